This design comes from an exercise in tuning for a short achievable clock period and few clock cycles on the open sky130 flow, not from production work. At most, simulation tests tie the RTL to the original design; equivalence was not proved. The runs stand in the order in which they began. Some may have run side by side, so a run need not build on the results above it, and the first need not be the original design. Not every run is shown, and edits may drop behaviour that the tests do not exercise. Function not checked in run 1: the RTL went through the layout flow alone. No driver is modelled on the clock port, so clocking that relies on it looks cheaper here than on a real chip. Power is estimated from default activity; no workload was simulated.

[design/flow/design.v]
`timescale 1ns/100ps
package pipeCpuPkg;
  typedef logic [16-1:0]      word_t;       
  typedef logic [4-1:0]  regAddr_t;    
  typedef logic [8-1:0] imemAddr_t;
  typedef logic [8-1:0] dmemAddr_t;
  typedef enum logic [3:0] {
    OP_ADD = 4'd0,
    OP_SUB = 4'd1,
    OP_AND = 4'd2,
    OP_NOR = 4'd3,
    OP_SLL = 4'd4,
    OP_SRL = 4'd5,
    OP_SRA = 4'd6,
    OP_LW  = 4'd8,
    OP_SW  = 4'd9,
    OP_LLB = 4'd10,
    OP_HLT = 4'd15
  } opcode_t;
  typedef enum logic [1:0] {FWD_NONE, FWD_DM, FWD_WB} fwdSel_t;
  typedef enum logic [2:0] {
    ALU_ADD, ALU_SUB, ALU_AND, ALU_NOR,
    ALU_SLL, ALU_SRL, ALU_SRA,
    ALU_PASSB    
  } aluOp_t;
endpackage
`timescale 1ns/100ps
`timescale 1ns/100ps
`timescale 1ns/100ps
`timescale 1ns/100ps
`timescale 1ns/100ps
`timescale 1ns/100ps
module pipeCpu (
  input  logic                  clk,
  input  logic                  rstN,
  input  logic                  imemWrEn,     
  input  pipeCpuPkg::imemAddr_t imemWrAddr,
  input  pipeCpuPkg::word_t     imemWrData,
  output pipeCpuPkg::word_t     pc,
  output logic                  hlt,
  output logic                  wbEn,         
  output pipeCpuPkg::regAddr_t  wbAddr,
  output pipeCpuPkg::word_t     wbData
);
  function automatic logic [15:0] add16(input logic [15:0] a, input logic [15:0] b,
                                        input logic cin);
    logic [15:0] g, p, gg, pp;
    g  = a & b;
    p  = a ^ b;
    gg = g;
    pp = p;
    gg[0] = g[0] | (p[0] & cin);
    for (int d = 1; d < 16; d = d * 2) begin
      for (int i = 15; i >= d; i--) begin
        gg[i] = gg[i] | (pp[i] & gg[i-d]);
        pp[i] = pp[i] & pp[i-d];
      end
    end
    add16 = p ^ {gg[14:0], cin};
  endfunction
  function automatic logic [7:0] add8(input logic [7:0] a, input logic [7:0] b);
    logic [7:0] g, p, gg, pp;
    g  = a & b;
    p  = a ^ b;
    gg = g;
    pp = p;
    for (int d = 1; d < 8; d = d * 2) begin
      for (int i = 7; i >= d; i--) begin
        gg[i] = gg[i] | (pp[i] & gg[i-d]);
        pp[i] = pp[i] & pp[i-d];
      end
    end
    add8 = p ^ {gg[6:0], 1'b0};
  endfunction
  logic [15:0] imem0 [0:63];
  logic [15:0] imem1 [0:63];
  logic [15:0] imem2 [0:63];
  logic [15:0] imem3 [0:63];
  always_ff @(posedge clk) begin
    if (imemWrEn && imemWrAddr[1:0] == 2'd0) imem0[imemWrAddr[7:2]] <= imemWrData;
  end
  always_ff @(posedge clk) begin
    if (imemWrEn && imemWrAddr[1:0] == 2'd1) imem1[imemWrAddr[7:2]] <= imemWrData;
  end
  always_ff @(posedge clk) begin
    if (imemWrEn && imemWrAddr[1:0] == 2'd2) imem2[imemWrAddr[7:2]] <= imemWrData;
  end
  always_ff @(posedge clk) begin
    if (imemWrEn && imemWrAddr[1:0] == 2'd3) imem3[imemWrAddr[7:2]] <= imemWrData;
  end
  logic [15:0] w0, w1, w2, w3;
  logic [15:0] lineA [0:3];
  logic [15:0] lineB [0:3];
  logic [15:0] lineC [0:3];
  logic [7:0]  fa;
  logic [63:0] rlOH;                
  logic [8:0]  pcD;                 
  logic [1:0]  c;                   
  logic [15:0] m0, m1;
  logic        lineCross;
  always_comb begin
    case (fa[1:0])
      2'd0:    begin m0 = lineA[0]; m1 = lineA[1]; end
      2'd1:    begin m0 = lineA[1]; m1 = lineA[2]; end
      2'd2:    begin m0 = lineA[2]; m1 = lineA[3]; end
      default: begin m0 = lineA[3]; m1 = lineB[0]; end
    endcase
  end
  assign lineCross = (fa[1:0] == 2'd3 && c != 2'd0) || (fa[1:0] == 2'd2 && c == 2'd2);
  function automatic logic [15:0] preload(input logic [7:0] a, input logic [15:0] memv);
    preload = (imemWrEn && imemWrAddr == a) ? imemWrData : memv;
  endfunction
  always_ff @(posedge clk) begin
    if (!rstN) begin
      w0 <= preload(8'd0, imem0[0]);
      w1 <= preload(8'd1, imem1[0]);
      w2 <= preload(8'd2, imem2[0]);
      w3 <= preload(8'd3, imem3[0]);
    end else if (c == 2'd2) begin
      w0 <= w2;
      w1 <= w3;
      w2 <= m0;
      w3 <= m1;
    end else if (c == 2'd1) begin
      w0 <= w1;
      w1 <= w2;
      w2 <= w3;
      w3 <= m0;
    end
  end
  always_ff @(posedge clk) begin
    if (!rstN) begin
      lineA[0] <= preload(8'd4, imem0[1]);
      lineA[1] <= preload(8'd5, imem1[1]);
      lineA[2] <= preload(8'd6, imem2[1]);
      lineA[3] <= preload(8'd7, imem3[1]);
      lineB[0] <= preload(8'd8, imem0[2]);
      lineB[1] <= preload(8'd9, imem1[2]);
      lineB[2] <= preload(8'd10, imem2[2]);
      lineB[3] <= preload(8'd11, imem3[2]);
    end else if (lineCross) begin
      lineA[0] <= lineB[0];
      lineA[1] <= lineB[1];
      lineA[2] <= lineB[2];
      lineA[3] <= lineB[3];
      lineB[0] <= lineC[0];
      lineB[1] <= lineC[1];
      lineB[2] <= lineC[2];
      lineB[3] <= lineC[3];
    end
  end
  logic [15:0] lineRead0, lineRead1, lineRead2, lineRead3;
  always_comb begin
    lineRead0 = '0;
    lineRead1 = '0;
    lineRead2 = '0;
    lineRead3 = '0;
    for (int i = 0; i < 64; i++) begin
      lineRead0 = lineRead0 | ({16{rlOH[i]}} & imem0[i]);
      lineRead1 = lineRead1 | ({16{rlOH[i]}} & imem1[i]);
      lineRead2 = lineRead2 | ({16{rlOH[i]}} & imem2[i]);
      lineRead3 = lineRead3 | ({16{rlOH[i]}} & imem3[i]);
    end
  end
  always_ff @(posedge clk) begin
    lineC[0] <= lineRead0;
    lineC[1] <= lineRead1;
    lineC[2] <= lineRead2;
    lineC[3] <= lineRead3;
  end
  logic [8:0] pcInc1, pcInc2;
  logic [7:0] faInc1, faInc2;
  assign pcInc1 = pcD + 9'd1;
  assign pcInc2 = pcD + 9'd2;
  assign faInc1 = fa + 8'd1;
  assign faInc2 = fa + 8'd2;
  always_ff @(posedge clk or negedge rstN) begin
    if (!rstN) begin
      fa  <= 8'd4;
      rlOH <= 64'd8;
      pcD <= 9'd0;
    end else begin
      if (c == 2'd2) begin
        fa  <= faInc2;
        pcD <= pcInc2;
      end else if (c == 2'd1) begin
        fa  <= faInc1;
        pcD <= pcInc1;
      end
      if (lineCross) rlOH <= {rlOH[62:0], rlOH[63]};
    end
  end
  logic [15:0] rAdd, rOth, rL, rRes;
  logic        rEn, rSelAdd, rSelL;
  logic [3:0]  rDest;
  assign rRes = rSelAdd ? rAdd : rSelL ? rL : rOth;
  logic [15:0] regs [1:15];
  always_ff @(posedge clk or negedge rstN) begin
    if (!rstN) begin
      for (int i = 1; i < 16; i++) regs[i] <= '0;
    end else if (rEn) begin
      regs[rDest] <= rRes;
    end
  end
  function automatic logic [15:0] rfRead(input logic [3:0] a);
    if (a == 4'd0)               rfRead = '0;
    else if (rEn && rDest == a)  rfRead = rRes;
    else                         rfRead = regs[a];
  endfunction
  logic [3:0] op0, rd0, rs0, rt0, b0, op1, rd1, rs1, rt1, b1;
  logic W0, S0, H0, L0, A0;
  logic W1, S1, H1, L1, A1, R1rs, R1b;
  assign op0 = w0[15:12]; assign rd0 = w0[11:8]; assign rs0 = w0[7:4]; assign rt0 = w0[3:0];
  assign op1 = w1[15:12]; assign rd1 = w1[11:8]; assign rs1 = w1[7:4]; assign rt1 = w1[3:0];
  assign A0 = (op0 <= 4'd6);
  assign A1 = (op1 <= 4'd6);
  assign W0 = (A0 | op0 == 4'd8 | op0 == 4'd10) & (rd0 != 4'd0);
  assign W1 = (A1 | op1 == 4'd8 | op1 == 4'd10) & (rd1 != 4'd0);
  assign L0 = (op0 == 4'd8) & (rd0 != 4'd0);
  assign L1 = (op1 == 4'd8) & (rd1 != 4'd0);
  assign S0 = (op0 == 4'd9);
  assign S1 = (op1 == 4'd9);
  assign H0 = (op0 == 4'd15);
  assign H1 = (op1 == 4'd15);
  assign b0 = S0 ? rd0 : rt0;
  assign b1 = S1 ? rd1 : rt1;
  assign R1rs = (W1 & (A1 | L1)) | S1;
  assign R1b  = (W1 & (op1 <= 4'd3)) | S1;
  logic        dW, dS, dH, dLlb, dAS, dLd;
  logic [3:0]  dDest;
  logic        eW, eS, eH, eLlb, eAS, eLd;
  logic [3:0]  eDest;
  logic [15:0] eImm;
  logic        haltD;
  logic late0, late1;
  assign late0 = dW && !dLlb && dDest == rs0;
  assign late1 = dW && !dLlb && dDest == rs1;
  logic pairOK;
  assign pairOK = !H0 && !(W0 && W1) && !(S0 && S1) && !(W0 && H1) &&
                  !(W0 && ((R1rs && rs1 == rd0) || (R1b && b1 == rd0))) &&
                  !(S0 && L1 && late0);
  logic agi0, agi1, stall, go;
  assign agi0  = L0 && late0;
  assign agi1  = L1 && pairOK && late1;
  assign stall = agi0 | agi1;
  assign go    = !haltD && !stall;
  assign c     = !go ? 2'd0 : pairOK ? 2'd2 : 2'd1;
  logic gW, gS, gH, ws, ss, ls;
  assign gW = W0 | (pairOK & W1);
  assign gS = S0 | (pairOK & S1);
  assign gH = H0 | (pairOK & H1);
  assign ws = !W0;                  
  assign ss = !S0;                  
  assign ls = !L0;                  
  logic [15:0] vRs0, vB0, vRs1, vB1;
  assign vRs0 = rfRead(rs0);
  assign vB0  = rfRead(b0);
  assign vRs1 = rfRead(rs1);
  assign vB1  = rfRead(b1);
  logic [3:0]  wOp, wRd, wRs, wRt, lRs, lImm, sRs, sRd, sImm;
  logic [7:0]  wImm8;
  assign wOp   = ws ? op1 : op0;
  assign wRd   = ws ? rd1 : rd0;
  assign wRs   = ws ? rs1 : rs0;
  assign wRt   = ws ? rt1 : rt0;
  assign wImm8 = ws ? w1[7:0] : w0[7:0];
  assign lRs   = ls ? rs1 : rs0;
  assign lImm  = ls ? rt1 : rt0;
  assign sRs   = ss ? rs1 : rs0;
  assign sRd   = ss ? rd1 : rd0;
  assign sImm  = ss ? rt1 : rt0;
  logic p1S, p1O, p1L;
  assign p1S = dW && dAS;
  assign p1O = dW && !dAS && !dLd;
  assign p1L = dW && dLd;
  logic        dSub, dAnd, dNor, dSll, dSrl, dSra, dByp;
  logic [15:0] dImm, dA, dB, dSd;
  logic [7:0]  dLb, dSb;
  logic [3:0]  dSh, dLimm, dSimm;
  logic        gA2, gB2, gL2, gLi, gSb2, gSbi, gSd2, dSlate;
  logic        dAs, dAo, dAl, dBs, dBo, dBl, dSbs, dSbo, dSbl, dSds, dSdo, dSdl;
  always_ff @(posedge clk or negedge rstN) begin
    if (!rstN) begin
      dW    <= 1'b0;
      dS    <= 1'b0;
      dH    <= 1'b0;
      haltD <= 1'b0;
    end else begin
      dW    <= go & gW;
      dS    <= go & gS;
      dH    <= go & gH;
      haltD <= haltD | (go & gH);
    end
  end
  always_ff @(posedge clk) begin
    dDest  <= wRd;
    dAS    <= (wOp == 4'd0) || (wOp == 4'd1);
    dSub   <= (wOp == 4'd1);
    dAnd   <= (wOp == 4'd2);
    dNor   <= (wOp == 4'd3);
    dSll   <= (wOp == 4'd4);
    dSrl   <= (wOp == 4'd5);
    dSra   <= (wOp == 4'd6);
    dLd    <= (wOp == 4'd8);
    dLlb   <= (wOp == 4'd10);
    dImm   <= {{8{wImm8[7]}}, wImm8};
    dSh    <= wRt;
    dA     <= ws ? vRs1 : vRs0;
    dB     <= ws ? vB1 : vB0;
    dLb    <= ls ? vRs1[7:0] : vRs0[7:0];
    dLimm  <= lImm;
    dSb    <= ss ? vRs1[7:0] : vRs0[7:0];
    dSimm  <= sImm;
    dSd    <= ss ? vB1 : vB0;
    dByp   <= S0 && pairOK && L1;           
    dSlate <= ss ? late1 : late0;
    gA2    <= eW && eDest == wRs;
    gB2    <= eW && eDest == wRt;
    gL2    <= eW && eDest == lRs;
    gSb2   <= eW && eDest == sRs;
    gSd2   <= eW && eDest == sRd;
    gLi    <= dW && dLlb && dDest == lRs;
    gSbi   <= dW && dLlb && dDest == sRs;
    dAs    <= p1S && dDest == wRs;
    dAo    <= p1O && dDest == wRs;
    dAl    <= p1L && dDest == wRs;
    dBs    <= p1S && dDest == wRt;
    dBo    <= p1O && dDest == wRt;
    dBl    <= p1L && dDest == wRt;
    dSbs   <= p1S && dDest == sRs;
    dSbo   <= p1O && dDest == sRs;
    dSbl   <= p1L && dDest == sRs;
    dSds   <= p1S && dDest == sRd;
    dSdo   <= p1O && dDest == sRd;
    dSdl   <= p1L && dDest == sRd;
  end
  logic [7:0]   lBase, sBaseD, la, sa;
  logic [255:0] laOH;
  assign lBase  = gLi ? eImm[7:0] : gL2 ? rRes[7:0] : dLb;
  assign sBaseD = gSbi ? eImm[7:0] : gSb2 ? rRes[7:0] : dSb;
  assign la     = add8(lBase, {{4{dLimm[3]}}, dLimm});
  assign sa     = add8(sBaseD, {{4{dSimm[3]}}, dSimm});
  always_comb begin
    for (int i = 0; i < 256; i++) laOH[i] = (la == i[7:0]);
  end
  logic         kSub, kAnd, kNor, kSll, kSrl, kSra, eByp, eSaOK;
  logic         fAs, fAo, fAl, fBs, fBo, fBl, fSbs, fSbo, fSbl, fSds, fSdo, fSdl;
  logic [15:0]  eA, eB, eSd;
  logic [7:0]   eLa, eSb, eSa;
  logic [255:0] eLaOH;
  logic [3:0]   eSh, eSimm;
  always_ff @(posedge clk or negedge rstN) begin
    if (!rstN) begin
      eW <= 1'b0;
      eS <= 1'b0;
      eH <= 1'b0;
    end else begin
      eW <= dW;
      eS <= dS;
      eH <= dH;
    end
  end
  always_ff @(posedge clk) begin
    eDest <= dDest;
    eAS   <= dAS;
    kSub  <= dSub;
    kAnd  <= dAnd;
    kNor  <= dNor;
    kSll  <= dSll;
    kSrl  <= dSrl;
    kSra  <= dSra;
    eLd   <= dLd;
    eLlb  <= dLlb;
    eImm  <= dImm;
    eSh   <= dSh;
    eA    <= gA2 ? rRes : dA;
    eB    <= gB2 ? rRes : dB;
    eLa   <= la;
    eLaOH <= laOH;
    eSa   <= sa;
    eSaOK <= !dSlate;
    eSb   <= gSb2 ? rRes[7:0] : dSb;
    eSimm <= dSimm;
    eSd   <= gSd2 ? rRes : dSd;
    eByp  <= dByp;
    fAs   <= dAs;
    fAo   <= dAo;
    fAl   <= dAl;
    fBs   <= dBs;
    fBo   <= dBo;
    fBl   <= dBl;
    fSbs  <= dSbs;
    fSbo  <= dSbo;
    fSbl  <= dSbl;
    fSds  <= dSds;
    fSdo  <= dSdo;
    fSdl  <= dSdl;
  end
  logic [15:0] dmem [0:255];
  logic [15:0] opA, opB, sum, shl, shr, sra, ldRaw, ldv, othRes, sData, sBase;
  logic [7:0]  sAddr;
  function automatic logic [15:0] fwd(input logic s, input logic o, input logic l,
                                      input logic [15:0] v);
    fwd = ({16{s}} & rAdd) | ({16{o}} & rOth) | ({16{l}} & rL) | ({16{!(s | o | l)}} & v);
  endfunction
  assign opA   = fwd(fAs, fAo, fAl, eA);
  assign opB   = fwd(fBs, fBo, fBl, eB);
  assign sum   = kSub ? add16(opA, ~opB, 1'b1) : add16(opA, opB, 1'b0);
  assign shl   = opA << eSh;
  assign shr   = opA >> eSh;
  assign sra   = $signed(opA) >>> eSh;
  assign sBase = fwd(fSbs, fSbo, fSbl, {8'd0, eSb});
  assign sAddr = eSaOK ? eSa : add8(sBase[7:0], {{4{eSimm[3]}}, eSimm});
  assign sData = fwd(fSds, fSdo, fSdl, eSd);
  logic        mS;
  logic [7:0]  mAddr;
  logic [15:0] mData;
  always_comb begin
    ldRaw = '0;
    for (int i = 0; i < 256; i++) ldRaw = ldRaw | ({16{eLaOH[i]}} & dmem[i]);
  end
  assign ldv = (eByp && eSa == eLa)   ? sData :
               (mS && mAddr == eLa)    ? mData : ldRaw;
  always_comb begin
    othRes = eImm;                                
    if (kAnd) othRes = opA & opB;
    if (kNor) othRes = ~(opA | opB);
    if (kSll) othRes = shl;
    if (kSrl) othRes = shr;
    if (kSra) othRes = sra;
  end
  always_ff @(posedge clk or negedge rstN) begin
    if (!rstN) mS <= 1'b0;
    else       mS <= eS;
  end
  always_ff @(posedge clk) begin
    mAddr <= sAddr;
    mData <= sData;
    if (mS) dmem[mAddr] <= mData;
  end
  logic hltR;
  always_ff @(posedge clk) begin
    rAdd    <= sum;
    rOth    <= othRes;
    rL      <= ldv;
    rSelAdd <= eAS;
    rSelL   <= eLd;
    rDest   <= eDest;
  end
  always_ff @(posedge clk or negedge rstN) begin
    if (!rstN) begin
      rEn    <= 1'b0;
      hltR   <= 1'b0;
      wbEn   <= 1'b0;
      wbAddr <= '0;
      hlt    <= 1'b0;
      pc     <= '0;
    end else begin
      rEn    <= eW;
      hltR   <= hltR | eH | (dH & !eW);
      wbEn   <= rEn;
      wbAddr <= rDest;
      hlt    <= hltR;
      pc     <= {7'd0, pcD};
    end
  end
  always_ff @(posedge clk) begin
    wbData <= rRes;
  end
endmodule
[design/flow/constraint.sdc]
create_clock -name core_clock -period 8.0 [get_ports {clk}]
set_input_delay 1.6000 -clock core_clock [delete_from_list [all_inputs] [get_ports {clk}]]
set_output_delay 1.6000 -clock core_clock [all_outputs]
set_load 0.01 [all_outputs]
[design/flow/flow/run.sh]
#!/bin/bash
# Own layout flow: the standard flow (standard.sh, unchanged synthesis),
# with the port buffers made of a plain buffer cell instead of the one
# buffer_ports picks by default (a slow delay cell here).
set -euo pipefail
export BUFFER_PORTS_ARGS="-buffer_cell sky130_fd_sc_hd__buf_4"
bash standard.sh > standard_flow.log 2>&1
[design/flow/standard.sh]
#!/bin/bash
# synth_recipe.tcl (not shown) runs the flow's synth.tcl, then flattens the netlist and writes it again
# the make line also repeats each setting of config.mk as NAME=value (left out here)
make -C /OpenROAD-flow-scripts/flow DESIGN_CONFIG=/design/flow/config.mk WORK_HOME=/design/flow/orfs CLKGATE_MAP_FILE= SYNTH_SCRIPT=/design/flow/synth_recipe.tcl "${@:-finish}"
[design/flow/config.mk]
export PLATFORM = sky130hd
export DESIGN_NAME = pipeCpu
export DESIGN_NICKNAME = pipeCpu
export VERILOG_FILES = /design/flow/design.v
export SDC_FILE = /design/flow/constraint.sdc
export NUM_CORES = 4
export LEC_CHECK = 0
export CAP_MARGIN = 20
export CORE_MARGIN = 2
export CORE_UTILIZATION = 65
export PLACE_DENSITY = 0.75
export SETUP_SLACK_MARGIN = 4.8
export SLEW_MARGIN = 20
export TNS_END_PERCENT = 5
==> metrics.yaml, run 1 <==
outcome: "stopped before the end"
stop_stage: "5_1_grt"
stop_error: "[ERROR GRT-0232] Routing congestion too high. Check the congestion heatmap in the GUI."
hpwlAfterDp_mm: 1200
synth_xor_area_share_pct: 0.324
std_cell_rows: 268
clock-root-buffer: "clkbuf_16"
synth.mux.area_fraction_pct: 1.53
synth-adder-area-share_pct: 0.294
synthArstFlopShare_pct: 3.63
io_buffers: 57
synth_compound_area_share_pct: 13.1
ys_warn_count: 5
cts_made_buffers: 870
initial_core_util_pct: 65.3
htree_levels: 6
ys_seq_elements: 9362
grt_usage_pct: 75.1
syn_area_um2: 348000
synth-edff-count: 8384
ios: 65
die_x_um: 736
die_h_um: 736
grt_max_degree: 188
yosys_most_used_dff: "edfxtp_1"
ys_types: 107
placed_cell_area_um2: 366000
grt-ovfl-total: 1
synth_comb_area_leader: "compound AO/OA/AOI/OAI gates"
syn_avg_cell_area_um2: 16.9
synth_cells: 20600
synth-seq-area-share_pct: 78.4
dp.cells: 27500
cts.sinks: 9362
routabilityCongestion: 1.26
clock_path_buffers: 4
yosys.area_share.simple_pct: 4.54
layer usage:
metal	GRT usage, %	GRT overflow
met3	64.2	1
met4	66.0	0
met1	79.1	0
met2	86.8	0
met5	42.1	0
metrics by stage:
stage | setup WS (ps) | utilization (%)
detailed placement | 1860 | 68.6
CTS | 3990 | 74.7
global placement | 1750 | 68.6
floorplan | 3890 | -
worst min-delay path by stage:
stage | from | endpoint | slack [ps] | cells after the start
after floorplan | dByp$_DFF_P_ | eByp$_DFF_P_ | 310 | 0
after global placement | dSrl$_DFF_P_ | kSrl$_DFF_P_ | 310 | 0
after detailed placement | dImm[6]$_DFF_P_ | eImm[6]$_DFF_P_ | 310 | 0
after CTS | eLd$_DFF_P_ | rSelL$_DFF_P_ | 330 | 0
cells in the mapped netlist, types with 94 or more instances:
cell / number / area [um2]
clkbuf_1: 1251 / 4700
o21ai_0: 531 / 2660
nand3_1: 154 / 771
dfxtp_1: 638 / 12800
mux2i_1: 273 / 2730
a222oi_1: 119 / 1190
a21oi_1: 127 / 636
inv_1: 110 / 413
nand4_1: 606 / 3790
a22o_1: 1833 / 16100
mux2_2: 140 / 1580
edfxtp_1: 8384 / 252000
or4_1: 94 / 706
a221oi_1: 1831 / 16000
a22oi_1: 807 / 6060
dfrtp_1: 339 / 8480
nand2_1: 981 / 3680
nor2_1: 998 / 3750
buf_1: 164 / 616
logic make-up after synthesis:
logic type,count (synthesis)
buf+inv,1632
mux,478
compound gates,5639
simple gates,3296
xor+xnor,129
other cells,1
fa+ha+maj,79
flops,9362
timing repair:
item | CTS
hold buffers | 0
cloned | 24
setup endpoints to repair | 2111
resized for setup | 529
setup buffers | 68
pin swaps | 105
power groups by stage:
stage                     sequential, mW  combinational, mW  clock, mW
after CTS                           59.9               25.3       41.9
after floorplan                     60.5               8.43          0
after global placement              60.9               21.7          0
after detailed placement            60.9               22.1          0
==> inputs of run 2 (changes only) <==
--- a/design/flow/design.v
+++ b/design/flow/design.v
@@ -95,3 +95,3 @@
   logic [7:0]  fa;
-  logic [63:0] rlOH;                
+  logic [5:0]  rl;
   logic [8:0]  pcD;                 
@@ -151,20 +151,7 @@
   end
-  logic [15:0] lineRead0, lineRead1, lineRead2, lineRead3;
-  always_comb begin
-    lineRead0 = '0;
-    lineRead1 = '0;
-    lineRead2 = '0;
-    lineRead3 = '0;
-    for (int i = 0; i < 64; i++) begin
-      lineRead0 = lineRead0 | ({16{rlOH[i]}} & imem0[i]);
-      lineRead1 = lineRead1 | ({16{rlOH[i]}} & imem1[i]);
-      lineRead2 = lineRead2 | ({16{rlOH[i]}} & imem2[i]);
-      lineRead3 = lineRead3 | ({16{rlOH[i]}} & imem3[i]);
-    end
-  end
   always_ff @(posedge clk) begin
-    lineC[0] <= lineRead0;
-    lineC[1] <= lineRead1;
-    lineC[2] <= lineRead2;
-    lineC[3] <= lineRead3;
+    lineC[0] <= imem0[rl];
+    lineC[1] <= imem1[rl];
+    lineC[2] <= imem2[rl];
+    lineC[3] <= imem3[rl];
   end
@@ -179,3 +166,3 @@
       fa  <= 8'd4;
-      rlOH <= 64'd8;
+      rl  <= 6'd3;
       pcD <= 9'd0;
@@ -189,3 +176,3 @@
       end
-      if (lineCross) rlOH <= {rlOH[62:0], rlOH[63]};
+      if (lineCross) rl <= rl + 6'd1;
     end
@@ -228,5 +215,3 @@
   assign R1b  = (W1 & (op1 <= 4'd3)) | S1;
-  logic        dW, dS, dH, dLlb, dAS, dLd;
-  logic [3:0]  dDest;
-  logic        eW, eS, eH, eLlb, eAS, eLd;
+  logic        eW, eS, eH, eLlb, kLd;
   logic [3:0]  eDest;
@@ -235,4 +220,4 @@
   logic late0, late1;
-  assign late0 = dW && !dLlb && dDest == rs0;
-  assign late1 = dW && !dLlb && dDest == rs1;
+  assign late0 = eW && !eLlb && eDest == rs0;
+  assign late1 = eW && !eLlb && eDest == rs1;
   logic pairOK;
@@ -247,3 +232,3 @@
   assign c     = !go ? 2'd0 : pairOK ? 2'd2 : 2'd1;
-  logic gW, gS, gH, ws, ss, ls;
+  logic gW, gS, gH, ws, ss;
   assign gW = W0 | (pairOK & W1);
@@ -253,3 +238,2 @@
   assign ss = !S0;                  
-  assign ls = !L0;                  
   logic [15:0] vRs0, vB0, vRs1, vB1;
@@ -259,3 +243,9 @@
   assign vB1  = rfRead(b1);
-  logic [3:0]  wOp, wRd, wRs, wRt, lRs, lImm, sRs, sRd, sImm;
+  logic [15:0] base0, base1;
+  logic [7:0]  la0, la1;
+  assign base0 = (eW && eLlb && eDest == rs0) ? eImm : vRs0;
+  assign base1 = (eW && eLlb && eDest == rs1) ? eImm : vRs1;
+  assign la0   = add8(base0[7:0], {{4{rt0[3]}}, rt0});
+  assign la1   = add8(base1[7:0], {{4{rt1[3]}}, rt1});
+  logic [3:0]  wOp, wRd, wRs, wRt;
   logic [7:0]  wImm8;
@@ -266,27 +256,26 @@
   assign wImm8 = ws ? w1[7:0] : w0[7:0];
-  assign lRs   = ls ? rs1 : rs0;
-  assign lImm  = ls ? rt1 : rt0;
-  assign sRs   = ss ? rs1 : rs0;
-  assign sRd   = ss ? rd1 : rd0;
-  assign sImm  = ss ? rt1 : rt0;
-  logic p1S, p1O, p1L;
-  assign p1S = dW && dAS;
-  assign p1O = dW && !dAS && !dLd;
-  assign p1L = dW && dLd;
-  logic        dSub, dAnd, dNor, dSll, dSrl, dSra, dByp;
-  logic [15:0] dImm, dA, dB, dSd;
-  logic [7:0]  dLb, dSb;
-  logic [3:0]  dSh, dLimm, dSimm;
-  logic        gA2, gB2, gL2, gLi, gSb2, gSbi, gSd2, dSlate;
-  logic        dAs, dAo, dAl, dBs, dBo, dBl, dSbs, dSbo, dSbl, dSds, dSdo, dSdl;
+  logic [3:0] sRs, sRd, sImm;
+  assign sRs  = ss ? rs1 : rs0;
+  assign sRd  = ss ? rd1 : rd0;
+  assign sImm = ss ? rt1 : rt0;
+  logic kAS, eFwdS, eFwdO, eFwdL;
+  assign eFwdS = eW && kAS;
+  assign eFwdO = eW && !kAS && !kLd;
+  assign eFwdL = eW && kLd;
+  logic        kSub, kAnd, kNor, kSll, kSrl, kSra;
+  logic        fAs, fAo, fAl, fBs, fBo, fBl, fSbs, fSbo, fSbl, fSds, fSdo, fSdl, eByp;
+  logic [15:0] eA, eB, eSd;
+  logic [7:0]  eLa, eSb, eSa;
+  logic        eSaOK;
+  logic [3:0]  eSh, eSimm;
   always_ff @(posedge clk or negedge rstN) begin
     if (!rstN) begin
-      dW    <= 1'b0;
-      dS    <= 1'b0;
-      dH    <= 1'b0;
+      eW    <= 1'b0;
+      eS    <= 1'b0;
+      eH    <= 1'b0;
       haltD <= 1'b0;
     end else begin
-      dW    <= go & gW;
-      dS    <= go & gS;
-      dH    <= go & gH;
+      eW    <= go & gW;
+      eS    <= go & gS;
+      eH    <= go & gH;
       haltD <= haltD | (go & gH);
@@ -295,107 +284,38 @@
   always_ff @(posedge clk) begin
-    dDest  <= wRd;
-    dAS    <= (wOp == 4'd0) || (wOp == 4'd1);
-    dSub   <= (wOp == 4'd1);
-    dAnd   <= (wOp == 4'd2);
-    dNor   <= (wOp == 4'd3);
-    dSll   <= (wOp == 4'd4);
-    dSrl   <= (wOp == 4'd5);
-    dSra   <= (wOp == 4'd6);
-    dLd    <= (wOp == 4'd8);
-    dLlb   <= (wOp == 4'd10);
-    dImm   <= {{8{wImm8[7]}}, wImm8};
-    dSh    <= wRt;
-    dA     <= ws ? vRs1 : vRs0;
-    dB     <= ws ? vB1 : vB0;
-    dLb    <= ls ? vRs1[7:0] : vRs0[7:0];
-    dLimm  <= lImm;
-    dSb    <= ss ? vRs1[7:0] : vRs0[7:0];
-    dSimm  <= sImm;
-    dSd    <= ss ? vB1 : vB0;
-    dByp   <= S0 && pairOK && L1;           
-    dSlate <= ss ? late1 : late0;
-    gA2    <= eW && eDest == wRs;
-    gB2    <= eW && eDest == wRt;
-    gL2    <= eW && eDest == lRs;
-    gSb2   <= eW && eDest == sRs;
-    gSd2   <= eW && eDest == sRd;
-    gLi    <= dW && dLlb && dDest == lRs;
-    gSbi   <= dW && dLlb && dDest == sRs;
-    dAs    <= p1S && dDest == wRs;
-    dAo    <= p1O && dDest == wRs;
-    dAl    <= p1L && dDest == wRs;
-    dBs    <= p1S && dDest == wRt;
-    dBo    <= p1O && dDest == wRt;
-    dBl    <= p1L && dDest == wRt;
-    dSbs   <= p1S && dDest == sRs;
-    dSbo   <= p1O && dDest == sRs;
-    dSbl   <= p1L && dDest == sRs;
-    dSds   <= p1S && dDest == sRd;
-    dSdo   <= p1O && dDest == sRd;
-    dSdl   <= p1L && dDest == sRd;
-  end
-  logic [7:0]   lBase, sBaseD, la, sa;
-  logic [255:0] laOH;
-  assign lBase  = gLi ? eImm[7:0] : gL2 ? rRes[7:0] : dLb;
-  assign sBaseD = gSbi ? eImm[7:0] : gSb2 ? rRes[7:0] : dSb;
-  assign la     = add8(lBase, {{4{dLimm[3]}}, dLimm});
-  assign sa     = add8(sBaseD, {{4{dSimm[3]}}, dSimm});
-  always_comb begin
-    for (int i = 0; i < 256; i++) laOH[i] = (la == i[7:0]);
-  end
-  logic         kSub, kAnd, kNor, kSll, kSrl, kSra, eByp, eSaOK;
-  logic         fAs, fAo, fAl, fBs, fBo, fBl, fSbs, fSbo, fSbl, fSds, fSdo, fSdl;
-  logic [15:0]  eA, eB, eSd;
-  logic [7:0]   eLa, eSb, eSa;
-  logic [255:0] eLaOH;
-  logic [3:0]   eSh, eSimm;
-  always_ff @(posedge clk or negedge rstN) begin
-    if (!rstN) begin
-      eW <= 1'b0;
-      eS <= 1'b0;
-      eH <= 1'b0;
-    end else begin
-      eW <= dW;
-      eS <= dS;
-      eH <= dH;
-    end
-  end
-  always_ff @(posedge clk) begin
-    eDest <= dDest;
-    eAS   <= dAS;
-    kSub  <= dSub;
-    kAnd  <= dAnd;
-    kNor  <= dNor;
-    kSll  <= dSll;
-    kSrl  <= dSrl;
-    kSra  <= dSra;
-    eLd   <= dLd;
-    eLlb  <= dLlb;
-    eImm  <= dImm;
-    eSh   <= dSh;
-    eA    <= gA2 ? rRes : dA;
-    eB    <= gB2 ? rRes : dB;
-    eLa   <= la;
-    eLaOH <= laOH;
-    eSa   <= sa;
-    eSaOK <= !dSlate;
-    eSb   <= gSb2 ? rRes[7:0] : dSb;
-    eSimm <= dSimm;
-    eSd   <= gSd2 ? rRes : dSd;
-    eByp  <= dByp;
-    fAs   <= dAs;
-    fAo   <= dAo;
-    fAl   <= dAl;
-    fBs   <= dBs;
-    fBo   <= dBo;
-    fBl   <= dBl;
-    fSbs  <= dSbs;
-    fSbo  <= dSbo;
-    fSbl  <= dSbl;
-    fSds  <= dSds;
-    fSdo  <= dSdo;
-    fSdl  <= dSdl;
+    eDest <= wRd;
+    kAS   <= (wOp == 4'd0) || (wOp == 4'd1);
+    kSub  <= (wOp == 4'd1);
+    kAnd  <= (wOp == 4'd2);
+    kNor  <= (wOp == 4'd3);
+    kSll  <= (wOp == 4'd4);
+    kSrl  <= (wOp == 4'd5);
+    kSra  <= (wOp == 4'd6);
+    kLd   <= (wOp == 4'd8);
+    eLlb  <= (wOp == 4'd10);
+    eImm  <= {{8{wImm8[7]}}, wImm8};
+    eSh   <= wRt;
+    eA    <= ws ? vRs1 : vRs0;
+    eB    <= ws ? vB1 : vB0;
+    eLa   <= L0 ? la0 : la1;
+    fAs   <= eFwdS && eDest == wRs;
+    fAo   <= eFwdO && eDest == wRs;
+    fAl   <= eFwdL && eDest == wRs;
+    fBs   <= eFwdS && eDest == wRt;
+    fBo   <= eFwdO && eDest == wRt;
+    fBl   <= eFwdL && eDest == wRt;
+    eSb   <= ss ? vRs1[7:0] : vRs0[7:0];
+    eSa   <= ss ? la1 : la0;
+    eSaOK <= ss ? !late1 : !late0;
+    eSd   <= ss ? vB1 : vB0;
+    eSimm <= sImm;
+    fSbs  <= eFwdS && eDest == sRs;
+    fSbo  <= eFwdO && eDest == sRs;
+    fSbl  <= eFwdL && eDest == sRs;
+    fSds  <= eFwdS && eDest == sRd;
+    fSdo  <= eFwdO && eDest == sRd;
+    fSdl  <= eFwdL && eDest == sRd;
+    eByp  <= S0 && pairOK && L1;    
   end
   logic [15:0] dmem [0:255];
-  logic [15:0] opA, opB, sum, shl, shr, sra, ldRaw, ldv, othRes, sData, sBase;
+  logic [15:0] opA, opB, sum, shl, shr, sra, ldv, othRes, sData, sBase;
   logic [7:0]  sAddr;
@@ -417,8 +337,4 @@
   logic [15:0] mData;
-  always_comb begin
-    ldRaw = '0;
-    for (int i = 0; i < 256; i++) ldRaw = ldRaw | ({16{eLaOH[i]}} & dmem[i]);
-  end
   assign ldv = (eByp && eSa == eLa)   ? sData :
-               (mS && mAddr == eLa)    ? mData : ldRaw;
+               (mS && mAddr == eLa)    ? mData : dmem[eLa];
   always_comb begin
@@ -445,5 +361,5 @@
     rL      <= ldv;
-    rSelAdd <= eAS;
-    rSelL   <= eLd;
-    rDest   <= eDest;
+    rSelAdd <= kAS;
+    rSelL   <= kLd;
+    rDest <= eDest;
   end
@@ -459,3 +375,3 @@
       rEn    <= eW;
-      hltR   <= hltR | eH | (dH & !eW);
+      hltR   <= hltR | eH | (go & gH & !eW);
       wbEn   <= rEn;
==> design/flow/run.sh (new file) <==
#!/bin/bash
# synth_recipe.tcl (not shown) runs the flow's synth.tcl, then flattens the netlist and writes it again
# the make line also repeats each setting of config.mk as NAME=value (left out here)
make -C /OpenROAD-flow-scripts/flow DESIGN_CONFIG=/design/flow/config.mk WORK_HOME=/design/flow/orfs CLKGATE_MAP_FILE= SYNTH_SCRIPT=/design/flow/synth_recipe.tcl finish
--- a/design/flow/config.mk
+++ b/design/flow/config.mk
@@ -9,4 +9,4 @@
 export CORE_MARGIN = 2
-export CORE_UTILIZATION = 65
-export PLACE_DENSITY = 0.75
+export CORE_UTILIZATION = 55
+export PLACE_DENSITY = 0.7
 export SETUP_SLACK_MARGIN = 4.8
removed: design/flow/flow/run.sh
removed: design/flow/standard.sh
==> run 2 against run 1 <==
Now clean on timing, DRC and antenna. Area after synthesis is 2.4% higher. Synthesized cell count shrank 13%.
==> metrics.yaml, run 2 <==
fillers: 42700
syn_area_um2: 357000  # was 348000 um2
synthToLayoutAreaGrowth_pct: 14.6
cts_made_buffers: 859  # was 870
hold_path.class: "primary input to asynchronous set/reset pin"
yosys.area_share.simple_pct: 3.31  # was 4.54%
tns_ps: 0
clock_path_buffers: 4  # unchanged
antenna_found_initial: 88
netlist.area_leader.share_pct: 70.6  # was 72.3%
io_buffers: 57  # unchanged
holdWs_ps: 324
min_period_over_period_pct: 53.8
clk-insertion-delay-late_ps: 1190
drt_first_iter_violations: 32800
critPathMaxFanout: 16
synth-seq-area-share_pct: 74.1  # was 78.4%
htree_levels: 6  # unchanged
synth_compound_area_share_pct: 3.87  # was 13.1%
slew_violations: 0
critPathLaunchType: "primary input"
finalSetupViolCount: 0
grt_usage_pct: 31.9
cts.sinks: 8932  # was 9362
synth_common_cells: "8384 x edfxtp_1, 2375 x mux4_2, 974 x nand2_1"  # was 8384 x edfxtp_1, 1833 x a22o_1, 1831 x a221oi_1
synth_cells: 18000  # was 20600
ir_worst_vdd_v: 0.000321
drc: 0
vias: 195000
critical_path_class: "primary input to register"
grt_pass1_wl_mm: 1480
syn_avg_cell_area_um2: 19.9  # was 16.9 um2
final_cell_mix: "8384 x edfxtp_1, 2375 x mux4_2, 924 x nand2_1"
nets: 18900
ant_nets: 0
synth-adder-area-share_pct: 0.291  # was 0.294%
synth_xor_area_share_pct: 0.268  # was 0.324%
die_x_um: 809  # was 736 um
post-synth-top-area-cell: "edfxtp_1"  # unchanged
ys_warn_count: 5  # unchanged
drive_gt1_share_pct: 28.1
wl_per_cell_um: 37.5
initial_core_util_pct: 55.2  # was 65.3%
rsz0062_at_grt: "yes"
synth_area_leaders: "edfxtp_1 71%, mux4_2 15%, dfrtp_1 1.9%"  # was edfxtp_1 72%, a22o_1 4.6%, a221oi_1 4.6%
hpwlAfterDp_mm: 618  # was 1200 mm
fp.dieArea_um2: 655000
ys_seq_elements: 8932  # was 9362
power.leakage_nw: 132
hold_buffers: 0  # unchanged
ys_types: 105  # was 107
synth_comb_area_leader: "multiplexers"  # was compound AO/OA/AOI/OAI gates
skew_ps: 102
grt_max_degree: 212
grt_pass1_vias: 187000
synthArstFlopShare_pct: 3.12  # was 3.63%
arrival_ps: 5100
required_ps: 8790
routabilityCongestion: 0.985  # was 1.26
wirelength_mm: 1060
tightestPinTransition_ps: 1320
grt-ovfl-total: 0
synth-edff-count: 8384  # unchanged
outcome: "finished clean"  # was stopped before the end
largest_reg_flops: 4096
clock-root-buffer: "clkbuf_16"  # unchanged
ios: 65  # unchanged
final_util_pct: 63.3
die_h_um: 809  # was 736 um
core_area_um2: 646000
slew_headroom_pct: 11.3
max_freq_ghz: 0.232
viasPerCell: 6.90
std_cell_rows: 295  # was 268
yosys_most_used_dff: "edfxtp_1"  # unchanged
worstSetupEndpointType: "register"
path_clk_slew_ps: 60
synth_most_common_cell: "edfxtp_1"  # unchanged
synth.mux.area_fraction_pct: 16.7  # was 1.53%
drtPass1Iterations: 13
final_common_cell: "edfxtp_1"
cts_tree: "done"
hold_viol: 0
fin_crit_ps: 4300
drv_cap: 0
powerDensity_nw_per_um2: 361
==> run 2: cell count changes after synthesis, sizes merged, moves of 369 or more <==
cell | before | now
nand4 | 606 | 64
mux4 | 11 | 2375
clkbuf | 1252 | 780
a22oi | 807 | 365
a221oi | 1833 | 60
a22o | 1833 | 68
dfxtp | 638 | 269
==> run 2: layout make-up <==
cell class              count  area [um2]  share of cell area, %
diodes                     41         103                 0.0251
well taps                8613       10800                   2.64
repair buffers           1151       14300                   3.49
clock inverters           522        5600                   1.37
multi-input cells        7764       90400                   22.1
repair inverters            2        12.5                0.00306
clock buffers            1063       22800                   5.58
inverters                 108         445                  0.109
flip-flops and latches   8932      264000                   64.7
==> run 2: cells by family (layout without fill, tap and decap cells) <==
family          Yosys count  count (layout)
mux                    2946            2947
fa+ha+maj                80              80
simple gates           2594            2599
buf+inv                1283            2846
flops                  8932            8932
other cells               1              48
compound gates         2022            2022
xor+xnor                109             109
==> run 2: worst max-delay path: stages <==
cell,delay (ps)
clkdlybuf4s50_1,610
nor2b_1,160
buf_4,180
and2_1,610
nand2_1,850
nor2_2,1050
==> run 2: worst paths after layout <==
path | startpoint | end | slack (ps) | cells past startpoint
setup / recovery | imemWrAddr[3] | imem2[54][11]$_DFFE_PP_ | 3700 | 6
hold / removal | rstN | regs[4][11]$_DFFE_PN0P_ | 320 | 1
setup reg to reg | w0[4]$_DFFE_PP_ | eLa[7]$_DFF_P_ | 3810 | 18
hold reg to reg | eS$_DFF_PN0_ | mS$_DFF_PN0_ | 340 | 0
max in group asynchronous | rstN | regs[9][1]$_DFFE_PN0P_ | 6070 | 2
min in group core_clock | eS$_DFF_PN0_ | mS$_DFF_PN0_ | 340 | 0
==> run 2: report_power, final <==
group          internal (mW)  switching, mW
Sequential              55.0           3.08
Clock                   23.3           17.7
Combinational           20.0           28.3
==> run 2: routing by layer <==
layer  vias to the layer above  GRT usage [%]  part of all wire [%]  wire [um]
li1                      76300              -                     -          -
met1                    102000           46.6                    38     398000
met2                     13700           47.4                    45     478000
met3                      2244           7.54                    12     130000
met4                        32           12.5                   4.8      51200
met5                         -              0                 0.025        260
==> run 2: what timing repair did <==
item                                    in CTS  in global routing
endpoints found under the setup margin    5300               5770
cloned                                     102                  4
resized for setup                          676                119
setup buffers                              202                 57
pin swaps                                   83                 51
==> run 2: stage by stage <==
step	instance area [um2]	total power, mW	instances	worst slack, ps
6_report	409000	147	28200	3700
5_1_grt	409000	151	28200	3710
4_1_cts	407000	147	28100	3820
3_5_place_dp	371000	101	26200	2360
3_3_place_gp	370000	100	26200	2320
2_1_floorplan	357000	84.0	18000	3670
Testbench counts for the RTL of run 2, summed over its fixed seeds: cycles 11,274.
==> inputs of run 3 (changes only) <==
--- a/design/flow/design.v
+++ b/design/flow/design.v
@@ -215,3 +215,5 @@
   assign R1b  = (W1 & (op1 <= 4'd3)) | S1;
-  logic        eW, eS, eH, eLlb, kLd;
+  logic        dW, dS, dH, dLlb, dAS, dLd;
+  logic [3:0]  dDest;
+  logic        eW, eS, eH, eLlb, eAS, eLd;
   logic [3:0]  eDest;
@@ -220,4 +222,4 @@
   logic late0, late1;
-  assign late0 = eW && !eLlb && eDest == rs0;
-  assign late1 = eW && !eLlb && eDest == rs1;
+  assign late0 = dW && !dLlb && dDest == rs0;
+  assign late1 = dW && !dLlb && dDest == rs1;
   logic pairOK;
@@ -232,3 +234,3 @@
   assign c     = !go ? 2'd0 : pairOK ? 2'd2 : 2'd1;
-  logic gW, gS, gH, ws, ss;
+  logic gW, gS, gH, ws, ss, ls;
   assign gW = W0 | (pairOK & W1);
@@ -238,2 +240,3 @@
   assign ss = !S0;                  
+  assign ls = !L0;                  
   logic [15:0] vRs0, vB0, vRs1, vB1;
@@ -243,9 +246,3 @@
   assign vB1  = rfRead(b1);
-  logic [15:0] base0, base1;
-  logic [7:0]  la0, la1;
-  assign base0 = (eW && eLlb && eDest == rs0) ? eImm : vRs0;
-  assign base1 = (eW && eLlb && eDest == rs1) ? eImm : vRs1;
-  assign la0   = add8(base0[7:0], {{4{rt0[3]}}, rt0});
-  assign la1   = add8(base1[7:0], {{4{rt1[3]}}, rt1});
-  logic [3:0]  wOp, wRd, wRs, wRt;
+  logic [3:0]  wOp, wRd, wRs, wRt, lRs, lImm, sRs, sRd, sImm;
   logic [7:0]  wImm8;
@@ -256,26 +253,27 @@
   assign wImm8 = ws ? w1[7:0] : w0[7:0];
-  logic [3:0] sRs, sRd, sImm;
-  assign sRs  = ss ? rs1 : rs0;
-  assign sRd  = ss ? rd1 : rd0;
-  assign sImm = ss ? rt1 : rt0;
-  logic kAS, eFwdS, eFwdO, eFwdL;
-  assign eFwdS = eW && kAS;
-  assign eFwdO = eW && !kAS && !kLd;
-  assign eFwdL = eW && kLd;
-  logic        kSub, kAnd, kNor, kSll, kSrl, kSra;
-  logic        fAs, fAo, fAl, fBs, fBo, fBl, fSbs, fSbo, fSbl, fSds, fSdo, fSdl, eByp;
-  logic [15:0] eA, eB, eSd;
-  logic [7:0]  eLa, eSb, eSa;
-  logic        eSaOK;
-  logic [3:0]  eSh, eSimm;
+  assign lRs   = ls ? rs1 : rs0;
+  assign lImm  = ls ? rt1 : rt0;
+  assign sRs   = ss ? rs1 : rs0;
+  assign sRd   = ss ? rd1 : rd0;
+  assign sImm  = ss ? rt1 : rt0;
+  logic p1S, p1O, p1L;
+  assign p1S = dW && dAS;
+  assign p1O = dW && !dAS && !dLd;
+  assign p1L = dW && dLd;
+  logic        dSub, dAnd, dNor, dSll, dSrl, dSra, dByp;
+  logic [15:0] dImm, dA, dB, dSd;
+  logic [7:0]  dLb, dSb;
+  logic [3:0]  dSh, dLimm, dSimm;
+  logic        gA2, gB2, gL2, gLi, gSb2, gSbi, gSd2, dSlate;
+  logic        dAs, dAo, dAl, dBs, dBo, dBl, dSbs, dSbo, dSbl, dSds, dSdo, dSdl;
   always_ff @(posedge clk or negedge rstN) begin
     if (!rstN) begin
-      eW    <= 1'b0;
-      eS    <= 1'b0;
-      eH    <= 1'b0;
+      dW    <= 1'b0;
+      dS    <= 1'b0;
+      dH    <= 1'b0;
       haltD <= 1'b0;
     end else begin
-      eW    <= go & gW;
-      eS    <= go & gS;
-      eH    <= go & gH;
+      dW    <= go & gW;
+      dS    <= go & gS;
+      dH    <= go & gH;
       haltD <= haltD | (go & gH);
@@ -284,38 +282,101 @@
   always_ff @(posedge clk) begin
-    eDest <= wRd;
-    kAS   <= (wOp == 4'd0) || (wOp == 4'd1);
-    kSub  <= (wOp == 4'd1);
-    kAnd  <= (wOp == 4'd2);
-    kNor  <= (wOp == 4'd3);
-    kSll  <= (wOp == 4'd4);
-    kSrl  <= (wOp == 4'd5);
-    kSra  <= (wOp == 4'd6);
-    kLd   <= (wOp == 4'd8);
-    eLlb  <= (wOp == 4'd10);
-    eImm  <= {{8{wImm8[7]}}, wImm8};
-    eSh   <= wRt;
-    eA    <= ws ? vRs1 : vRs0;
-    eB    <= ws ? vB1 : vB0;
-    eLa   <= L0 ? la0 : la1;
-    fAs   <= eFwdS && eDest == wRs;
-    fAo   <= eFwdO && eDest == wRs;
-    fAl   <= eFwdL && eDest == wRs;
-    fBs   <= eFwdS && eDest == wRt;
-    fBo   <= eFwdO && eDest == wRt;
-    fBl   <= eFwdL && eDest == wRt;
-    eSb   <= ss ? vRs1[7:0] : vRs0[7:0];
-    eSa   <= ss ? la1 : la0;
-    eSaOK <= ss ? !late1 : !late0;
-    eSd   <= ss ? vB1 : vB0;
-    eSimm <= sImm;
-    fSbs  <= eFwdS && eDest == sRs;
-    fSbo  <= eFwdO && eDest == sRs;
-    fSbl  <= eFwdL && eDest == sRs;
-    fSds  <= eFwdS && eDest == sRd;
-    fSdo  <= eFwdO && eDest == sRd;
-    fSdl  <= eFwdL && eDest == sRd;
-    eByp  <= S0 && pairOK && L1;    
+    dDest  <= wRd;
+    dAS    <= (wOp == 4'd0) || (wOp == 4'd1);
+    dSub   <= (wOp == 4'd1);
+    dAnd   <= (wOp == 4'd2);
+    dNor   <= (wOp == 4'd3);
+    dSll   <= (wOp == 4'd4);
+    dSrl   <= (wOp == 4'd5);
+    dSra   <= (wOp == 4'd6);
+    dLd    <= (wOp == 4'd8);
+    dLlb   <= (wOp == 4'd10);
+    dImm   <= {{8{wImm8[7]}}, wImm8};
+    dSh    <= wRt;
+    dA     <= ws ? vRs1 : vRs0;
+    dB     <= ws ? vB1 : vB0;
+    dLb    <= ls ? vRs1[7:0] : vRs0[7:0];
+    dLimm  <= lImm;
+    dSb    <= ss ? vRs1[7:0] : vRs0[7:0];
+    dSimm  <= sImm;
+    dSd    <= ss ? vB1 : vB0;
+    dByp   <= S0 && pairOK && L1;           
+    dSlate <= ss ? late1 : late0;
+    gA2    <= eW && eDest == wRs;
+    gB2    <= eW && eDest == wRt;
+    gL2    <= eW && eDest == lRs;
+    gSb2   <= eW && eDest == sRs;
+    gSd2   <= eW && eDest == sRd;
+    gLi    <= dW && dLlb && dDest == lRs;
+    gSbi   <= dW && dLlb && dDest == sRs;
+    dAs    <= p1S && dDest == wRs;
+    dAo    <= p1O && dDest == wRs;
+    dAl    <= p1L && dDest == wRs;
+    dBs    <= p1S && dDest == wRt;
+    dBo    <= p1O && dDest == wRt;
+    dBl    <= p1L && dDest == wRt;
+    dSbs   <= p1S && dDest == sRs;
+    dSbo   <= p1O && dDest == sRs;
+    dSbl   <= p1L && dDest == sRs;
+    dSds   <= p1S && dDest == sRd;
+    dSdo   <= p1O && dDest == sRd;
+    dSdl   <= p1L && dDest == sRd;
+  end
+  logic [7:0]   lBase, sBaseD, la, sa;
+  assign lBase  = gLi ? eImm[7:0] : gL2 ? rRes[7:0] : dLb;
+  assign sBaseD = gSbi ? eImm[7:0] : gSb2 ? rRes[7:0] : dSb;
+  assign la     = add8(lBase, {{4{dLimm[3]}}, dLimm});
+  assign sa     = add8(sBaseD, {{4{dSimm[3]}}, dSimm});
+  logic         kSub, kAnd, kNor, kSll, kSrl, kSra, eByp, eSaOK;
+  logic         fAs, fAo, fAl, fBs, fBo, fBl, fSbs, fSbo, fSbl, fSds, fSdo, fSdl;
+  logic [15:0]  eA, eB, eSd;
+  logic [7:0]   eLa, eSb, eSa;
+  logic [3:0]   eSh, eSimm;
+  always_ff @(posedge clk or negedge rstN) begin
+    if (!rstN) begin
+      eW <= 1'b0;
+      eS <= 1'b0;
+      eH <= 1'b0;
+    end else begin
+      eW <= dW;
+      eS <= dS;
+      eH <= dH;
+    end
+  end
+  always_ff @(posedge clk) begin
+    eDest <= dDest;
+    eAS   <= dAS;
+    kSub  <= dSub;
+    kAnd  <= dAnd;
+    kNor  <= dNor;
+    kSll  <= dSll;
+    kSrl  <= dSrl;
+    kSra  <= dSra;
+    eLd   <= dLd;
+    eLlb  <= dLlb;
+    eImm  <= dImm;
+    eSh   <= dSh;
+    eA    <= gA2 ? rRes : dA;
+    eB    <= gB2 ? rRes : dB;
+    eLa   <= la;
+    eSa   <= sa;
+    eSaOK <= !dSlate;
+    eSb   <= gSb2 ? rRes[7:0] : dSb;
+    eSimm <= dSimm;
+    eSd   <= gSd2 ? rRes : dSd;
+    eByp  <= dByp;
+    fAs   <= dAs;
+    fAo   <= dAo;
+    fAl   <= dAl;
+    fBs   <= dBs;
+    fBo   <= dBo;
+    fBl   <= dBl;
+    fSbs  <= dSbs;
+    fSbo  <= dSbo;
+    fSbl  <= dSbl;
+    fSds  <= dSds;
+    fSdo  <= dSdo;
+    fSdl  <= dSdl;
   end
   logic [15:0] dmem [0:255];
-  logic [15:0] opA, opB, sum, shl, shr, sra, ldv, othRes, sData, sBase;
+  logic [15:0] opA, opB, sum, shl, shr, sra, ldRaw, ldv, othRes, sData, sBase;
   logic [7:0]  sAddr;
@@ -337,4 +398,5 @@
   logic [15:0] mData;
+  assign ldRaw = dmem[eLa];
   assign ldv = (eByp && eSa == eLa)   ? sData :
-               (mS && mAddr == eLa)    ? mData : dmem[eLa];
+               (mS && mAddr == eLa)    ? mData : ldRaw;
   always_comb begin
@@ -361,5 +423,5 @@
     rL      <= ldv;
-    rSelAdd <= kAS;
-    rSelL   <= kLd;
-    rDest <= eDest;
+    rSelAdd <= eAS;
+    rSelL   <= eLd;
+    rDest   <= eDest;
   end
@@ -375,3 +437,3 @@
       rEn    <= eW;
-      hltR   <= hltR | eH | (go & gH & !eW);
+      hltR   <= hltR | eH | (dH & !eW);
       wbEn   <= rEn;
==> design/flow/flow/run.sh (new file) <==
#!/bin/bash
# Own layout flow: the standard flow (standard.sh, unchanged synthesis)
# with two changes to how the layout is optimised:
#  - the port buffers use a plain buffer cell instead of the delay cell
#    buffer_ports picks by default;
#  - after placement, before clock tree synthesis, a full setup repair with
#    placement parasitics (post_resize.tcl).
set -euo pipefail
export BUFFER_PORTS_ARGS="-buffer_cell sky130_fd_sc_hd__buf_4"
export POST_RESIZE_TCL="$(pwd)/flow/post_resize.tcl"
bash standard.sh > standard_flow.log 2>&1
==> design/flow/flow/post_resize.tcl (new file) <==
# Setup repair after placement (ideal clocks, placement parasitics)
repair_timing -setup -setup_margin $::env(SETUP_SLACK_MARGIN) -repair_tns 10 -verbose
==> design/flow/standard.sh (new file) <==
#!/bin/bash
# synth_recipe.tcl (not shown) runs the flow's synth.tcl, then flattens the netlist and writes it again
# the make line also repeats each setting of config.mk as NAME=value (left out here)
make -C /OpenROAD-flow-scripts/flow DESIGN_CONFIG=/design/flow/config.mk WORK_HOME=/design/flow/orfs CLKGATE_MAP_FILE= SYNTH_SCRIPT=/design/flow/synth_recipe.tcl "${@:-finish}"
removed: design/flow/run.sh
==> run 3 against run 2 <==
The flow now stops in 3_4_place_resized. Synthesized cell count grew 2.1%. Area after synthesis grew 0.55%.
==> metrics.yaml, run 3 <==
outcome: "stopped before the end"  # was finished clean
stop_stage: "3_4_place_resized"
stop_error: "Error: resize.tcl, 39 can't read \"::env(SETUP_SLACK_MARGIN)\": no such variable"
synth_area_leaders: "edfxtp_1 70%, mux4_2 14%, dfxtp_1 2.1%"  # was edfxtp_1 71%, mux4_2 15%, dfrtp_1 1.9%
io_buffers: 57  # unchanged
ys_types: 94  # was 105
netlist.area_leader.share_pct: 70.2  # was 70.6%
yosys_most_used_dff: "edfxtp_1"  # unchanged
routabilityCongestion: 1.00  # was 0.985
syn_avg_cell_area_um2: 19.6  # was 19.9 um2
synth_cells: 18300  # was 18000
die_x_um: 812  # was 809 um
std_cell_rows: 296  # was 295
ios: 65  # unchanged
synth-seq-area-share_pct: 74.3  # was 74.1%
synthArstFlopShare_pct: 3.12  # about the same
ys_seq_elements: 9048  # was 8932
syn_area_um2: 359000  # was 357000 um2
synth-edff-count: 8384  # unchanged
synth_common_cells: "8384 x edfxtp_1, 2238 x mux4_2, 937 x nand2_1"  # was 8384 x edfxtp_1, 2375 x mux4_2, 974 x nand2_1
die_h_um: 812  # was 809 um
ys_warn_count: 5  # unchanged
synth_most_common_cell: "edfxtp_1"  # unchanged
post-synth-top-area-cell: "edfxtp_1"  # unchanged
initial_core_util_pct: 55.2  # about the same
==> run 3: worst max-delay path by stage <==
| stage | startpoint | endpoint | slack [ps] |
|---|---|---|---|
| 3_3_place_gp | eLa[1]$_DFF_P_ | rL[13]$_DFF_P_ | 2820 |
| 2_1_floorplan | mData[0]$_DFF_P_ | dmem[0][0]$_DFFE_PP_ | 3750 |
==> run 3: cell families after synthesis <==
group | count (synthesis) | synth area share [%]
multiplexers | 2964 | 16.1
other | 1 | 0.00105
XOR/XNOR | 130 | 0.317
flip-flops | 9048 | 74.3
buffers and inverters | 1323 | 1.51
AND/OR/NAND/NOR | 2567 | 3.23
AO/OA/AOI/OAI | 2225 | 4.22
adder cells (fa/ha/maj) | 80 | 0.290
==> run 3: power groups by stage <==
stage | clock network (mW) | logic, mW | registers (mW)
floorplan | 0 | 24.8 | 59.5
global placement | 0 | 39.3 | 60.4
==> run 3: through the flow <==
stage                   std cells  setup slack, ps  cell area [um2]  hold slack (ps)
after floorplan             18300             3750           359000              310
after global placement      26700             2820           373000              310
Testbench counts for the RTL of run 3, summed over its fixed seeds: cycles 11,338.
==> inputs of run 4 (changes only) <==
==> design/flow/flow/post_resize.tcl (replaced) <==
# Setup repair after placement (ideal clocks, placement parasitics)
repair_timing -setup -setup_margin 4.8 -repair_tns 10 -verbose
==> run 4 against run 3 <==
The run now finishes clean. Area after synthesis unchanged. Synthesized cell count stayed put.
==> metrics.yaml, run 4 <==
outcome: "finished clean"  # was stopped before the end
hold_path.class: "register to register"
drive_gt1_share_pct: 28.4
min_period_over_period_pct: 46.3
htree_levels: 6
crit_path_start: "w0[7]$_DFFE_PP_"
synth-seq-area-share_pct: 74.3  # unchanged
critical_path_class: "register to register"
wl_per_cell_um: 37.6
p_clk_share_pct: 27.8
grt_pass1_wl_mm: 1510
fp.dieArea_um2: 659000
crit_end: "dSb[6]$_DFF_P_"
synthToLayoutAreaGrowth_pct: 15.6
ir_worst_vdd_v: 0.000306
power.leakage_nw: 135
vias: 199000
grt-ovfl-total: 0
std_cell_rows: 296  # unchanged
internal_power_mw: 97.8
synth_area_leaders: "edfxtp_1 70%, mux4_2 14%, dfxtp_1 2.1%"  # unchanged
largest_reg_flops: 4096
clk-insertion-delay-late_ps: 1200
syn_area_um2: 359000  # unchanged
ys_seq_elements: 9048  # unchanged
clock_path_buffers: 4
final_common_cell: "edfxtp_1"
fin_cells: 28900
skew_ps: 110
ant_nets: 0
crit_buf_inv: 2
grt_pass1_vias: 192000
hold_viol: 0
nets: 19500
ys_types: 94  # unchanged
cts_made_buffers: 867
powerDensity_nw_per_um2: 353
crit_family: "simple AND/OR/NAND/NOR gates"
die_x_um: 812  # unchanged
r2r_slack_ps: 4300
synthArstFlopShare_pct: 3.12  # unchanged
net-switching-power_mw: 48.5
critPathMaxFanout: 22
viasPerCell: 6.89
cp_cell_sequence: "buf_4 > nand2b_1 > nor3_4 > buf_4 > a22oi_1 > nand4_1 > nor4_1 > a221oi_1 > nand2_1 > nand2_1"
max_freq_ghz: 0.270
synth-edff-count: 8384  # unchanged
rr_endpoint: "dSb[6]$_DFF_P_"
hpwlAfterDp_mm: 664
grt_max_degree: 190
antenna_found_initial: 72
dp.cells: 27000
finalSetupViolCount: 0
tightestPinTransition_ps: 1300
synth_most_common_cell: "edfxtp_1"  # unchanged
holdWs_ps: 321
critPathLaunchType: "register"
syn_avg_cell_area_um2: 19.6  # unchanged
tns_ps: 0
cts_tree: "done"
final_util_pct: 63.8
hold_path.startpoint: "dSimm[2]$_DFF_P_"
wirelength_mm: 1080
synth_cells: 18300  # unchanged
worstSetupEndpointType: "register"
io_buffers: 57  # unchanged
drv_cap: 0
synth_common_cells: "8384 x edfxtp_1, 2238 x mux4_2, 937 x nand2_1"  # unchanged
post-synth-top-area-cell: "edfxtp_1"  # unchanged
combPwrFrac_pct: 31.6
arrival_ps: 4760
slew_violations: 0
clock-root-buffer: "clkbuf_16"
core_area_um2: 650000
grt_usage_pct: 32.5
max_stage_delay_ps: 860
rsz0062_at_grt: "yes"
power_mw: 146
hold_buffers: 0
seq_power_share_pct: 40.5
required_ps: 9060
yosys_most_used_dff: "edfxtp_1"  # unchanged
r2r-start: "w0[7]$_DFFE_PP_"
routabilityCongestion: 1.00  # unchanged
swShare_pct: 33.2
path_clk_slew_ps: 70
drc: 0
netlist.area_leader.share_pct: 70.2  # unchanged
final_cell_mix: "8384 x edfxtp_1, 2238 x mux4_2, 950 x clkbuf_16"
slowest_stage: "a221oi_1"
drt_first_iter_violations: 32700
fin_crit_ps: 3700
initial_core_util_pct: 55.2  # unchanged
ys_warn_count: 5  # unchanged
ios: 65  # unchanged
die_h_um: 812  # unchanged
cp_num_cells: 10
slew_headroom_pct: 11.5
cts.sinks: 9048
r2r_cells: 10
drtPass1Iterations: 13
[run 4: cell counts after synthesis]
Identical to the previous run, type by type.
[run 4: cell type report]
class / instances / area, um2
repair inverters: 1 / 7.51
flip-flops and latches: 9048 / 267000
inverters: 139 / 564
repair buffers: 1381 / 17100
multi-input cells: 7986 / 91200
fillers: 42500 / 235000
diodes: 38 / 95.1
clock buffers: 1097 / 23000
clock inverters: 520 / 5120
well taps: 8642 / 10800
[run 4: power groups by stage]
| stage | clock network (mW) | logic [mW] | registers [mW] |
|---|---|---|---|
| 2_1_floorplan | 0 | 24.8 | 59.5 |
| 3_3_place_gp | 0 | 39.3 | 60.4 |
| 3_5_place_dp | 0 | 43.2 | 60.1 |
| 4_1_cts | 40.9 | 45.3 | 59.1 |
| 5_1_grt | 42.7 | 47.7 | 59.3 |
| 6_report | 40.7 | 46.3 | 59.3 |
[run 4: stage by stage]
step	instance area (um2)	worst slack [ps]
final	415000	4300
after global routing	414000	4360
after CTS	414000	4480
after detailed placement	383000	4340
after global placement	373000	2820
after floorplan	359000	3750
[run 4: kinds of logic after synthesis]
| group | after synthesis | synth area share [%] |
|---|---|---|
| compound gates | 2225 | 4.22 |
| xor+xnor | 130 | 0.317 |
| mux | 2964 | 16.1 |
| simple gates | 2567 | 3.23 |
| buf+inv | 1323 | 1.51 |
| fa+ha+maj | 80 | 0.290 |
| flops | 9048 | 74.3 |
| other cells | 1 | 0.00105 |
[run 4: metal layers]
metal  share of wire, %  global-route usage (%)  up-vias
li1                   -                       -    78200
met1                 36                    45.4   104000
met2                 45                    48.7    14400
met3                 12                    8.26     2534
met4                5.9                    15.5       32
met5              0.018                       0        -
[run 4: worst min path at each step]
stage | endpoint | depth (start not counted)
after floorplan | eByp$_DFF_P_ | 0
after global placement | fSbo$_DFF_P_ | 0
after detailed placement | fAo$_DFF_P_ | 0
after CTS | eSimm[2]$_DFF_P_ | 0
after global routing | kNor$_DFF_P_ | 0
final | eSimm[2]$_DFF_P_ | 0
[run 4: repair_timing]
item | 4_1_cts | 5_1_grt
cloned | 44 | 1
gates resized for setup | 158 | 57
pin swaps | 21 | 11
setup buffers | 76 | 24
setup endpoints to repair | 1235 | 1768
==> inputs of run 5 (changes only) <==
==> design/flow/flow/run.sh (replaced) <==
#!/bin/bash
# Own layout flow: the standard flow (standard.sh, unchanged synthesis)
# with these changes to how the layout is optimised:
#  - the port buffers use a plain buffer cell instead of the delay cell
#    buffer_ports picks by default;
#  - after placement, before clock tree synthesis, a full setup repair with
#    placement parasitics (post_resize.tcl);
#  - after clock tree synthesis, a second setup repair free to change cell
#    sizes, then legalisation (post_cts.tcl).
set -euo pipefail
export BUFFER_PORTS_ARGS="-buffer_cell sky130_fd_sc_hd__buf_4"
export POST_RESIZE_TCL="$(pwd)/flow/post_resize.tcl"
export POST_CTS_TCL="$(pwd)/flow/post_cts.tcl"
bash standard.sh > standard_flow.log 2>&1
==> design/flow/flow/post_cts.tcl (new file) <==
# Setup repair after clock tree synthesis (propagated clocks, placement
# parasitics), sizing not limited to same-footprint cells, then legalise
estimate_parasitics -placement
repair_timing -setup -setup_margin 4.8 -repair_tns 5 -verbose
detailed_placement
check_placement -verbose
--- a/design/flow/config.mk
+++ b/design/flow/config.mk
@@ -10,2 +10,4 @@
 export CORE_UTILIZATION = 55
+export CTS_CLUSTER_DIAMETER = 100
+export CTS_CLUSTER_SIZE = 20
 export PLACE_DENSITY = 0.7
==> run 5 against run 4 <==
Via count decreased by 1.8%. Synthesized cell count unchanged. Register-to-register slack improved by 90 ps. Fmax increased by 2.5%. Global-route usage decreased by 0.76 points. Sequential cell count unchanged. Combinational power about the same. Core utilization decreased by 2.0 points. Non-clock buffer count increased by 18.
==> metrics.yaml, run 5 <==
outcome: "finished clean"  # unchanged
max_stage_delay_ps: 710  # was 860 ps
fp.dieArea_um2: 659000  # unchanged
power.leakage_nw: 129  # was 135 nW
ant_nets: 0  # unchanged
wirelength_mm: 1060  # was 1080 mm
io_buffers: 57  # unchanged
hold_path.class: "register to register"  # unchanged
worstSetupEndpointType: "register"  # unchanged
dp_slack_ps: 4340  # unchanged
synth_most_common_cell: "edfxtp_1"  # unchanged
drt_first_iter_violations: 33100  # was 32700
required_ps: 9020  # was 9060 ps
drv_cap: 0  # unchanged
viasPerCell: 6.97  # was 6.89
synth_area_leaders: "edfxtp_1 70%, mux4_2 14%, dfxtp_1 2.1%"  # unchanged
rsz0062_at_grt: "yes"  # unchanged
grt_pass1_vias: 186000  # was 192000
skew_ps: 84.5  # was 110 ps
hpwlAfterDp_mm: 664  # unchanged
nets: 19200  # was 19500
final_cell_mix: "8384 x edfxtp_1, 2238 x mux4_2, 827 x nand2_1"  # was 8384 x edfxtp_1, 2238 x mux4_2, 950 x clkbuf_16
syn_avg_cell_area_um2: 19.6  # unchanged
syn_area_um2: 359000  # unchanged
synth-seq-area-share_pct: 74.3  # unchanged
wl_per_cell_um: 37.9  # was 37.6 um
critPathLaunchType: "register"  # unchanged
largest_reg_flops: 4096  # unchanged
ys_seq_elements: 9048  # unchanged
final_area_um2: 402000  # was 415000 um2
slew_violations: 0  # unchanged
hold_viol: 0  # unchanged
netlist.area_leader.share_pct: 70.2  # unchanged
cpMostUsedCell: "buf_12"
die_x_um: 812  # unchanged
initial_core_util_pct: 55.2  # unchanged
grt_max_degree: 190  # unchanged
fin_crit_ps: 3610  # was 3700 ps
critical_path_class: "register to register"  # unchanged
drive_gt1_share_pct: 26.6  # was 28.4%
core_area_um2: 650000  # unchanged
crit_buf_inv: 5  # was 2
placed_cell_area_um2: 383000  # unchanged
crit_family: "simple AND/OR/NAND/NOR gates"  # unchanged
fin_ws_ps: 4390  # was 4300 ps
cts_tree: "done"  # unchanged
critPathMaxFanout: 8  # was 22
cp_cell_sequence: "buf_12 > buf_16 > buf_12 > buf_16 > buf_12 > mux4_2 > o22ai_2 > or4_4 > a31oi_2 > nand4_1 > o21ai_1"  # was buf_4 > nand2b_1 > nor3_4 > buf_4 > a22oi_1 > nand4_1 > nor4_1 > a221oi_1 > nand2_1 > nand2_1
path_clk_slew_ps: 90  # was 70 ps
vias: 195000  # was 199000
synth_common_cells: "8384 x edfxtp_1, 2238 x mux4_2, 937 x nand2_1"  # unchanged
max_freq_ghz: 0.277  # was 0.270 GHz
routabilityCongestion: 1.00  # unchanged
synthToLayoutAreaGrowth_pct: 12.0  # was 15.6%
tightestPinTransition_ps: 1310  # was 1300 ps
post-synth-top-area-cell: "edfxtp_1"  # unchanged
synth-edff-count: 8384  # unchanged
ys_types: 94  # unchanged
synthArstFlopShare_pct: 3.12  # unchanged
grt-ovfl-total: 0  # unchanged
slew_headroom_pct: 10.9  # was 11.5%
std_cell_rows: 296  # unchanged
arrival_ps: 4630  # was 4760 ps
synth_cells: 18300  # unchanged
die_h_um: 812  # unchanged
ys_warn_count: 5  # unchanged
powerDensity_nw_per_um2: 332  # was 353 nW/um2
ir_worst_vdd_v: 0.000294  # was 0.000306 V
yosys_most_used_dff: "edfxtp_1"  # unchanged
min_period_over_period_pct: 45.1  # was 46.3%
ios: 65  # unchanged
drtPass1Iterations: 15  # was 13
drc: 0  # unchanged
grt_usage_pct: 31.8  # was 32.5%
slowest_stage: "nand4_1"  # was a221oi_1
tns_ps: 0  # unchanged
antenna_found_initial: 68  # was 72
cts.sinks: 9048  # unchanged
clk-insertion-delay-late_ps: 1130  # was 1200 ps
final_common_cell: "edfxtp_1"  # unchanged
grt_pass1_wl_mm: 1480  # was 1510 mm
finalSetupViolCount: 0  # unchanged
## run 5: cell type report
cell class                 instances  area, um2
tap                             8642      10800
multi-input combinational       7988      91300
timing repair buffer            1399      17200
sequential                      9048     267000
inverter                         139        568
antenna                           36       90.1
timing repair inverter             1       7.51
fill                           44000     248000
clock inverter                    46        672
clock buffer                     719      14400
## run 5: report_power, final
| group | internal, mW | leakage (nW) | switching, mW |
|---|---|---|---|
| clock network | 12.7 | 7.28 | 15.1 |
| registers | 55.9 | 83.1 | 3.35 |
| logic | 19.0 | 38.3 | 27.2 |
| total | 87.6 | 129 | 45.6 |
## run 5: path summary, 6_finish.rpt
check / startpoint / end / slack, ps / depth (start not counted)
max in group asynchronous: rstN / regs[13][15]$_DFFE_PN0P_ / 5730 / 3
max: eLa[0]$_DFF_P_ / rL[8]$_DFF_P_ / 4390 / 11
min: dAo$_DFF_P_ / fAo$_DFF_P_ / 330 / 0
max reg2reg: eLa[0]$_DFF_P_ / rL[8]$_DFF_P_ / 4390 / 11
min reg2reg: dAo$_DFF_P_ / fAo$_DFF_P_ / 330 / 0
min in group asynchronous: rstN / regs[6][5]$_DFFE_PN0P_ / 410 / 1
## run 5: through the flow
stage	instances	power (mW)	hold WS [ps]	util [%]
after floorplan	18300	84.2	310	-
after global placement	26700	99.7	310	57.4
after detailed placement	27000	103	312	59.0
after global routing	28000	136	331	61.8
final	28000	133	328	61.8
## run 5: routing by layer
metal	GRT usage, %	up-vias	share of wire [%]
met5	0	-	0.020
met1	45.1	102000	37
li1	-	77000	-
met2	47.8	13700	46
met4	13.6	26	5.3
met3	7.66	2153	12
## run 5: kinds of logic after synthesis
group | count (synthesis) | share of synthesized area [%]
buf+inv | 1323 | 1.51
xor+xnor | 130 | 0.317
fa+ha+maj | 80 | 0.290
flops | 9048 | 74.3
other cells | 1 | 0.00105
mux | 2964 | 16.1
simple gates | 2567 | 3.23
compound gates | 2225 | 4.22
==> inputs of run 6 (changes only) <==
--- a/design/flow/design.v
+++ b/design/flow/design.v
@@ -215,5 +215,5 @@
   assign R1b  = (W1 & (op1 <= 4'd3)) | S1;
-  logic        dW, dS, dH, dLlb, dAS, dLd;
+  logic        dW, dS0, dS1, dH, dLlb, dAS, dLd;
   logic [3:0]  dDest;
-  logic        eW, eS, eH, eLlb, eAS, eLd;
+  logic        eW, eS0, eS1, eH, eLlb, eAS, eLd;
   logic [3:0]  eDest;
@@ -225,3 +225,3 @@
   logic pairOK;
-  assign pairOK = !H0 && !(W0 && W1) && !(S0 && S1) && !(W0 && H1) &&
+  assign pairOK = !H0 && !(W0 && W1) && !(W0 && H1) &&
                   !(W0 && ((R1rs && rs1 == rd0) || (R1b && b1 == rd0))) &&
@@ -234,15 +234,15 @@
   assign c     = !go ? 2'd0 : pairOK ? 2'd2 : 2'd1;
-  logic gW, gS, gH, ws, ss, ls;
+  logic gW, gH, ws, ls;
   assign gW = W0 | (pairOK & W1);
-  assign gS = S0 | (pairOK & S1);
   assign gH = H0 | (pairOK & H1);
   assign ws = !W0;                  
-  assign ss = !S0;                  
   assign ls = !L0;                  
-  logic [15:0] vRs0, vB0, vRs1, vB1;
+  logic [15:0] vRs0, vRt0, vRd0, vRs1, vRt1, vRd1;
   assign vRs0 = rfRead(rs0);
-  assign vB0  = rfRead(b0);
+  assign vRt0 = rfRead(rt0);
+  assign vRd0 = rfRead(rd0);
   assign vRs1 = rfRead(rs1);
-  assign vB1  = rfRead(b1);
-  logic [3:0]  wOp, wRd, wRs, wRt, lRs, lImm, sRs, sRd, sImm;
+  assign vRt1 = rfRead(rt1);
+  assign vRd1 = rfRead(rd1);
+  logic [3:0]  wOp, wRd, wRs, wRt, lRs, lImm;
   logic [7:0]  wImm8;
@@ -255,5 +255,2 @@
   assign lImm  = ls ? rt1 : rt0;
-  assign sRs   = ss ? rs1 : rs0;
-  assign sRd   = ss ? rd1 : rd0;
-  assign sImm  = ss ? rt1 : rt0;
   logic p1S, p1O, p1L;
@@ -263,7 +260,7 @@
   logic        dSub, dAnd, dNor, dSll, dSrl, dSra, dByp;
-  logic [15:0] dImm, dA, dB, dSd;
-  logic [7:0]  dLb, dSb;
-  logic [3:0]  dSh, dLimm, dSimm;
-  logic        gA2, gB2, gL2, gLi, gSb2, gSbi, gSd2, dSlate;
-  logic        dAs, dAo, dAl, dBs, dBo, dBl, dSbs, dSbo, dSbl, dSds, dSdo, dSdl;
+  logic [15:0] dImm, dA, dB;
+  logic [7:0]  dLb;
+  logic [3:0]  dSh, dLimm;
+  logic        gA2, gB2, gL2, gLi;
+  logic        dAs, dAo, dAl, dBs, dBo, dBl;
   always_ff @(posedge clk or negedge rstN) begin
@@ -271,3 +268,4 @@
       dW    <= 1'b0;
-      dS    <= 1'b0;
+      dS0   <= 1'b0;
+      dS1   <= 1'b0;
       dH    <= 1'b0;
@@ -276,3 +274,4 @@
       dW    <= go & gW;
-      dS    <= go & gS;
+      dS0   <= go & S0;
+      dS1   <= go & pairOK & S1;
       dH    <= go & gH;
@@ -295,10 +294,6 @@
     dA     <= ws ? vRs1 : vRs0;
-    dB     <= ws ? vB1 : vB0;
+    dB     <= ws ? vRt1 : vRt0;
     dLb    <= ls ? vRs1[7:0] : vRs0[7:0];
     dLimm  <= lImm;
-    dSb    <= ss ? vRs1[7:0] : vRs0[7:0];
-    dSimm  <= sImm;
-    dSd    <= ss ? vB1 : vB0;
     dByp   <= S0 && pairOK && L1;           
-    dSlate <= ss ? late1 : late0;
     gA2    <= eW && eDest == wRs;
@@ -306,6 +301,3 @@
     gL2    <= eW && eDest == lRs;
-    gSb2   <= eW && eDest == sRs;
-    gSd2   <= eW && eDest == sRd;
     gLi    <= dW && dLlb && dDest == lRs;
-    gSbi   <= dW && dLlb && dDest == sRs;
     dAs    <= p1S && dDest == wRs;
@@ -316,28 +308,22 @@
     dBl    <= p1L && dDest == wRt;
-    dSbs   <= p1S && dDest == sRs;
-    dSbo   <= p1O && dDest == sRs;
-    dSbl   <= p1L && dDest == sRs;
-    dSds   <= p1S && dDest == sRd;
-    dSdo   <= p1O && dDest == sRd;
-    dSdl   <= p1L && dDest == sRd;
   end
-  logic [7:0]   lBase, sBaseD, la, sa;
+  logic [7:0]   lBase, la;
   assign lBase  = gLi ? eImm[7:0] : gL2 ? rRes[7:0] : dLb;
-  assign sBaseD = gSbi ? eImm[7:0] : gSb2 ? rRes[7:0] : dSb;
   assign la     = add8(lBase, {{4{dLimm[3]}}, dLimm});
-  assign sa     = add8(sBaseD, {{4{dSimm[3]}}, dSimm});
-  logic         kSub, kAnd, kNor, kSll, kSrl, kSra, eByp, eSaOK;
-  logic         fAs, fAo, fAl, fBs, fBo, fBl, fSbs, fSbo, fSbl, fSds, fSdo, fSdl;
-  logic [15:0]  eA, eB, eSd;
-  logic [7:0]   eLa, eSb, eSa;
-  logic [3:0]   eSh, eSimm;
+  logic         kSub, kAnd, kNor, kSll, kSrl, kSra, eByp;
+  logic         fAs, fAo, fAl, fBs, fBo, fBl;
+  logic [15:0]  eA, eB;
+  logic [7:0]   eLa;
+  logic [3:0]   eSh;
   always_ff @(posedge clk or negedge rstN) begin
     if (!rstN) begin
-      eW <= 1'b0;
-      eS <= 1'b0;
-      eH <= 1'b0;
+      eW  <= 1'b0;
+      eS0 <= 1'b0;
+      eS1 <= 1'b0;
+      eH  <= 1'b0;
     end else begin
-      eW <= dW;
-      eS <= dS;
-      eH <= dH;
+      eW  <= dW;
+      eS0 <= dS0;
+      eS1 <= dS1;
+      eH  <= dH;
     end
@@ -360,7 +346,2 @@
     eLa   <= la;
-    eSa   <= sa;
-    eSaOK <= !dSlate;
-    eSb   <= gSb2 ? rRes[7:0] : dSb;
-    eSimm <= dSimm;
-    eSd   <= gSd2 ? rRes : dSd;
     eByp  <= dByp;
@@ -372,12 +353,5 @@
     fBl   <= dBl;
-    fSbs  <= dSbs;
-    fSbo  <= dSbo;
-    fSbl  <= dSbl;
-    fSds  <= dSds;
-    fSdo  <= dSdo;
-    fSdl  <= dSdl;
   end
   logic [15:0] dmem [0:255];
-  logic [15:0] opA, opB, sum, shl, shr, sra, ldRaw, ldv, othRes, sData, sBase;
-  logic [7:0]  sAddr;
+  logic [15:0] opA, opB, sum, shl, shr, sra, ldRaw, ldv, othRes;
   function automatic logic [15:0] fwd(input logic s, input logic o, input logic l,
@@ -392,11 +366,70 @@
   assign sra   = $signed(opA) >>> eSh;
-  assign sBase = fwd(fSbs, fSbo, fSbl, {8'd0, eSb});
-  assign sAddr = eSaOK ? eSa : add8(sBase[7:0], {{4{eSimm[3]}}, eSimm});
-  assign sData = fwd(fSds, fSdo, fSdl, eSd);
-  logic        mS;
-  logic [7:0]  mAddr;
-  logic [15:0] mData;
+  logic [7:0]  eSa [0:1];
+  logic [15:0] sData [0:1];
+  logic [7:0]  sAddr [0:1];
+  logic [15:0] mData [0:1];
+  logic [7:0]  mAddr [0:1];
+  logic        mS0, mS1;
+  for (genvar k = 0; k < 2; k++) begin : gStore
+    logic [3:0]  kRs, kRd, kImm;
+    logic [15:0] kvRs, kvB;
+    logic        kLate;
+    assign kRs   = k ? rs1 : rs0;
+    assign kRd   = k ? rd1 : rd0;
+    assign kImm  = k ? rt1 : rt0;
+    assign kvRs  = k ? vRs1 : vRs0;
+    assign kvB   = k ? vRd1 : vRd0;
+    assign kLate = k ? late1 : late0;
+    logic [7:0]  dSb;
+    logic [3:0]  dSimm;
+    logic [15:0] dSd;
+    logic        dSlate, gSb2, gSbi, gSd2;
+    logic        dSbs, dSbo, dSbl, dSds, dSdo, dSdl;
+    always_ff @(posedge clk) begin
+      dSb    <= kvRs[7:0];
+      dSimm  <= kImm;
+      dSd    <= kvB;
+      dSlate <= kLate;
+      gSb2   <= eW && eDest == kRs;
+      gSd2   <= eW && eDest == kRd;
+      gSbi   <= dW && dLlb && dDest == kRs;
+      dSbs   <= p1S && dDest == kRs;
+      dSbo   <= p1O && dDest == kRs;
+      dSbl   <= p1L && dDest == kRs;
+      dSds   <= p1S && dDest == kRd;
+      dSdo   <= p1O && dDest == kRd;
+      dSdl   <= p1L && dDest == kRd;
+    end
+    logic [7:0] sBaseD;
+    assign sBaseD = gSbi ? eImm[7:0] : gSb2 ? rRes[7:0] : dSb;
+    logic [7:0]  eSb;
+    logic [3:0]  eSimm;
+    logic [15:0] eSd;
+    logic        eSaOK, fSbs, fSbo, fSbl, fSds, fSdo, fSdl;
+    always_ff @(posedge clk) begin
+      eSa[k] <= add8(sBaseD, {{4{dSimm[3]}}, dSimm});
+      eSaOK  <= !dSlate;
+      eSb    <= gSb2 ? rRes[7:0] : dSb;
+      eSimm  <= dSimm;
+      eSd    <= gSd2 ? rRes : dSd;
+      fSbs   <= dSbs;
+      fSbo   <= dSbo;
+      fSbl   <= dSbl;
+      fSds   <= dSds;
+      fSdo   <= dSdo;
+      fSdl   <= dSdl;
+    end
+    logic [15:0] sBase;
+    assign sBase    = fwd(fSbs, fSbo, fSbl, {8'd0, eSb});
+    assign sAddr[k] = eSaOK ? eSa[k] : add8(sBase[7:0], {{4{eSimm[3]}}, eSimm});
+    assign sData[k] = fwd(fSds, fSdo, fSdl, eSd);
+    always_ff @(posedge clk) begin
+      mAddr[k] <= sAddr[k];
+      mData[k] <= sData[k];
+    end
+  end
   assign ldRaw = dmem[eLa];
-  assign ldv = (eByp && eSa == eLa)   ? sData :
-               (mS && mAddr == eLa)    ? mData : ldRaw;
+  assign ldv = (eByp && eSa[0] == eLa)     ? sData[0] :
+               (mS1 && mAddr[1] == eLa)    ? mData[1] :
+               (mS0 && mAddr[0] == eLa)    ? mData[0] : ldRaw;
   always_comb begin
@@ -410,9 +443,13 @@
   always_ff @(posedge clk or negedge rstN) begin
-    if (!rstN) mS <= 1'b0;
-    else       mS <= eS;
+    if (!rstN) begin
+      mS0 <= 1'b0;
+      mS1 <= 1'b0;
+    end else begin
+      mS0 <= eS0;
+      mS1 <= eS1;
+    end
   end
   always_ff @(posedge clk) begin
-    mAddr <= sAddr;
-    mData <= sData;
-    if (mS) dmem[mAddr] <= mData;
+    if (mS0) dmem[mAddr[0]] <= mData[0];
+    if (mS1) dmem[mAddr[1]] <= mData[1];
   end
==> run 6 against run 5 <==
Core utilization shrank 1.4 points. Sequential share of layout area fell by 7.8 points. Die area rose by 16%. Fmax shrank 2.4%. Wire length rose by 30%. Via count grew 27%. Hold slack lost 17 ps. Clock skew increased by 60 ps. Area after synthesis grew 17%. Final cell count up 23%. Power is 12% higher.
==> metrics.yaml, run 6 <==
outcome: "finished clean"  # unchanged
ir_worst_vdd_v: 0.000306  # was 0.000294 V
critPathLaunchType: "register"  # unchanged
synth-edff-count: 8384  # unchanged
antenna_found_initial: 91  # was 68
drt_first_iter_violations: 41000  # was 33100
ant_nets: 0  # unchanged
hold_path.startpoint: "dImm[6]$_DFF_P_"  # was dAo$_DFF_P_
finalSetupViolCount: 0  # unchanged
critPathMaxFanout: 16  # was 8
drv_cap: 0  # unchanged
ios: 65  # unchanged
grt-ovfl-total: 0  # unchanged
synth-seq-area-share_pct: 64.3  # was 74.3%
tns_ps: 0  # unchanged
synth_area_leaders: "edfxtp_1 60%, mux4_2 13%, mux2_2 12%"  # was edfxtp_1 70%, mux4_2 14%, dfxtp_1 2.1%
core_area_um2: 758000  # was 650000 um2
wl_per_cell_um: 40.3  # was 37.9 um
syn_area_um2: 418000  # was 359000 um2
synthArstFlopShare_pct: 3.11  # was 3.12%
hold_path.class: "register to register"  # unchanged
min_period_over_period_pct: 46.2  # was 45.1%
io_buffers: 57  # unchanged
drive_gt1_share_pct: 40.4  # was 26.6%
skew_ps: 145  # was 84.5 ps
slew_headroom_pct: 11.1  # was 10.9%
max_stage_delay_ps: 1040  # was 710 ps
fp.dieArea_um2: 767000  # was 659000 um2
routabilityCongestion: 0.993  # was 1.00
std_cell_rows: 320  # was 296
grt_usage_pct: 35.4  # was 31.8%
fin_crit_ps: 3700  # was 3610 ps
power.leakage_nw: 152  # was 129 nW
placed_cell_area_um2: 441000  # was 383000 um2
required_ps: 8760  # was 9020 ps
drc: 0  # unchanged
crit_path_start: "mAddr[0][7]$_DFF_P_"  # was eLa[0]$_DFF_P_
grt_pass1_wl_mm: 1920  # was 1480 mm
tightestPinTransition_ps: 1330  # was 1310 ps
critical_path_class: "register to register"  # unchanged
ys_seq_elements: 9156  # was 9048
synth_common_cells: "8384 x edfxtp_1, 4277 x mux2_2, 2385 x mux4_2"  # was 8384 x edfxtp_1, 2238 x mux4_2, 937 x nand2_1
final_common_cell: "edfxtp_1"  # unchanged
clk-insertion-delay-late_ps: 1190  # was 1130 ps
final_util_pct: 60.5  # was 61.8%
grt_max_degree: 177  # was 190
synth_cells: 24400  # was 18300
powerDensity_nw_per_um2: 326  # was 332 nW/um2
final_cell_mix: "8384 x edfxtp_1, 4277 x mux2_2, 2385 x mux4_2"  # was 8384 x edfxtp_1, 2238 x mux4_2, 827 x nand2_1
cts_tree: "done"  # unchanged
largest_reg_flops: 4096  # unchanged
netlist.area_leader.share_pct: 60.2  # was 70.2%
grt_pass1_vias: 238000  # was 186000
yosys_most_used_dff: "edfxtp_1"  # unchanged
final_area_um2: 459000  # was 402000 um2
cp_cell_sequence: "nor2_1 > nand2_2 > o22ai_2"  # was buf_12 > buf_16 > buf_12 > buf_16 > buf_12 > mux4_2 > o22ai_2 > or4_4 > a31oi_2 > nand4_1 > o21ai_1
hold_viol: 0  # unchanged
cts.sinks: 9156  # was 9048
ys_warn_count: 10  # was 5
hpwlAfterDp_mm: 863  # was 664 mm
synth_most_common_cell: "edfxtp_1"  # unchanged
initial_core_util_pct: 55.1  # was 55.2%
path_clk_slew_ps: 90  # about the same
vias: 247000  # was 195000
nets: 24100  # was 19200
viasPerCell: 7.18  # was 6.97
rsz0062_at_grt: "yes"  # unchanged
arrival_ps: 4460  # was 4630 ps
syn_avg_cell_area_um2: 17.2  # was 19.6 um2
drtPass1Iterations: 17  # was 15
synthToLayoutAreaGrowth_pct: 9.69  # was 12.0%
r2r-start: "mAddr[0][7]$_DFF_P_"  # was eLa[0]$_DFF_P_
ys_types: 88  # was 94
worstSetupEndpointType: "register"  # unchanged
slowest_stage: "o22ai_2"  # was nand4_1
die_x_um: 876  # was 812 um
wirelength_mm: 1390  # was 1060 mm
post-synth-top-area-cell: "edfxtp_1"  # unchanged
slew_violations: 0  # unchanged
max_freq_ghz: 0.270  # was 0.277 GHz
die_h_um: 876  # was 812 um
[run 6: where the power goes]
part | switching (mW) | internal [mW] | total [mW] | leakage [nW]
Combinational | 35.0 | 25.2 | 60.2 | 60.3
Sequential | 4.25 | 56.2 | 60.5 | 84.1
Clock | 15.9 | 12.8 | 28.7 | 7.38
[run 6: cell type report]
cell class                 instances  area (um2)
sequential                      9156      269000
multi-input combinational      12600      144000
tap                            10100       12700
timing repair buffer            1563       16900
clock inverter                    56         736
clock buffer                     734       14500
fill                           54800      300000
timing repair inverter             2        15.0
inverter                         145         604
antenna                           62         155
[run 6: kinds of logic (layout without fill, tap and decap cells)]
family,after synthesis,count (layout),share of synthesized area [%]
AOI/OAI and AO/OA,2609,2609,4.25
xor gates and xnor gates,172,172,0.360
adders and majority gates,96,96,0.300
buffers and inverters,2649,2500,2.60
DFF,9156,9156,64.3
muxes,7087,7087,25.4
other,1,69,0.000897
and+or+nand+nor,2590,2590,2.84
[run 6: worst max-delay path, delay by kind of cell, from the launching register on]
family           cells  cell delay (ps)
flip-flops           1              440
AO/OA/AOI/OAI        1             1040
AND/OR/NAND/NOR      2             1750
[run 6: routing by layer]
metal  global-route usage (%)  share of wire (%)  vias up
met1                     47.3                 36   130000
met5                    0.335              0.053        -
met2                     53.4                 45    17100
li1                         -                  -    97000
met3                     9.08                 12     3430
met4                     20.2                7.2       47
[run 6: worst paths after layout]
kind                                                end  slack (ps)  cells past startpoint
worst max-delay path              dmem[39][5]$_DFFE_PP_        4300                      3
worst min-delay path                    eImm[6]$_DFF_P_         310                      0
worst max register to register    dmem[39][5]$_DFFE_PP_        4300                      3
worst min register to register          eImm[6]$_DFF_P_         310                      0
max in group asynchronous       regs[6][10]$_DFFE_PN0P_        5720                      3
min in group asynchronous             rl[2]$_DFFE_PN0P_        1040                      2
[run 6: stage by stage]
step	total power, mW	instances	hold WS, ps	worst slack [ps]
2_1_floorplan	94.0	24400	310	3730
3_3_place_gp	115	33200	310	3260
3_5_place_dp	119	33500	312	4220
5_1_grt	152	34400	318	4430
6_report	149	34400	311	4300
Testbench counts for the RTL of run 6, summed over its fixed seeds: cycles 11,261.

static timing again, ports no longer ideal:
Ports are ideal in the flow. The routed layouts listed here were re-timed in OpenROAD. Step 1 assumes that a clkbuf_16 drives the clock port and a buf_2 every other input. Step 2, shift: input delay + t, output delay - t, t = (earliest + latest rising clock arrival at the registers) / 2. This alone moves slack from input paths to output paths. Three values: no drivers, after step 1, after step 2; two values: the first two.
| run | t, ns | slack for setup (ns) | latest minus earliest clock arrival (ns) | cell pins on the clock port's net |
|---|---|---|---|---|
| run 2 | 1.300 | 3.696 / 3.658 / 2.358 | 0.126 / 0.126 | 1 |
| run 4 | 1.288 | 4.300 / 4.300 / 4.009 | 0.123 / 0.123 | 1 |
| run 5 | 1.222 | 4.390 / 4.390 / 4.043 | 0.105 / 0.105 | 1 |
| run 6 | 1.282 | 4.301 / 4.301 / 4.041 | 0.175 / 0.176 | 1 |
After both steps every run listed still meets setup and hold. For run 2, which loses most, drivers alone change the setup slack by -0.038 ns; drivers and shift together by -1.338 ns.
